This is an optimization exercise on Yosys and OpenROAD, whose aim is small area, a short achievable clock period and few clock cycles per item, not a production implementation.
Where RTL was checked, it was by simulation tests only, not by an equivalence proof against the original.
The runs stand in the order in which they began. Some may have run side by side, so a run need not build on the results above it, and the first need not be the original design.
Some runs may be left out. An edit can pass the tests and still lose a function that they never use.
No functional check of the RTL was part of run 1.
Power and IR drop assume default switching activity.

==> config.mk <==
export PLATFORM = sky130hd
export DESIGN_NAME = pcie_app
export DESIGN_NICKNAME = pcie_app
export VERILOG_FILES = /design/flow/design.v
export SDC_FILE = /design/flow/constraint.sdc
export NUM_CORES = 4
export LEC_CHECK = 0
export ABC_CLOCK_PERIOD_IN_PS = 3000
export CAP_MARGIN = 20
export CORE_MARGIN = 2
export CORE_UTILIZATION = 40
export SETUP_SLACK_MARGIN = 4.0
export SLEW_MARGIN = 20
==> constraint.sdc <==
create_clock -name core_clock -period 7.0 [get_ports {clk_i}]
set_input_delay 1.4000 -clock core_clock [delete_from_list [all_inputs] [get_ports {clk_i}]]
set_output_delay 1.4000 -clock core_clock [all_outputs]
set_load 0.01 [all_outputs]
==> design.v <==
`timescale 1ns/100ps
package pcie_app_pkg;
  localparam int NUM_STRM   = 4;
  localparam int DATA_W     = 64;
  localparam int REG_ADDR_W = 10;
  localparam int BUF_DEPTH  = 16;
  localparam logic [REG_ADDR_W-1:0] REG_CTRL     = 10'd0;
  localparam logic [REG_ADDR_W-1:0] REG_STATUS   = 10'd1;
  localparam logic [REG_ADDR_W-1:0] REG_SRC_BASE = 10'd8;
  localparam logic [REG_ADDR_W-1:0] REG_LEN_BASE = 10'd9;
endpackage
`timescale 1ns/100ps
module pcie_reg_file (
  input  logic                                   clk_i,
  input  logic                                   rst_i,
  input  logic                                   reg_wr_i,
  input  logic                                   reg_rd_i,
  input  logic [pcie_app_pkg::REG_ADDR_W-1:0]    reg_addr_i,
  input  logic [31:0]                            reg_wdata_i,
  output logic [31:0]                            reg_rdata_o,
  output logic                                   reg_rd_ack_o,
  output logic [pcie_app_pkg::NUM_STRM-1:0]      strm_en_o,
  output logic [pcie_app_pkg::NUM_STRM*29-1:0]   src_o,
  output logic [pcie_app_pkg::NUM_STRM*29-1:0]   len_o,
  input  logic [pcie_app_pkg::NUM_STRM-1:0]      strm_done_i
);
  localparam int NUM_STRM   = pcie_app_pkg::NUM_STRM;
  localparam int REG_ADDR_W = pcie_app_pkg::REG_ADDR_W;
  localparam logic [REG_ADDR_W-1:0] REG_CTRL     = pcie_app_pkg::REG_CTRL;
  localparam logic [REG_ADDR_W-1:0] REG_STATUS   = pcie_app_pkg::REG_STATUS;
  localparam logic [REG_ADDR_W-1:0] REG_SRC_BASE = pcie_app_pkg::REG_SRC_BASE;
  localparam logic [REG_ADDR_W-1:0] REG_LEN_BASE = pcie_app_pkg::REG_LEN_BASE;
  logic [NUM_STRM-1:0] ctrl_q;
  logic [NUM_STRM-1:0] ctrl_nxt;
  logic [NUM_STRM-1:0] status_q;
  logic [NUM_STRM-1:0] status_nxt;
  logic [28:0]         src_q [NUM_STRM];
  logic [28:0]         len_q [NUM_STRM];
  logic [31:0]         rd_mux;
  logic [31:0]         rdata_q;
  logic                rd_ack_q;
  always_comb
  begin
    ctrl_nxt   = ctrl_q;
    status_nxt = status_q;
    if (reg_wr_i && reg_addr_i == REG_CTRL)
      ctrl_nxt = reg_wdata_i[NUM_STRM-1:0];
    if (reg_wr_i && reg_addr_i == REG_STATUS)
      status_nxt = status_q & ~reg_wdata_i[NUM_STRM-1:0];
    ctrl_nxt   = ctrl_nxt & ~strm_done_i;
    status_nxt = status_nxt | strm_done_i;
  end
  always_ff @(posedge clk_i)
  begin
    if (rst_i)
    begin
      ctrl_q   <= '0;
      status_q <= '0;
    end
    else
    begin
      ctrl_q   <= ctrl_nxt;
      status_q <= status_nxt;
    end
  end
  always_ff @(posedge clk_i)
  begin
    if (reg_wr_i)
    begin
      for (int n = 0; n < NUM_STRM; n++)
      begin
        if (reg_addr_i == REG_ADDR_W'(REG_SRC_BASE + 2 * n))
          src_q[n] <= reg_wdata_i[31:3];
        if (reg_addr_i == REG_ADDR_W'(REG_LEN_BASE + 2 * n))
          len_q[n] <= reg_wdata_i[31:3];
      end
    end
  end
  always_comb
  begin
    case (reg_addr_i)
      REG_CTRL:   rd_mux = 32'(ctrl_q);
      REG_STATUS: rd_mux = 32'(status_q);
      default:    rd_mux = '0;
    endcase
    for (int n = 0; n < NUM_STRM; n++)
    begin
      if (reg_addr_i == REG_ADDR_W'(REG_SRC_BASE + 2 * n))
        rd_mux = {src_q[n], 3'b000};
      if (reg_addr_i == REG_ADDR_W'(REG_LEN_BASE + 2 * n))
        rd_mux = {len_q[n], 3'b000};
    end
  end
  always_ff @(posedge clk_i)
  begin
    rdata_q <= rd_mux;
  end
  always_ff @(posedge clk_i)
  begin
    if (rst_i)
      rd_ack_q <= 1'b0;
    else
      rd_ack_q <= reg_rd_i;
  end
  assign reg_rdata_o  = rdata_q;
  assign reg_rd_ack_o = rd_ack_q;
  assign strm_en_o    = ctrl_q;
  for (genvar n = 0; n < NUM_STRM; n++)
  begin : gen_cfg
    assign src_o[n*29 +: 29] = src_q[n];
    assign len_o[n*29 +: 29] = len_q[n];
  end
endmodule
`timescale 1ns/100ps
module user_pcie_stream_gen (
  input  logic                                   clk_i,
  input  logic                                   rst_i,
  input  logic                                   taken_i,
  input  logic [1:0]                             taken_strm_i,
  input  logic [4:0]                             taken_words_i,
  output logic                                   ready_o,
  output logic [pcie_app_pkg::NUM_STRM-1:0]      strm_busy_o,
  input  logic                                   cpl_valid_i,
  input  logic [7:0]                             cpl_tag_i,
  input  logic [pcie_app_pkg::DATA_W-1:0]        cpl_data_i,
  output logic [pcie_app_pkg::NUM_STRM-1:0]      strm_valid_o,
  input  logic [pcie_app_pkg::NUM_STRM-1:0]      strm_ack_i,
  output logic [pcie_app_pkg::NUM_STRM*pcie_app_pkg::DATA_W-1:0] strm_data_o
);
  localparam int NS     = pcie_app_pkg::NUM_STRM;
  localparam int DEPTH  = pcie_app_pkg::BUF_DEPTH;
  localparam int DATA_W = pcie_app_pkg::DATA_W;
  logic [1:0]        own_q;      
  logic [4:0]        pend_q;     
  logic [4:0]        wp_q;
  logic [4:0]        rp_q;
  logic [DATA_W-1:0] mem_q [DEPTH];
  logic [NS-1:0]     hv_q;       
  logic [DATA_W-1:0] head_q;
  logic              push;
  logic              fifo_any;
  logic              head_free;
  logic              from_fifo;
  logic              to_fifo;
  logic [4:0]        pend_nxt;
  logic [4:0]        cnt_nxt;
  assign push      = cpl_valid_i;
  assign fifo_any  = (wp_q != rp_q);
  assign head_free = ((hv_q & strm_ack_i) != '0) || (hv_q == '0);
  assign from_fifo = head_free && fifo_any;
  assign to_fifo   = push && !(head_free && !fifo_any);
  assign pend_nxt = taken_i ? taken_words_i : pend_q - 5'(push);
  assign cnt_nxt  = wp_q - rp_q + 5'(to_fifo) - 5'(from_fifo);
  assign ready_o  = (pend_nxt == '0) && (cnt_nxt == '0);
  always_ff @(posedge clk_i)
  begin
    if (rst_i)
    begin
      pend_q <= '0;
      wp_q   <= '0;
      rp_q   <= '0;
      hv_q   <= '0;
    end
    else
    begin
      pend_q <= pend_nxt;
      if (to_fifo)
        wp_q <= wp_q + 1'b1;
      if (from_fifo)
        rp_q <= rp_q + 1'b1;
      if (head_free)
      begin
        if (fifo_any || push)
          hv_q <= NS'(1) << own_q;
        else
          hv_q <= '0;
      end
    end
  end
  always_ff @(posedge clk_i)
  begin
    if (taken_i)
      own_q <= taken_strm_i;
  end
  always_ff @(posedge clk_i)
  begin
    if (head_free)
      head_q <= fifo_any ? mem_q[rp_q[3:0]] : cpl_data_i;
  end
  always_ff @(posedge clk_i)
  begin
    for (int w = 0; w < DEPTH; w++)
      if (to_fifo && wp_q[3:0] == 4'(w))
        mem_q[w] <= cpl_data_i;
  end
  always_comb
  begin
    for (int n = 0; n < NS; n++)
    begin
      strm_busy_o[n] = hv_q[n] || ((pend_q != '0 || fifo_any) && own_q == 2'(n));
      strm_data_o[n*DATA_W +: DATA_W] = head_q;
    end
  end
  assign strm_valid_o = hv_q;
endmodule
`timescale 1ns/100ps
module user_dma_req_arbiter (
  input  logic                                  clk_i,
  input  logic                                  rst_i,
  input  logic [pcie_app_pkg::NUM_STRM-1:0]     strm_en_i,
  input  logic [pcie_app_pkg::NUM_STRM*29-1:0]  src_i,
  input  logic [pcie_app_pkg::NUM_STRM*29-1:0]  len_i,
  output logic [pcie_app_pkg::NUM_STRM-1:0]     strm_done_o,
  input  logic                                  buf_ready_i,
  input  logic [pcie_app_pkg::NUM_STRM-1:0]     buf_strm_busy_i,
  output logic                                  taken_o,
  output logic [1:0]                            taken_strm_o,
  output logic [4:0]                            taken_words_o,
  output logic [51:0]                           rd_req_o,
  output logic                                  rd_req_valid_o,
  input  logic                                  rd_req_ack_i
);
  localparam int NS = pcie_app_pkg::NUM_STRM;
  logic [NS-1:0] issued_q;        
  logic [NS-1:0] cand;
  logic [1:0]    pick;
  logic          cont_q;          
  logic          prep_q;          
  logic          vld_q;           
  logic          taken;
  logic          free;
  logic          load;
  logic          start;
  logic [1:0]    req_strm_q;
  logic [28:0]   req_addr_q;
  logic [4:0]    req_words_q;
  logic [28:0]   rem_q;           
  logic [28:0]   new_len;
  logic [28:0]   new_rem;
  logic [28:0]   nxt_addr;
  logic [28:0]   nxt_rem;
  logic [4:0]    nxt_words;
  logic          nxt_last;
  always_comb
  begin
    cand = strm_en_i & ~issued_q;
    pick = 2'd0;
    for (int n = NS - 1; n >= 0; n--)
      if (cand[n])
        pick = 2'(n);
    for (int n = 0; n < NS; n++)
      strm_done_o[n] = strm_en_i[n] && issued_q[n] && !buf_strm_busy_i[n] &&
                       !((prep_q || vld_q) && req_strm_q == 2'(n));
  end
  assign taken = vld_q && rd_req_ack_i;
  assign free  = !(prep_q || vld_q) || taken;
  assign start = !cont_q && (cand != '0);
  assign new_len = len_i[pick*29 +: 29];
  assign new_rem = {new_len[28:4] - 25'd1, new_len[3:0]};
  always_comb
  begin
    if (cont_q)
    begin
      nxt_addr = req_addr_q + 29'd16;
      nxt_last = (rem_q <= 29'd16);
      nxt_words = nxt_last ? rem_q[4:0] : 5'd16;
      nxt_rem  = {rem_q[28:4] - 25'd1, rem_q[3:0]};
    end
    else
    begin
      nxt_addr = src_i[pick*29 +: 29];
      nxt_last = (new_len <= 29'd16);
      nxt_words = nxt_last ? new_len[4:0] : 5'd16;
      nxt_rem  = new_rem;
    end
  end
  assign load = free && (cont_q || (start && nxt_words != '0));
  always_ff @(posedge clk_i)
  begin
    if (rst_i)
    begin
      prep_q <= 1'b0;
      vld_q  <= 1'b0;
      cont_q <= 1'b0;
    end
    else
    begin
      if (taken)
        vld_q <= 1'b0;
      if (prep_q && buf_ready_i)
      begin
        prep_q <= 1'b0;
        vld_q  <= 1'b1;
      end
      if (load)
      begin
        cont_q <= !nxt_last;
        if (!(prep_q || vld_q) && buf_ready_i)
          vld_q  <= 1'b1;
        else
          prep_q <= 1'b1;
      end
    end
  end
  always_ff @(posedge clk_i)
  begin
    if (load)
    begin
      if (!cont_q)
        req_strm_q <= pick;
      req_addr_q  <= nxt_addr;
      req_words_q <= nxt_words;
      rem_q       <= nxt_rem;
    end
  end
  always_ff @(posedge clk_i)
  begin
    for (int n = 0; n < NS; n++)
    begin
      if (rst_i || !strm_en_i[n])
        issued_q[n] <= 1'b0;
      else if (free && !cont_q && start && pick == 2'(n) && nxt_last)
        issued_q[n] <= 1'b1;
      else if (load && cont_q && req_strm_q == 2'(n) && nxt_last)
        issued_q[n] <= 1'b1;
    end
  end
  assign taken_o       = taken;
  assign taken_strm_o  = req_strm_q;
  assign taken_words_o = req_words_q;
  assign rd_req_valid_o = vld_q;
  assign rd_req_o       = {req_addr_q, 3'b000, 4'b0000, req_words_q, 3'b000, 6'b000001, req_strm_q};
endmodule
`timescale 1ns/100ps
module pcie_app (
  input  logic          clk_i,
  input  logic          rst_i,
  input  logic          reg_wr_i,
  input  logic          reg_rd_i,
  input  logic [9:0]    reg_addr_i,
  input  logic [31:0]   reg_wdata_i,
  output logic [31:0]   reg_rdata_o,
  output logic          reg_rd_ack_o,
  output logic [51:0]   rd_req_o,
  output logic          rd_req_valid_o,
  input  logic          rd_req_ack_i,
  input  logic          cpl_valid_i,
  input  logic [7:0]    cpl_tag_i,
  input  logic [63:0]   cpl_data_i,
  output logic [3:0]    strm_valid_o,
  input  logic [3:0]    strm_ack_i,
  output logic [255:0]  strm_data_o
);
  localparam int NS = pcie_app_pkg::NUM_STRM;
  logic [NS-1:0]    strm_en;
  logic [NS*29-1:0] src;
  logic [NS*29-1:0] len;
  logic [NS-1:0]    strm_done;
  logic             taken;
  logic [1:0]       taken_strm;
  logic [4:0]       taken_words;
  logic             buf_ready;
  logic [NS-1:0]    buf_strm_busy;
  pcie_reg_file reg_file_i (
    .clk_i        (clk_i),
    .rst_i        (rst_i),
    .reg_wr_i     (reg_wr_i),
    .reg_rd_i     (reg_rd_i),
    .reg_addr_i   (reg_addr_i),
    .reg_wdata_i  (reg_wdata_i),
    .reg_rdata_o  (reg_rdata_o),
    .reg_rd_ack_o (reg_rd_ack_o),
    .strm_en_o    (strm_en),
    .src_o        (src),
    .len_o        (len),
    .strm_done_i  (strm_done)
  );
  user_dma_req_arbiter dra_i (
    .clk_i           (clk_i),
    .rst_i           (rst_i),
    .strm_en_i       (strm_en),
    .src_i           (src),
    .len_i           (len),
    .strm_done_o     (strm_done),
    .buf_ready_i     (buf_ready),
    .buf_strm_busy_i (buf_strm_busy),
    .taken_o         (taken),
    .taken_strm_o    (taken_strm),
    .taken_words_o   (taken_words),
    .rd_req_o        (rd_req_o),
    .rd_req_valid_o  (rd_req_valid_o),
    .rd_req_ack_i    (rd_req_ack_i)
  );
  user_pcie_stream_gen psg_i (
    .clk_i          (clk_i),
    .rst_i          (rst_i),
    .taken_i        (taken),
    .taken_strm_i   (taken_strm),
    .taken_words_i  (taken_words),
    .ready_o        (buf_ready),
    .strm_busy_o    (buf_strm_busy),
    .cpl_valid_i    (cpl_valid_i),
    .cpl_tag_i      (cpl_tag_i),
    .cpl_data_i     (cpl_data_i),
    .strm_valid_o   (strm_valid_o),
    .strm_ack_i     (strm_ack_i),
    .strm_data_o    (strm_data_o)
  );
endmodule
==> run.sh <==
#!/bin/bash
# synth_recipe.tcl (not shown) runs the flow's synth.tcl, then flattens the netlist and writes it again
# the make line also repeats each setting of config.mk as NAME=value (left out here)
make -C /OpenROAD-flow-scripts/flow DESIGN_CONFIG=/design/flow/config.mk WORK_HOME=/design/flow/orfs CLKGATE_MAP_FILE= SYNTH_SCRIPT=/design/flow/synth_recipe.tcl finish
==> summary.txt, run 1 <==
Total Die Area -> 145,800 um2
worst slew pin tran -> 1065 ps
post-detailed-route count of antenna-violating nets -> 0
final critical path time including I/O delays and setup -> 4162 ps
Commonest cells post-synth -> 1,387 x sky130_fd_sc_hd__edfxtp_1, 350 x sky130_fd_sc_hd__a22oi_1, 222 x sky130_fd_sc_hd__nand2_1, 209 x sky130_fd_sc_hd__buf_4, 143 x sky130_fd_sc_hd__a21oi_1
highest achievable clock rate -> 240.2 MHz
cell accounting for the most synthesized area -> sky130_fd_sc_hd__edfxtp_1
Final period util -> 59.46%
PnR worst setup slack -> 2838 ps
share of Yosys cell area claimed by the top area cell type -> 72.93%
share of final-layout standard cells stronger than drive strength 1 -> 18.34%
cell with the most instances after synthesis -> sky130_fd_sc_hd__edfxtp_1
overall die width -> 381.8 um
result of the run -> no timing/DRC/antenna violations
TritonCTS sink count -> 1,454
antenna violations before repair -> 20
max-slew violations -> 0
signal arrival time at the worst endpoint -> 4800 ps
detail-routed via count per cell -> 5.971
number of placement rows -> 138
core outline area -> 141,600 um2
worst skew pair latency -> 800 ps
number of stages on the worst hold path -> 2
critical path data required time -> 7640 ps
total instance count after detailed placement -> 5,661
Max VDD drop -> 445.9 uV
maximum number of pins on one net before global-route repair -> 71
DRC violation total after the first TritonRoute iteration -> 4,785
cell area after synthesis -> 57,110 um2
startpoint of the tightest hold check path -> reg_file_i.src_q[0][18]
max_slew headroom -> 29.00%
power density normalized to cell area -> 321.7 nW/um2
Die Y-Extent -> 381.8 um
Worst Hold Endpoint -> reg_file_i.rdata_q[21]
number of global-route vias before repair -> 35,160
number of remaining DRC errors -> 0
crit start category -> primary input
CTS tree -> done
wire length of the first global-routing pass -> 251.3 mm
CTS Buf Count -> 151
count of hold buffers inserted by post-cts repair -> 0
type of the tightest min-delay check -> reg -> reg
post-synthesis area per instance -> 15.67 um2
post-layout power -> 22.73 mW
nature of the critical path endpoint -> flop
I/O pin count -> 470
total of flip-flops plus latches after synthesis -> 1,454
Post-Route Skew -> 49.51 ps
final wirelength -> 180.9 mm
placement-stage worst setup slack -> 1026 ps
root buf cell -> sky130_fd_sc_hd__clkbuf_16
EDFF count, synth -> 1,387
leakage power -> 23.81 nW
routability congestion estimate -> 0.8137
slack of the worst reg-to-reg path -> 2860 ps
number of vias in the routed layout -> 36,770
worst r2r src -> psg_i.hv_q[2]
net total in the final layout -> 4,292
number of warnings issued by yosys -> 6
maximum fanout along the worst path -> 3
setup repair after global routing missed its margin -> yes
post-synthesis cell count -> 3,645
grt total ovfl -> 0
Final Hold Viols -> 0
number of maximum-capacitance constraint violations -> 0
DRT Pass-1 Iters -> 10
top post-synthesis cells by area -> sky130_fd_sc_hd__edfxtp_1 73%, sky130_fd_sc_hd__a22oi_1 4.6%, sky130_fd_sc_hd__buf_4 2.7%
H-Tree Level Count -> 4
endpoint of the worst register-to-register path -> dra_i.prep_q
number of buffers on the longest clock path -> 3
layout-stage area growth over the synthesis result -> 23.72%
class of the most critical setup path -> in -> reg
share of synthesized flip-flops with an asynchronous set or reset -> 0%
WL per Instance -> 29.39 um
leading register cell type out of synthesis -> sky130_fd_sc_hd__edfxtp_1
Worst Reg-to-Reg Cells -> 16
fin cells -> 6,157
aggregate negative setup slack -> 0 ps
Finish-stage setup viols -> 0
initial cell density of the core -> 40.33%
sequential fraction of the synthesis area -> 75.28%
All-Layer GR Usage -> 23.68%
total half-perimeter wirelength after legalization and detailed placement -> 89.11 mm
number of unique standard cell types used by synthesis -> 75
count of port buffers added during placement -> 445
clock input transition at the sequential cells of the worst setup and hold paths -> 60 ps
report_power, final:
group	internal (mW)	switching, mW
Sequential	10.1	0.258
Combinational	1.71	2.69
Clock	4.52	3.44
Total	16.4	6.38
cells by family after synthesis:
family / after synthesis / share of synthesized area, %
xor gates and xnor gates: 81 / 1.242
and+or+nand+nor: 634 / 5.491
buffers and inverters: 440 / 4.314
muxes: 66 / 1.159
AOI/OAI and AO/OA: 943 / 11.91
other: 2 / 0.01315
adders and majority gates: 25 / 0.5872
DFF: 1454 / 75.28
repair_timing:
item	4_1_cts	5_1_grt
gates cloned	21	13
pin swaps	66	64
setup buffers	130	55
resized for setup	732	187
endpoints found under the setup margin	1766	800
per-layer routing:
layer / share of wire [%] / GRT usage (%) / vias up / wire length, um
li1: - / - / 15460 / -
met1: 39 / 32.62 / 18770 / 71390
met2: 47 / 37.86 / 2192 / 85730
met3: 10 / 4.797 / 324 / 18900
met4: 2.6 / 7.269 / 16 / 4789
met5: 0.061 / 0 / - / 110
registers in the layout, summed over array words and instances, names as in the netlist, 2 cells and up:
| name | count |
|---|---|
| reg_file_i.ctrl_q | 4 |
| psg_i.wp_q | 5 |
| psg_i.rp_q | 5 |
| reg_file_i.status_q | 4 |
| psg_i.hv_q | 4 |
| reg_file_i.rdata_q | 32 |
| reg_file_i.len_q | 116 |
| dra_i.req_strm_q | 2 |
| dra_i.req_addr_q | 29 |
| psg_i.own_q | 2 |
| psg_i.pend_q | 5 |
| psg_i.mem_q | 1024 |
| psg_i.head_q | 64 |
| dra_i.req_words_q | 5 |
| dra_i.issued_q | 4 |
| reg_file_i.src_q | 116 |
| dra_i.rem_q | 29 |
stage by stage:
stage          instance area, um2  hold slack (ps)  util (%)
2_1_floorplan               57310            448.9         -
3_3_place_gp                62640            471.0     44.24
3_5_place_dp                62640            466.8     44.24
4_1_cts                     69450            491.9     49.05
5_1_grt                     70640            517.5     49.89
6_report                    70650            491.8     49.90
worst max-delay path, stage by stage:
cell and delay [ps]:
sky130_fd_sc_hd__clkdlybuf4s15_1 170, sky130_fd_sc_hd__a22oi_2 60, sky130_fd_sc_hd__buf_12 160, sky130_fd_sc_hd__a21oi_4 140
sky130_fd_sc_hd__inv_2 60, sky130_fd_sc_hd__fa_2 370, sky130_fd_sc_hd__fa_1 590, sky130_fd_sc_hd__ha_4 160
sky130_fd_sc_hd__fa_2 420, sky130_fd_sc_hd__or4_4 490, sky130_fd_sc_hd__nor3_2 120, sky130_fd_sc_hd__nand4_1 130
sky130_fd_sc_hd__nor2_1 190, sky130_fd_sc_hd__a21oi_1 90, sky130_fd_sc_hd__o31ai_2 140, sky130_fd_sc_hd__a221oi_2 100
layout make-up:
type / instances / area (um2)
clock buffers: 196 / 4028
diodes: 8 / 20.02
inverters: 29 / 111.4
fillers: 11850 / 70930
well taps: 1890 / 2365
multi-input cells: 1785 / 13170
flip-flops and latches: 1454 / 43040
repair buffers: 722 / 7038
clock inverters: 73 / 874.6
cells in the final DEF, fill, tap and decap left out, types with 12 or more instances in the layout:
| master | synthesis | final |
|---|---|---|
| sky130_fd_sc_hd__conb_1 | 2 | 16 |
| sky130_fd_sc_hd__nand2_1 | 222 | 205 |
| sky130_fd_sc_hd__and2_2 | 0 | 14 |
| sky130_fd_sc_hd__nor2_4 | 0 | 23 |
| sky130_fd_sc_hd__xnor2_1 | 40 | 30 |
| sky130_fd_sc_hd__a221oi_1 | 79 | 71 |
| sky130_fd_sc_hd__buf_4 | 209 | 167 |
| sky130_fd_sc_hd__a221o_1 | 23 | 22 |
| sky130_fd_sc_hd__nand4_1 | 88 | 88 |
| sky130_fd_sc_hd__clkbuf_1 | 141 | 37 |
| sky130_fd_sc_hd__clkbuf_2 | 0 | 16 |
| sky130_fd_sc_hd__buf_2 | 4 | 15 |
| sky130_fd_sc_hd__ha_1 | 22 | 12 |
| sky130_fd_sc_hd__o21ai_1 | 2 | 15 |
| sky130_fd_sc_hd__dfxtp_1 | 67 | 48 |
| sky130_fd_sc_hd__nor3_4 | 0 | 15 |
| sky130_fd_sc_hd__clkbuf_16 | 0 | 159 |
| sky130_fd_sc_hd__dlygate4sd2_1 | 0 | 229 |
| sky130_fd_sc_hd__a222oi_1 | 54 | 54 |
| sky130_fd_sc_hd__clkdlybuf4s15_1 | 0 | 46 |
| sky130_fd_sc_hd__inv_1 | 28 | 21 |
| sky130_fd_sc_hd__buf_12 | 0 | 24 |
| sky130_fd_sc_hd__buf_6 | 3 | 78 |
| sky130_fd_sc_hd__nor2_1 | 94 | 67 |
| sky130_fd_sc_hd__mux2i_1 | 65 | 65 |
| sky130_fd_sc_hd__a22o_1 | 62 | 62 |
| sky130_fd_sc_hd__clkinv_2 | 0 | 21 |
| sky130_fd_sc_hd__a21oi_1 | 143 | 139 |
| sky130_fd_sc_hd__o22ai_1 | 97 | 95 |
| sky130_fd_sc_hd__o21ai_0 | 88 | 73 |
| sky130_fd_sc_hd__edfxtp_1 | 1387 | 1387 |
| sky130_fd_sc_hd__clkinv_1 | 1 | 21 |
| sky130_fd_sc_hd__nand3_1 | 78 | 72 |
| sky130_fd_sc_hd__nor3_1 | 38 | 20 |
| sky130_fd_sc_hd__xor2_1 | 41 | 35 |
| sky130_fd_sc_hd__clkdlybuf4s50_1 | 0 | 110 |
| sky130_fd_sc_hd__a22oi_1 | 350 | 347 |
| sky130_fd_sc_hd__and2_4 | 0 | 15 |
| sky130_fd_sc_hd__and3_1 | 25 | 19 |
| sky130_fd_sc_hd__nor2b_1 | 16 | 12 |
how the worst max path moves through the flow:
stage	cells after the start	from	end
floorplan	14	strm_ack_i[3]	dra_i.prep_q
global placement	15	strm_ack_i[3]	dra_i.prep_q
detailed placement	15	strm_ack_i[3]	dra_i.prep_q
CTS	16	strm_ack_i[3]	dra_i.prep_q
global route	16	psg_i.hv_q[2]	dra_i.prep_q
finish	16	strm_ack_i[0]	dra_i.prep_q
==> inputs of run 2 (changes only) <==
--- a/design.v
+++ b/design.v
@@ -22,6 +22,8 @@
   output logic [pcie_app_pkg::NUM_STRM-1:0]      strm_en_o,
   output logic [pcie_app_pkg::NUM_STRM*29-1:0]   src_o,
   output logic [pcie_app_pkg::NUM_STRM*29-1:0]   len_o,
+  output logic [pcie_app_pkg::NUM_STRM-1:0]      len_zero_o,
+  output logic [pcie_app_pkg::NUM_STRM-1:0]      len_short_o,
   input  logic [pcie_app_pkg::NUM_STRM-1:0]      strm_done_i
 );
   localparam int NUM_STRM   = pcie_app_pkg::NUM_STRM;
@@ -36,6 +38,8 @@
   logic [NUM_STRM-1:0] status_nxt;
   logic [28:0]         src_q [NUM_STRM];
   logic [28:0]         len_q [NUM_STRM];
+  logic [NUM_STRM-1:0] len_zero_q;
+  logic [NUM_STRM-1:0] len_short_q;
   logic [31:0]         rd_mux;
   logic [31:0]         rdata_q;
   logic                rd_ack_q;
@@ -72,7 +76,11 @@
         if (reg_addr_i == REG_ADDR_W'(REG_SRC_BASE + 2 * n))
           src_q[n] <= reg_wdata_i[31:3];
         if (reg_addr_i == REG_ADDR_W'(REG_LEN_BASE + 2 * n))
-          len_q[n] <= reg_wdata_i[31:3];
+        begin
+          len_q[n]       <= reg_wdata_i[31:3];
+          len_zero_q[n]  <= (reg_wdata_i[31:3] == '0);
+          len_short_q[n] <= (reg_wdata_i[31:3] <= 29'd16);
+        end
       end
     end
   end
@@ -105,6 +113,8 @@
   assign reg_rdata_o  = rdata_q;
   assign reg_rd_ack_o = rd_ack_q;
   assign strm_en_o    = ctrl_q;
+  assign len_zero_o   = len_zero_q;
+  assign len_short_o  = len_short_q;
   for (genvar n = 0; n < NUM_STRM; n++)
   begin : gen_cfg
     assign src_o[n*29 +: 29] = src_q[n];
@@ -132,49 +142,52 @@
   localparam int DATA_W = pcie_app_pkg::DATA_W;
   logic [1:0]        own_q;      
   logic [4:0]        pend_q;     
-  logic [4:0]        wp_q;
-  logic [4:0]        rp_q;
+  logic [DEPTH-1:0]  wsel_q;     
+  logic [DEPTH-1:0]  rsel_q;     
+  logic [4:0]        cnt_q;      
+  logic [DATA_W-1:0] rd_word;
   logic [DATA_W-1:0] mem_q [DEPTH];
   logic [NS-1:0]     hv_q;       
   logic [DATA_W-1:0] head_q;
   logic              push;
   logic              fifo_any;
   logic              head_free;
-  logic              from_fifo;
-  logic              to_fifo;
+  logic              head_load;
   logic [4:0]        pend_nxt;
-  logic [4:0]        cnt_nxt;
+  logic              cnt0;
+  logic              cnt1;
   assign push      = cpl_valid_i;
-  assign fifo_any  = (wp_q != rp_q);
+  assign fifo_any  = !cnt0;
   assign head_free = ((hv_q & strm_ack_i) != '0) || (hv_q == '0);
-  assign from_fifo = head_free && fifo_any;
-  assign to_fifo   = push && !(head_free && !fifo_any);
+  assign head_load = head_free && (fifo_any || push);
   assign pend_nxt = taken_i ? taken_words_i : pend_q - 5'(push);
-  assign cnt_nxt  = wp_q - rp_q + 5'(to_fifo) - 5'(from_fifo);
-  assign ready_o  = (pend_nxt == '0) && (cnt_nxt == '0);
+  assign cnt0    = (cnt_q == 5'd0);
+  assign cnt1    = (cnt_q == 5'd1);
+  assign ready_o = ((pend_q == 5'd0) || (pend_q == 5'd1 && push)) &&
+                   ((cnt0 && (!push || head_free)) || (cnt1 && !push && head_free));
   always_ff @(posedge clk_i)
   begin
     if (rst_i)
     begin
       pend_q <= '0;
-      wp_q   <= '0;
-      rp_q   <= '0;
+      wsel_q <= DEPTH'(1);
+      rsel_q <= DEPTH'(1);
+      cnt_q  <= '0;
       hv_q   <= '0;
     end
     else
     begin
       pend_q <= pend_nxt;
-      if (to_fifo)
-        wp_q <= wp_q + 1'b1;
-      if (from_fifo)
-        rp_q <= rp_q + 1'b1;
+      if (push)
+        wsel_q <= {wsel_q[DEPTH-2:0], wsel_q[DEPTH-1]};
+      if (head_load)
+        rsel_q <= {rsel_q[DEPTH-2:0], rsel_q[DEPTH-1]};
+      if (push && !head_load)
+        cnt_q <= cnt_q + 5'd1;
+      else if (!push && head_load)
+        cnt_q <= cnt_q - 5'd1;
       if (head_free)
-      begin
-        if (fifo_any || push)
-          hv_q <= NS'(1) << own_q;
-        else
-          hv_q <= '0;
-      end
+        hv_q <= head_load ? NS'(1) << own_q : '0;
     end
   end
   always_ff @(posedge clk_i)
@@ -185,16 +198,22 @@
   always_ff @(posedge clk_i)
   begin
     if (head_free)
-      head_q <= fifo_any ? mem_q[rp_q[3:0]] : cpl_data_i;
+      head_q <= fifo_any ? rd_word : cpl_data_i;
   end
   always_ff @(posedge clk_i)
   begin
     for (int w = 0; w < DEPTH; w++)
-      if (to_fifo && wp_q[3:0] == 4'(w))
+      if (push && wsel_q[w])
         mem_q[w] <= cpl_data_i;
   end
   always_comb
   begin
+    rd_word = '0;
+    for (int w = 0; w < DEPTH; w++)
+      rd_word = rd_word | (mem_q[w] & {DATA_W{rsel_q[w]}});
+  end
+  always_comb
+  begin
     for (int n = 0; n < NS; n++)
     begin
       strm_busy_o[n] = hv_q[n] || ((pend_q != '0 || fifo_any) && own_q == 2'(n));
@@ -210,6 +229,8 @@
   input  logic [pcie_app_pkg::NUM_STRM-1:0]     strm_en_i,
   input  logic [pcie_app_pkg::NUM_STRM*29-1:0]  src_i,
   input  logic [pcie_app_pkg::NUM_STRM*29-1:0]  len_i,
+  input  logic [pcie_app_pkg::NUM_STRM-1:0]     len_zero_i,
+  input  logic [pcie_app_pkg::NUM_STRM-1:0]     len_short_i,
   output logic [pcie_app_pkg::NUM_STRM-1:0]     strm_done_o,
   input  logic                                  buf_ready_i,
   input  logic [pcie_app_pkg::NUM_STRM-1:0]     buf_strm_busy_i,
@@ -222,6 +243,7 @@
 );
   localparam int NS = pcie_app_pkg::NUM_STRM;
   logic [NS-1:0] issued_q;        
+  logic [NS-1:0] zero_len;
   logic [NS-1:0] cand;
   logic [1:0]    pick;
   logic          cont_q;          
@@ -230,51 +252,48 @@
   logic          taken;
   logic          free;
   logic          load;
-  logic          start;
   logic [1:0]    req_strm_q;
   logic [28:0]   req_addr_q;
   logic [4:0]    req_words_q;
   logic [28:0]   rem_q;           
   logic [28:0]   new_len;
-  logic [28:0]   new_rem;
   logic [28:0]   nxt_addr;
   logic [28:0]   nxt_rem;
   logic [4:0]    nxt_words;
   logic          nxt_last;
   always_comb
   begin
-    cand = strm_en_i & ~issued_q;
+    zero_len = len_zero_i;
+    cand = strm_en_i & ~issued_q & ~zero_len;
     pick = 2'd0;
     for (int n = NS - 1; n >= 0; n--)
       if (cand[n])
         pick = 2'(n);
     for (int n = 0; n < NS; n++)
-      strm_done_o[n] = strm_en_i[n] && issued_q[n] && !buf_strm_busy_i[n] &&
+      strm_done_o[n] = strm_en_i[n] && (issued_q[n] || zero_len[n]) && !buf_strm_busy_i[n] &&
                        !((prep_q || vld_q) && req_strm_q == 2'(n));
   end
   assign taken = vld_q && rd_req_ack_i;
   assign free  = !(prep_q || vld_q) || taken;
-  assign start = !cont_q && (cand != '0);
   assign new_len = len_i[pick*29 +: 29];
-  assign new_rem = {new_len[28:4] - 25'd1, new_len[3:0]};
   always_comb
   begin
     if (cont_q)
     begin
-      nxt_addr = req_addr_q + 29'd16;
-      nxt_last = (rem_q <= 29'd16);
-      nxt_words = nxt_last ? rem_q[4:0] : 5'd16;
-      nxt_rem  = {rem_q[28:4] - 25'd1, rem_q[3:0]};
+      nxt_addr  = req_addr_q + 29'd16;
+      nxt_rem   = {rem_q[28:4] - 25'd1, rem_q[3:0]};
+      nxt_last  = (rem_q <= 29'd32);
+      nxt_words = nxt_last ? {~rem_q[4], rem_q[3:0]} : 5'd16;
     end
     else
     begin
-      nxt_addr = src_i[pick*29 +: 29];
-      nxt_last = (new_len <= 29'd16);
+      nxt_addr  = src_i[pick*29 +: 29];
+      nxt_rem   = new_len;
+      nxt_last  = len_short_i[pick];
       nxt_words = nxt_last ? new_len[4:0] : 5'd16;
-      nxt_rem  = new_rem;
     end
   end
-  assign load = free && (cont_q || (start && nxt_words != '0));
+  assign load = free && (cont_q || cand != '0);
   always_ff @(posedge clk_i)
   begin
     if (rst_i)
@@ -319,9 +338,7 @@
     begin
       if (rst_i || !strm_en_i[n])
         issued_q[n] <= 1'b0;
-      else if (free && !cont_q && start && pick == 2'(n) && nxt_last)
-        issued_q[n] <= 1'b1;
-      else if (load && cont_q && req_strm_q == 2'(n) && nxt_last)
+      else if (load && nxt_last && (cont_q ? req_strm_q : pick) == 2'(n))
         issued_q[n] <= 1'b1;
     end
   end
@@ -355,6 +372,8 @@
   logic [NS-1:0]    strm_en;
   logic [NS*29-1:0] src;
   logic [NS*29-1:0] len;
+  logic [NS-1:0]    len_zero;
+  logic [NS-1:0]    len_short;
   logic [NS-1:0]    strm_done;
   logic             taken;
   logic [1:0]       taken_strm;
@@ -373,6 +392,8 @@
     .strm_en_o    (strm_en),
     .src_o        (src),
     .len_o        (len),
+    .len_zero_o   (len_zero),
+    .len_short_o  (len_short),
     .strm_done_i  (strm_done)
   );
   user_dma_req_arbiter dra_i (
@@ -381,6 +402,8 @@
     .strm_en_i       (strm_en),
     .src_i           (src),
     .len_i           (len),
+    .len_zero_i      (len_zero),
+    .len_short_i     (len_short),
     .strm_done_o     (strm_done),
     .buf_ready_i     (buf_ready),
     .buf_strm_busy_i (buf_strm_busy),
==> summary.txt, run 2 <==
most common cell after layout, fill and taps aside -> sky130_fd_sc_hd__edfxtp_1
complex-gate fraction of the synthesized area -> 11.43%
CP Buf/Inv Count -> 3
Commonest cells post-synth -> 1,395 x sky130_fd_sc_hd__edfxtp_1, 300 x sky130_fd_sc_hd__a22oi_1, 210 x sky130_fd_sc_hd__buf_4, 167 x sky130_fd_sc_hd__mux2i_1, 163 x sky130_fd_sc_hd__nor2_1
share of power burned in combinational logic -> 17.4%
sequential fraction of the synthesis area -> 75.27%
post-synthesis area per instance -> 16.36 um2
post-layout power -> 22.49 mW
post-synthesis share of cell area spent on and, or, nand and nor gates -> 4.757%
share of synthesized flip-flops with an asynchronous set or reset -> 0%
maximum number of pins on one net before global-route repair -> 64
worst slew pin tran -> 1131 ps
root buf cell -> sky130_fd_sc_hd__clkbuf_16
post-synthesis cell count -> 3,555
Max VDD drop -> 225.8 uV
proportion of power drawn by the clock network -> 35.8%
worst path cell trace -> clkdlybuf4s50_1 -> buf_4 -> and2_4 -> buf_4
I/O pin count -> 470
part of the power in registers -> 46.8%
post-detailed-route count of antenna-violating nets -> 0
placement-stage worst setup slack -> 2066 ps
Top delay family on crit path -> buffers and inverters
DP Area -> 63,340 um2
cell accounting for the most synthesized area -> sky130_fd_sc_hd__edfxtp_1
total half-perimeter wirelength after legalization and detailed placement -> 88.61 mm
EDFF count, synth -> 1,395
fraction of power spent switching nets -> 27.37%
highest achievable clock rate -> 322.8 MHz
detail-routed via count per cell -> 5.956
Final period util -> 44.26%
number of warnings issued by yosys -> 6
grt total ovfl -> 0
max_slew headroom -> 24.58%
power density normalized to cell area -> 325.9 nW/um2
CTS Buf Count -> 155
power spent charging and discharging nets -> 6.156 mW
core outline area -> 144,000 um2
Finish-stage setup viols -> 0
setup repair after global routing missed its margin -> yes
nature of the critical path endpoint -> flop
total instance count after detailed placement -> 5,561
DRC violation total after the first TritonRoute iteration -> 4,243
largest family of logic cells by synthesized area -> compound AO/OA/AOI/OAI gates
worst skew pair latency -> 800 ps
critical path data required time -> 7400 ps
type of the tightest min-delay check -> reg -> reg
maximum fanout along the worst path -> 44
H-Tree Level Count -> 4
Post-Route Hold Slack -> 460.5 ps
Post-Route Skew -> 45.50 ps
Total Die Area -> 148,500 um2
max-slew violations -> 0
wire length of the first global-routing pass -> 246.2 mm
final critical path time including I/O delays and setup -> 3098 ps
Worst path max stage delay -> 590 ps
Pint -> 16.34 mW
signal arrival time at the worst endpoint -> 3500 ps
routability congestion estimate -> 0.7762
synthesized-area fraction occupied by adder cells -> 0.1721%
CTS tree -> done
crit start category -> primary input
parity-gate share of the synthesized area counting xor and xnor cells -> 0.7380%
largest registers in the final layout -> psg_i.mem_q (1024), reg_file_i.len_q (116), reg_file_i.src_q (116)
class of the most critical setup path -> in -> reg
All-Layer GR Usage -> 23.06%
Largest Register -> psg_i.mem_q
library cell contributing the largest single delay on the critical path -> sky130_fd_sc_hd__and2_4
number of buffers on the longest clock path -> 3
layout-stage area growth over the synthesis result -> 18.67%
Design Area, Final -> 69,010 um2
final wirelength -> 177.3 mm
cell area after synthesis -> 58,150 um2
leading register cell type out of synthesis -> sky130_fd_sc_hd__edfxtp_1
aggregate negative setup slack -> 0 ps
number of flip-flops under the largest register name -> 1,024
Die Y-Extent -> 385.3 um
Crit path top cell by count -> sky130_fd_sc_hd__buf_4
antenna violations before repair -> 22
share of final-layout standard cells stronger than drive strength 1 -> 13.38%
Final Hold Viols -> 0
number of remaining DRC errors -> 0
count of port buffers added during placement -> 445
clock input transition at the sequential cells of the worst setup and hold paths -> 60 ps
overall die width -> 385.3 um
DRT Pass-1 Iters -> 6
Layout Utilization -> 47.92%
count of hold buffers inserted by post-cts repair -> 0
multiplexer fraction of the synthesized cell area -> 3.223%
fin cells -> 5,939
result of the run -> no timing/DRC/antenna violations
share of Yosys cell area claimed by the top area cell type -> 72.03%
number of placement rows -> 139
number of global-route vias before repair -> 33,960
PnR worst setup slack -> 3902 ps
total of flip-flops plus latches after synthesis -> 1,489
leading cell types in the layout, fill and taps excluded -> 1,395 x sky130_fd_sc_hd__edfxtp_1, 298 x sky130_fd_sc_hd__a22oi_1, 253 x sky130_fd_sc_hd__dlygate4sd2_1, 167 x sky130_fd_sc_hd__mux2i_1, 159 x sky130_fd_sc_hd__clkbuf_16
net total in the final layout -> 4,047
WL per Instance -> 29.85 um
cell with the most instances after synthesis -> sky130_fd_sc_hd__edfxtp_1
number of vias in the routed layout -> 35,370
TritonCTS sink count -> 1,489
number of maximum-capacitance constraint violations -> 0
initial cell density of the core -> 40.38%
Filler cells -> 12,270
number of unique standard cell types used by synthesis -> 86
top post-synthesis cells by area -> sky130_fd_sc_hd__edfxtp_1 72%, sky130_fd_sc_hd__a22oi_1 3.9%, sky130_fd_sc_hd__dfxtp_1 3.2%
leakage power -> 22.59 nW
## run 2: cell count changes after synthesis, sizes merged, moves of 28 or more
cell and change:
a22oi -50, and3 +28, nand4 -38, mux2i +102, nand2 -154, a22o +52, a211oi +28, a222oi -28
o22ai -94, a221oi +43, nor2 +68, a21oi -47, o21ai -51
## run 2: worst register-to-register path, stage by stage (launching register included)
cell	delay, ps
sky130_fd_sc_hd__edfxtp_1	430
sky130_fd_sc_hd__or3b_1	550
sky130_fd_sc_hd__o21ai_4	260
sky130_fd_sc_hd__buf_4	410
sky130_fd_sc_hd__nand2_4	310
sky130_fd_sc_hd__a211oi_1	510
sky130_fd_sc_hd__a221oi_1	130
## run 2: per-layer routing
metal  wire [um]  global-route usage (%)
met5          88                       0
met4        3972                   6.139
met3       15610                   4.247
met2       86290                   38.28
met1       71300                   31.20
## run 2: power by group through the flow
stage | Sequential [mW] | Clock, mW | Combinational (mW)
2_1_floorplan | 10.7 | 0 | 2.46
3_3_place_gp | 10.8 | 0 | 4.06
3_5_place_dp | 10.8 | 0 | 4.08
4_1_cts | 10.5 | 8.14 | 3.92
5_1_grt | 10.6 | 8.48 | 4.20
6_report | 10.5 | 8.05 | 3.91
## run 2: layout make-up
class | count | area (um2) | share of cell area, %
diodes | 8 | 20.02 | 0.02901
clock buffers | 202 | 4179 | 6.055
clock inverters | 68 | 737.0 | 1.068
inverters | 26 | 105.1 | 0.1523
multi-input cells | 1655 | 12340 | 17.88
flip-flops and latches | 1489 | 43860 | 63.55
well taps | 1903 | 2381 | 3.450
repair buffers | 586 | 5379 | 7.794
repair inverters | 2 | 12.51 | 0.01813
## run 2: timing repair
item	4_1_cts	5_1_grt
pin swaps	27	12
setup buffers	60	14
endpoints found under the hold margin	0	0
cloned	19	7
endpoints found under the setup margin	1035	493
gates resized for setup	503	78
## run 2: cell families after synthesis
logic type	count (synthesis)
fa+ha+maj	8
compound gates	854
xor+xnor	49
buf+inv	447
simple gates	527
other cells	2
flops	1489
mux	179
## run 2: path summary, 6_finish.rpt
kind,startpoint,endpoint,slack [ps],cells past startpoint
min reg2reg,reg_file_i.status_q[0],reg_file_i.status_q[0],460,2
min,reg_file_i.status_q[0],reg_file_i.status_q[0],460,2
max reg2reg,reg_file_i.len_zero_q[3],dra_i.req_addr_q[19],4100,6
max,cpl_valid_i,psg_i.mem_q[4][34],3900,4
Testbench counts for the RTL of run 2, summed over its fixed seeds: cycles 29,398, words 15,263.
==> inputs of run 3 (changes only) <==
--- a/design.v
+++ b/design.v
@@ -20,6 +20,7 @@
   output logic [31:0]                            reg_rdata_o,
   output logic                                   reg_rd_ack_o,
   output logic [pcie_app_pkg::NUM_STRM-1:0]      strm_en_o,
+  output logic [pcie_app_pkg::NUM_STRM-1:0]      strm_en_nxt_o,
   output logic [pcie_app_pkg::NUM_STRM*29-1:0]   src_o,
   output logic [pcie_app_pkg::NUM_STRM*29-1:0]   len_o,
   output logic [pcie_app_pkg::NUM_STRM-1:0]      len_zero_o,
@@ -113,6 +114,7 @@
   assign reg_rdata_o  = rdata_q;
   assign reg_rd_ack_o = rd_ack_q;
   assign strm_en_o    = ctrl_q;
+  assign strm_en_nxt_o = (reg_wr_i && reg_addr_i == REG_CTRL) ? reg_wdata_i[NUM_STRM-1:0] : ctrl_q;
   assign len_zero_o   = len_zero_q;
   assign len_short_o  = len_short_q;
   for (genvar n = 0; n < NUM_STRM; n++)
@@ -203,7 +205,7 @@
   always_ff @(posedge clk_i)
   begin
     for (int w = 0; w < DEPTH; w++)
-      if (push && wsel_q[w])
+      if (wsel_q[w] && !cnt_q[4])
         mem_q[w] <= cpl_data_i;
   end
   always_comb
@@ -227,6 +229,7 @@
   input  logic                                  clk_i,
   input  logic                                  rst_i,
   input  logic [pcie_app_pkg::NUM_STRM-1:0]     strm_en_i,
+  input  logic [pcie_app_pkg::NUM_STRM-1:0]     strm_en_nxt_i,
   input  logic [pcie_app_pkg::NUM_STRM*29-1:0]  src_i,
   input  logic [pcie_app_pkg::NUM_STRM*29-1:0]  len_i,
   input  logic [pcie_app_pkg::NUM_STRM-1:0]     len_zero_i,
@@ -243,9 +246,12 @@
 );
   localparam int NS = pcie_app_pkg::NUM_STRM;
   logic [NS-1:0] issued_q;        
-  logic [NS-1:0] zero_len;
-  logic [NS-1:0] cand;
-  logic [1:0]    pick;
+  logic [NS-1:0] issued_set;
+  logic [NS-1:0] cand_nxt;
+  logic [NS-1:0] pick_nxt;
+  logic [NS-1:0] pick_q;          
+  logic          cand_any_q;      
+  logic [1:0]    pick_idx;
   logic          cont_q;          
   logic          prep_q;          
   logic          vld_q;           
@@ -256,28 +262,55 @@
   logic [28:0]   req_addr_q;
   logic [4:0]    req_words_q;
   logic [28:0]   rem_q;           
+  logic [28:0]   new_src;
   logic [28:0]   new_len;
+  logic          new_short;
   logic [28:0]   nxt_addr;
   logic [28:0]   nxt_rem;
   logic [4:0]    nxt_words;
   logic          nxt_last;
+  assign taken = vld_q && rd_req_ack_i;
+  assign free  = !(prep_q || vld_q) || taken;
+  assign load  = free && (cont_q || cand_any_q);
   always_comb
   begin
-    zero_len = len_zero_i;
-    cand = strm_en_i & ~issued_q & ~zero_len;
-    pick = 2'd0;
-    for (int n = NS - 1; n >= 0; n--)
-      if (cand[n])
-        pick = 2'(n);
+    pick_idx = 2'd0;
+    for (int n = 0; n < NS; n++)
+      if (pick_q[n])
+        pick_idx = 2'(n);
+    issued_set = '0;
+    if (load && nxt_last)
+      issued_set[cont_q ? req_strm_q : pick_idx] = 1'b1;
+    cand_nxt = strm_en_nxt_i & ~issued_q & ~issued_set & ~len_zero_i;
+    pick_nxt = cand_nxt & ~(cand_nxt - 1'b1);
     for (int n = 0; n < NS; n++)
-      strm_done_o[n] = strm_en_i[n] && (issued_q[n] || zero_len[n]) && !buf_strm_busy_i[n] &&
+      strm_done_o[n] = strm_en_i[n] && (issued_q[n] || len_zero_i[n]) && !buf_strm_busy_i[n] &&
                        !((prep_q || vld_q) && req_strm_q == 2'(n));
   end
-  assign taken = vld_q && rd_req_ack_i;
-  assign free  = !(prep_q || vld_q) || taken;
-  assign new_len = len_i[pick*29 +: 29];
+  always_ff @(posedge clk_i)
+  begin
+    if (rst_i)
+    begin
+      pick_q     <= '0;
+      cand_any_q <= 1'b0;
+    end
+    else
+    begin
+      pick_q     <= pick_nxt;
+      cand_any_q <= (cand_nxt != '0);
+    end
+  end
   always_comb
   begin
+    new_src   = '0;
+    new_len   = '0;
+    new_short = 1'b0;
+    for (int n = 0; n < NS; n++)
+    begin
+      new_src   = new_src | (src_i[n*29 +: 29] & {29{pick_q[n]}});
+      new_len   = new_len | (len_i[n*29 +: 29] & {29{pick_q[n]}});
+      new_short = new_short | (len_short_i[n] & pick_q[n]);
+    end
     if (cont_q)
     begin
       nxt_addr  = req_addr_q + 29'd16;
@@ -287,13 +320,12 @@
     end
     else
     begin
-      nxt_addr  = src_i[pick*29 +: 29];
+      nxt_addr  = new_src;
       nxt_rem   = new_len;
-      nxt_last  = len_short_i[pick];
-      nxt_words = nxt_last ? new_len[4:0] : 5'd16;
+      nxt_last  = new_short;
+      nxt_words = new_short ? new_len[4:0] : 5'd16;
     end
   end
-  assign load = free && (cont_q || cand != '0);
   always_ff @(posedge clk_i)
   begin
     if (rst_i)
@@ -326,7 +358,7 @@
     if (load)
     begin
       if (!cont_q)
-        req_strm_q <= pick;
+        req_strm_q <= pick_idx;
       req_addr_q  <= nxt_addr;
       req_words_q <= nxt_words;
       rem_q       <= nxt_rem;
@@ -338,7 +370,7 @@
     begin
       if (rst_i || !strm_en_i[n])
         issued_q[n] <= 1'b0;
-      else if (load && nxt_last && (cont_q ? req_strm_q : pick) == 2'(n))
+      else if (issued_set[n])
         issued_q[n] <= 1'b1;
     end
   end
@@ -370,6 +402,7 @@
 );
   localparam int NS = pcie_app_pkg::NUM_STRM;
   logic [NS-1:0]    strm_en;
+  logic [NS-1:0]    strm_en_nxt;
   logic [NS*29-1:0] src;
   logic [NS*29-1:0] len;
   logic [NS-1:0]    len_zero;
@@ -390,6 +423,7 @@
     .reg_rdata_o  (reg_rdata_o),
     .reg_rd_ack_o (reg_rd_ack_o),
     .strm_en_o    (strm_en),
+    .strm_en_nxt_o (strm_en_nxt),
     .src_o        (src),
     .len_o        (len),
     .len_zero_o   (len_zero),
@@ -400,6 +434,7 @@
     .clk_i           (clk_i),
     .rst_i           (rst_i),
     .strm_en_i       (strm_en),
+    .strm_en_nxt_i   (strm_en_nxt),
     .src_i           (src),
     .len_i           (len),
     .len_zero_i      (len_zero),
==> summary.txt, run 3 <==
Finish-stage setup viols -> 0
grt total ovfl -> 0
total half-perimeter wirelength after legalization and detailed placement -> 84.11 mm
final wirelength -> 167.0 mm
power density normalized to cell area -> 332.0 nW/um2
antenna violations before repair -> 9
top post-synthesis cells by area -> sky130_fd_sc_hd__edfxtp_1 73%, sky130_fd_sc_hd__a22oi_1 5.4%, sky130_fd_sc_hd__dfxtp_1 3.4%
post-synthesis cell count -> 3,595
I/O pin count -> 470
max-slew violations -> 0
number of unique standard cell types used by synthesis -> 67
crit start category -> flop
maximum number of pins on one net before global-route repair -> 72
number of flip-flops under the largest register name -> 1,024
leading register cell type out of synthesis -> sky130_fd_sc_hd__edfxtp_1
number of warnings issued by yosys -> 6
CTS Buf Count -> 155
Commonest cells post-synth -> 1,395 x sky130_fd_sc_hd__edfxtp_1, 413 x sky130_fd_sc_hd__a22oi_1, 208 x sky130_fd_sc_hd__buf_4, 184 x sky130_fd_sc_hd__nor2_1, 169 x sky130_fd_sc_hd__clkbuf_1
setup repair after global routing missed its margin -> yes
number of global-route vias before repair -> 34,130
cell area after synthesis -> 57,530 um2
CTS tree -> done
nature of the critical path endpoint -> output port
maximum fanout along the worst path -> 2
root buf cell -> sky130_fd_sc_hd__clkbuf_16
net total in the final layout -> 4,059
critical path data required time -> 5600 ps
Largest Register -> psg_i.mem_q
wire length of the first global-routing pass -> 237.6 mm
number of buffers on the longest clock path -> 3
highest achievable clock rate -> 324.1 MHz
DRT Pass-1 Iters -> 6
synthesized-area fraction occupied by adder cells -> 0.1740%
Die Y-Extent -> 383.2 um
complex-gate fraction of the synthesized area -> 12.53%
core outline area -> 143,100 um2
EDFF count, synth -> 1,395
Final Hold Viols -> 0
post-synthesis area per instance -> 16.00 um2
final critical path time including I/O delays and setup -> 3085 ps
TritonCTS sink count -> 1,494
largest family of logic cells by synthesized area -> compound AO/OA/AOI/OAI gates
routability congestion estimate -> 0.7672
type of the tightest min-delay check -> reg -> reg
number of placement rows -> 139
overall die width -> 383.2 um
result of the run -> no timing/DRC/antenna violations
number of vias in the routed layout -> 34,880
leading cell types in the layout, fill and taps excluded -> 1,395 x sky130_fd_sc_hd__edfxtp_1, 411 x sky130_fd_sc_hd__a22oi_1, 243 x sky130_fd_sc_hd__dlygate4sd2_1, 178 x sky130_fd_sc_hd__nor2_1, 157 x sky130_fd_sc_hd__clkbuf_16
share of synthesized flip-flops with an asynchronous set or reset -> 0%
Max VDD drop -> 327.8 uV
class of the most critical setup path -> reg -> out
Post-Route Skew -> 79.66 ps
cell accounting for the most synthesized area -> sky130_fd_sc_hd__edfxtp_1
leakage power -> 22.34 nW
cell with the most instances after synthesis -> sky130_fd_sc_hd__edfxtp_1
clock input transition at the sequential cells of the worst setup and hold paths -> 60 ps
DRC violation total after the first TritonRoute iteration -> 3,921
initial cell density of the core -> 40.19%
H-Tree Level Count -> 4
count of port buffers added during placement -> 445
count of hold buffers inserted by post-cts repair -> 0
Layout Utilization -> 47.83%
share of final-layout standard cells stronger than drive strength 1 -> 12.48%
Total Die Area -> 146,900 um2
detail-routed via count per cell -> 5.852
multiplexer fraction of the synthesized cell area -> 0.9787%
number of remaining DRC errors -> 0
All-Layer GR Usage -> 22.14%
aggregate negative setup slack -> 0 ps
max_slew headroom -> 27.23%
signal arrival time at the worst endpoint -> 1690 ps
parity-gate share of the synthesized area counting xor and xnor cells -> 0.7460%
post-detailed-route count of antenna-violating nets -> 0
post-synthesis share of cell area spent on and, or, nand and nor gates -> 5.011%
most common cell after layout, fill and taps aside -> sky130_fd_sc_hd__edfxtp_1
share of Yosys cell area claimed by the top area cell type -> 72.81%
largest registers in the final layout -> psg_i.mem_q (1024), reg_file_i.len_q (116), reg_file_i.src_q (116)
layout-stage area growth over the synthesis result -> 19.00%
worst slew pin tran -> 1089 ps
sequential fraction of the synthesis area -> 76.26%
WL per Instance -> 28.02 um
number of maximum-capacitance constraint violations -> 0
Final period util -> 44.07%
worst skew pair latency -> 800 ps
total of flip-flops plus latches after synthesis -> 1,494
==> run 3: cell count changes in the layout (fill, tap and decap cells not counted), sizes merged, moves of 24 or more <==
cell and delta:
a21oi +24, a221o -26, a222oi -24, a22oi +113
and2 -34, mux2i -113, nand2 +27, nor3 +24
o21ai -30, o22a -24, o22ai +26
==> run 3: path summary, 6_finish.rpt <==
path	start	end	slack [ps]	depth (start not counted)
worst max-delay path	psg_i.head_q[53]	strm_data_o[53]	3910	4
worst min-delay path	reg_file_i.ctrl_q[2]	dra_i.issued_q[2]	500	1
worst max register to register	dra_i.rem_q[12]	dra_i.cand_any_q	4090	6
worst min register to register	reg_file_i.ctrl_q[2]	dra_i.issued_q[2]	500	1
==> run 3: critical path, cell delays in order, from the launching register on <==
cell and delay [ps]:
sky130_fd_sc_hd__edfxtp_1 410, sky130_fd_sc_hd__buf_12 160, sky130_fd_sc_hd__buf_6 120, sky130_fd_sc_hd__buf_6 110
sky130_fd_sc_hd__buf_6 110
==> run 3: layer usage <==
| layer | vias up | share of wire [%] | global-route usage [%] |
|---|---|---|---|
| li1 | 14980 | - | - |
| met1 | 17880 | 40 | 30.11 |
| met2 | 1757 | 49 | 36.82 |
| met3 | 250 | 8.4 | 3.532 |
| met4 | 10 | 2.2 | 6.153 |
| met5 | - | 0.043 | 0 |
==> run 3: area by class of cell <==
cell class                      instances  area (um2)
Tap cell                             1903        2381
Inverter                               22       86.33
Clock buffer                          200        4140
Clock inverter                         84       864.6
Timing Repair Buffer                  583        5394
Antenna cell                            3       7.507
Multi-Input combinational cell       1671       11630
Sequential cell                      1494       43950
Fill cell                           12100       74670
==> run 3: metrics by stage <==
step / worst slack (ps) / area [um2] / hold slack (ps) / std cells / power (mW)
after floorplan: 2280 / 57840 / 450.3 / 3609 / 13.34
after global placement: 2399 / 62840 / 473.6 / 5601 / 15.08
after detailed placement: 2423 / 62840 / 479.1 / 5601 / 15.12
after CTS: 3840 / 68180 / 495.7 / 5947 / 22.80
after global routing: 3856 / 68450 / 514.2 / 5958 / 23.56
final: 3915 / 68460 / 498.5 / 5960 / 22.73
==> run 3: what timing repair did <==
action | CTS | global route
setup endpoints to repair | 664 | 350
cloned | 4 | 0
pin swaps | 7 | 3
gates resized for setup | 531 | 82
setup buffers | 58 | 10
==> run 3: where the power goes <==
group / switching (mW) / leakage (nW) / internal (mW)
Clock: 3.52 / 2.42 / 4.53
Sequential: 0.345 / 13.5 / 10.3
Combinational: 2.36 / 6.40 / 1.68
Total: 6.22 / 22.3 / 16.5
==> run 3: kinds of logic (layout without fill, tap and decap cells) <==
| kind of cell | count (synthesis) | in the layout |
|---|---|---|
| compound gates | 955 | 955 |
| xor+xnor | 49 | 49 |
| fa+ha+maj | 8 | 8 |
| buf+inv | 448 | 889 |
| flops | 1494 | 1494 |
| mux | 56 | 56 |
| other cells | 2 | 19 |
| simple gates | 583 | 587 |
Testbench counts for the RTL of run 3, summed over its fixed seeds: cycles 29,398, words 15,263.
==> inputs of run 4 (changes only) <==
==> flow/run.sh (new file) <==
#!/bin/bash
# Standard layout, with the port buffers made from buf_2 cells instead of
# the delay buffers the flow picks by default. Every port keeps its buffer.
set -euo pipefail
cat >> config.mk <<'MK'
export BUFFER_PORTS_ARGS = -buffer_cell sky130_fd_sc_hd__buf_2
MK
bash standard.sh > standard.log 2>&1
==> standard.sh (new file) <==
#!/bin/bash
# synth_recipe.tcl (not shown) runs the flow's synth.tcl, then flattens the netlist and writes it again
# the make line also repeats each setting of config.mk as NAME=value (left out here)
make -C /OpenROAD-flow-scripts/flow DESIGN_CONFIG=/design/flow/config.mk WORK_HOME=/design/flow/orfs CLKGATE_MAP_FILE= SYNTH_SCRIPT=/design/flow/synth_recipe.tcl "${@:-finish}"
--- a/config.mk
+++ b/config.mk
@@ -11,3 +11,4 @@
 export CORE_UTILIZATION = 40
 export SETUP_SLACK_MARGIN = 4.0
 export SLEW_MARGIN = 20
+export BUFFER_PORTS_ARGS = -buffer_cell sky130_fd_sc_hd__buf_2
removed: run.sh
==> summary.txt, run 4 <==
sequential fraction of the synthesis area -> 76.26%
clock input transition at the sequential cells of the worst setup and hold paths -> 60 ps
Total Die Area -> 146,900 um2
total half-perimeter wirelength after legalization and detailed placement -> 82.80 mm
count of port buffers added during placement -> 445
Design Area, Final -> 65,730 um2
DP Area -> 60,580 um2
max-slew violations -> 0
class of the most critical setup path -> in -> reg
signal arrival time at the worst endpoint -> 3400 ps
fin cells -> 5,895
largest registers in the final layout -> psg_i.mem_q (1024), reg_file_i.len_q (116), reg_file_i.src_q (116)
H-Tree Level Count -> 4
count of hold buffers inserted by post-cts repair -> 0
number of global-route vias before repair -> 33,210
Largest Register -> psg_i.mem_q
aggregate negative setup slack -> 0 ps
post-synthesis area per instance -> 16.00 um2
Max VDD drop -> 342.0 uV
leading cell types in the layout, fill and taps excluded -> 1,395 x sky130_fd_sc_hd__edfxtp_1, 444 x sky130_fd_sc_hd__buf_2, 411 x sky130_fd_sc_hd__a22oi_1, 179 x sky130_fd_sc_hd__nor2_1, 156 x sky130_fd_sc_hd__clkbuf_16
Final period util -> 42.60%
WL per Instance -> 27.94 um
number of unique standard cell types used by synthesis -> 67
total of flip-flops plus latches after synthesis -> 1,494
net total in the final layout -> 3,992
initial cell density of the core -> 40.19%
DRC violation total after the first TritonRoute iteration -> 3,487
maximum number of pins on one net before global-route repair -> 69
worst skew pair latency -> 790 ps
crit start category -> primary input
nature of the critical path endpoint -> flop
CTS tree -> done
number of buffers on the longest clock path -> 3
leading register cell type out of synthesis -> sky130_fd_sc_hd__edfxtp_1
wire length of the first global-routing pass -> 234.1 mm
I/O pin count -> 470
antenna violations before repair -> 18
result of the run -> no timing/DRC/antenna violations
post-detailed-route count of antenna-violating nets -> 0
Post-Route Skew -> 51.47 ps
number of maximum-capacitance constraint violations -> 0
Final Hold Viols -> 0
max_slew headroom -> 27.36%
Worst Reg-to-Reg Cells -> 4
detail-routed via count per cell -> 5.858
leakage power -> 21.42 nW
core outline area -> 143,100 um2
Commonest cells post-synth -> 1,395 x sky130_fd_sc_hd__edfxtp_1, 413 x sky130_fd_sc_hd__a22oi_1, 208 x sky130_fd_sc_hd__buf_4, 184 x sky130_fd_sc_hd__nor2_1, 169 x sky130_fd_sc_hd__clkbuf_1
share of final-layout standard cells stronger than drive strength 1 -> 20.44%
number of flip-flops under the largest register name -> 1,024
Finish-stage setup viols -> 0
share of synthesized flip-flops with an asynchronous set or reset -> 0%
critical path data required time -> 7420 ps
grt total ovfl -> 0
cell area after synthesis -> 57,530 um2
post-synthesis cell count -> 3,595
highest achievable clock rate -> 335.3 MHz
total instance count after detailed placement -> 5,595
maximum fanout along the worst path -> 16
CTS Buf Count -> 156
All-Layer GR Usage -> 21.94%
EDFF count, synth -> 1,395
number of vias in the routed layout -> 34,530
Die Y-Extent -> 383.2 um
layout-stage area growth over the synthesis result -> 14.26%
number of remaining DRC errors -> 0
root buf cell -> sky130_fd_sc_hd__clkbuf_16
number of warnings issued by yosys -> 6
type of the tightest min-delay check -> reg -> reg
cell accounting for the most synthesized area -> sky130_fd_sc_hd__edfxtp_1
number of stages on the worst hold path -> 1
worst slew pin tran -> 1087 ps
power density normalized to cell area -> 336.2 nW/um2
most common cell after layout, fill and taps aside -> sky130_fd_sc_hd__edfxtp_1
cell with the most instances after synthesis -> sky130_fd_sc_hd__edfxtp_1
routability congestion estimate -> 0.7609
final wirelength -> 164.7 mm
top post-synthesis cells by area -> sky130_fd_sc_hd__edfxtp_1 73%, sky130_fd_sc_hd__a22oi_1 5.4%, sky130_fd_sc_hd__dfxtp_1 3.4%
share of Yosys cell area claimed by the top area cell type -> 72.81%
DRT Pass-1 Iters -> 6
number of placement rows -> 139
final critical path time including I/O delays and setup -> 2982 ps
setup repair after global routing missed its margin -> yes
TritonCTS sink count -> 1,494
overall die width -> 383.2 um
==> run 4: cell counts after synthesis <==
No cell type changed its count.
==> run 4: timing repair <==
item                       4_1_cts  5_1_grt
gates resized for setup          7        9
pin swaps                        2        4
setup buffers                    4        2
setup endpoints to repair      124      152
gates cloned                     2        1
==> run 4: final cells by class <==
class | count | area, um2
Timing Repair Buffer | 516 | 2830
Tap cell | 1903 | 2381
Inverter | 22 | 86.33
Multi-Input combinational cell | 1670 | 11540
Antenna cell | 5 | 12.51
Clock buffer | 195 | 4120
Clock inverter | 90 | 825.8
Fill cell | 12330 | 77400
Sequential cell | 1494 | 43940
==> run 4: metal layers <==
metal  global-route usage (%)  share of wire, %
met1                    29.06                40
met2                    37.17                50
met3                    4.091               8.4
met4                    5.556               1.9
met5                        0             0.062
==> run 4: path summary, 6_finish.rpt <==
kind                        start  slack, ps                endpoint
min reg2reg  reg_file_i.ctrl_q[0]        490       dra_i.issued_q[0]
max                 reg_addr_i[5]       4020  reg_file_i.src_q[2][0]
max reg2reg          dra_i.cont_q       4060     dra_i.req_addr_q[0]
min          reg_file_i.ctrl_q[0]        490       dra_i.issued_q[0]
==> run 4: per-stage QoR <==
stage	hold slack (ps)	util [%]	worst slack, ps	total power, mW
after floorplan	450.3	-	2280	13.34
after global placement	477.0	42.32	2862	14.28
after detailed placement	480.4	42.33	2844	14.30
after CTS	490.7	45.85	3992	22.30
after global routing	502.0	45.92	3934	22.94
final	490.8	45.93	4018	22.10
==> run 4: cells by family after synthesis <==
family                   Yosys count  share of synthesized area (%)
flip-flops                      1494                          76.26
XOR/XNOR                          49                         0.7460
adder cells (fa/ha/maj)            8                         0.1740
AND/OR/NAND/NOR                  583                          5.011
other                              2                        0.01305
buffers and inverters            448                          4.293
AO/OA/AOI/OAI                    955                          12.53
multiplexers                      56                         0.9787
==> run 4: worst max-delay path: stages <==
cell and delay [ps]:
sky130_fd_sc_hd__buf_2 120, sky130_fd_sc_hd__or4_4 590, sky130_fd_sc_hd__nor2_4 150, sky130_fd_sc_hd__and3_2 520, sky130_fd_sc_hd__and2_2 600
==> run 4: power breakdown <==
group	internal [mW]	switching, mW	leakage [nW]	total, mW
clock network	4.48	3.51	2.40	7.99
logic	1.20	2.26	5.50	3.46
registers	10.3	0.369	13.5	10.7
==> inputs of run 5 (changes only) <==
--- a/config.mk
+++ b/config.mk
@@ -8,7 +8,9 @@
 export ABC_CLOCK_PERIOD_IN_PS = 3000
 export CAP_MARGIN = 20
 export CORE_MARGIN = 2
-export CORE_UTILIZATION = 40
+export CORE_UTILIZATION = 70
+export CTS_CLUSTER_DIAMETER = 80
+export CTS_CLUSTER_SIZE = 30
 export SETUP_SLACK_MARGIN = 4.0
 export SLEW_MARGIN = 20
 export BUFFER_PORTS_ARGS = -buffer_cell sky130_fd_sc_hd__buf_2
==> summary.txt, run 5 <==
result of the run -> no timing/DRC/antenna violations
CTS Buf Count -> 57
maximum number of pins on one net before global-route repair -> 67
type of the tightest min-delay check -> reg -> reg
highest achievable clock rate -> 336.3 MHz
worst r2r src -> psg_i.rsel_q[8]
library cell contributing the largest single delay on the critical path -> sky130_fd_sc_hd__dfxtp_2
clock input transition at the sequential cells of the worst setup and hold paths -> 110 ps
last element of the critical path -> psg_i.head_q[63]
number of flip-flops under the largest register name -> 1,024
cell with the most instances after synthesis -> sky130_fd_sc_hd__edfxtp_1
leading register cell type out of synthesis -> sky130_fd_sc_hd__edfxtp_1
Max VDD drop -> 296.3 uV
power spent charging and discharging nets -> 5.131 mW
endpoint of the worst register-to-register path -> psg_i.head_q[63]
cell area after synthesis -> 57,530 um2
net total in the final layout -> 3,897
Final period util -> 42.48%
Largest Register -> psg_i.mem_q
antenna violations before repair -> 13
Finish-stage setup viols -> 0
nature of the critical path endpoint -> flop
Post-Route Skew -> 26.00 ps
All-Layer GR Usage -> 35.52%
post-synthesis area per instance -> 16.00 um2
signal arrival time at the worst endpoint -> 3400 ps
I/O pin count -> 470
aggregate negative setup slack -> 0 ps
sequential fraction of the synthesis area -> 76.26%
synthesized-area fraction occupied by adder cells -> 0.1740%
number of unique standard cell types used by synthesis -> 67
EDFF count, synth -> 1,395
count of port buffers added during placement -> 445
Commonest cells post-synth -> 1,395 x sky130_fd_sc_hd__edfxtp_1, 413 x sky130_fd_sc_hd__a22oi_1, 208 x sky130_fd_sc_hd__buf_4, 184 x sky130_fd_sc_hd__nor2_1, 169 x sky130_fd_sc_hd__clkbuf_1
setup repair after global routing missed its margin -> yes
part of the power in registers -> 58.4%
core outline area -> 81,720 um2
share of power burned in combinational logic -> 18.6%
DRT Pass-1 Iters -> 6
Top delay family on crit path -> flip-flops
share of Yosys cell area claimed by the top area cell type -> 72.81%
Worst Reg-to-Reg Cells -> 5
initial cell density of the core -> 70.40%
most common cell after layout, fill and taps aside -> sky130_fd_sc_hd__edfxtp_1
layout-stage area growth over the synthesis result -> 6.703%
H-Tree Level Count -> 2
class of the most critical setup path -> reg -> reg
number of warnings issued by yosys -> 6
fraction of power spent switching nets -> 28.17%
number of buffers on the longest clock path -> 3
leading cell types in the layout, fill and taps excluded -> 1,395 x sky130_fd_sc_hd__edfxtp_1, 444 x sky130_fd_sc_hd__buf_2, 411 x sky130_fd_sc_hd__a22oi_1, 179 x sky130_fd_sc_hd__nor2_1, 142 x sky130_fd_sc_hd__a221oi_1
count of hold buffers inserted by post-cts repair -> 0
WL per Instance -> 31.45 um
post-detailed-route count of antenna-violating nets -> 0
post-synthesis share of cell area spent on and, or, nand and nor gates -> 5.011%
final wirelength -> 153.1 mm
number of placement rows -> 105
max_slew headroom -> 22.53%
multiplexer fraction of the synthesized cell area -> 0.9787%
complex-gate fraction of the synthesized area -> 12.53%
number of maximum-capacitance constraint violations -> 0
critical path data required time -> 7430 ps
Die Y-Extent -> 290.7 um
Stages on worst setup path -> 5
number of global-route vias before repair -> 33,850
power density normalized to cell area -> 296.7 nW/um2
max-slew violations -> 0
number of remaining DRC errors -> 0
post-synthesis cell count -> 3,595
start point of the critical path -> psg_i.rsel_q[8]
routability congestion estimate -> 0.8938
final critical path time including I/O delays and setup -> 2974 ps
largest family of logic cells by synthesized area -> compound AO/OA/AOI/OAI gates
parity-gate share of the synthesized area counting xor and xnor cells -> 0.7460%
Final Hold Viols -> 0
Layout Utilization -> 75.12%
maximum fanout along the worst path -> 39
share of final-layout standard cells stronger than drive strength 1 -> 17.74%
proportion of power drawn by the clock network -> 23.0%
Total Die Area -> 84,490 um2
worst slew pin tran -> 1162 ps
worst path cell trace -> buf_4 -> a22o_1 -> a221oi_1 -> and3_1 -> a41oi_1
worst skew pair latency -> 690 ps
CTS tree -> done
overall die width -> 290.7 um
Pint -> 13.08 mW
total of flip-flops plus latches after synthesis -> 1,494
detail-routed via count per cell -> 7.149
Worst path max stage delay -> 1040 ps
DRC violation total after the first TritonRoute iteration -> 4,763
largest registers in the final layout -> psg_i.mem_q (1024), reg_file_i.len_q (116), reg_file_i.src_q (116)
TritonCTS sink count -> 1,494
crit start category -> flop
wire length of the first global-routing pass -> 219.9 mm
share of synthesized flip-flops with an asynchronous set or reset -> 0%
slack of the worst reg-to-reg path -> 4030 ps
number of vias in the routed layout -> 34,820
total half-perimeter wirelength after legalization and detailed placement -> 79.92 mm
leakage power -> 19.79 nW
cell accounting for the most synthesized area -> sky130_fd_sc_hd__edfxtp_1
top post-synthesis cells by area -> sky130_fd_sc_hd__edfxtp_1 73%, sky130_fd_sc_hd__a22oi_1 5.4%, sky130_fd_sc_hd__dfxtp_1 3.4%
root buf cell -> sky130_fd_sc_hd__clkbuf_16
grt total ovfl -> 0
CP Buf/Inv Count -> 1
[run 5: cell counts after synthesis]
Identical to the previous run, type by type.
[run 5: cell families after synthesis]
logic type	Yosys count
XOR/XNOR	49
buffers and inverters	448
other	2
flip-flops	1494
adder cells (fa/ha/maj)	8
AO/OA/AOI/OAI	955
AND/OR/NAND/NOR	583
multiplexers	56
[run 5: how the worst min path moves through the flow]
stage                                 from                endpoint  cells past startpoint
global route          reg_file_i.ctrl_q[0]       dra_i.issued_q[0]                      1
floorplan             reg_file_i.ctrl_q[2]       dra_i.issued_q[2]                      1
CTS                   reg_file_i.ctrl_q[3]       dra_i.issued_q[3]                      1
finish                reg_file_i.ctrl_q[3]       dra_i.issued_q[3]                      1
detailed placement    reg_file_i.ctrl_q[3]       dra_i.issued_q[3]                      1
global placement    reg_file_i.status_q[1]  reg_file_i.status_q[1]                      2
[run 5: layout make-up]
class / count / area, um2
Timing Repair Buffer: 519 / 2805
Sequential cell: 1494 / 43920
Antenna cell: 6 / 15.01
Fill cell: 4838 / 20330
Clock inverter: 13 / 116.4
Clock buffer: 75 / 1568
Tap cell: 1070 / 1339
Inverter: 22 / 86.33
Multi-Input combinational cell: 1671 / 11530
[run 5: metal layers]
metal | global-route usage (%) | share of wire (%) | routed length [um]
met3 | 5.950 | 12 | 17760
met1 | 47.70 | 35 | 53500
met4 | 12.70 | 3.6 | 5482
met2 | 59.63 | 50 | 76290
met5 | 0 | 0.068 | 104
[run 5: timing repair]
item                       4_1_cts  5_1_grt
gates cloned                     1        3
pin swaps                        2        4
gates resized for setup         10        4
setup buffers                    1        9
setup endpoints to repair      151       98
[run 5: per-stage QoR]
step	cell area [um2]	std cells	total power [mW]	worst slack, ps	hold slack, ps
after floorplan	57840	3609	13.34	2280	450.3
after global placement	59520	4762	14.12	2974	470.7
after detailed placement	59520	4762	14.19	2967	479.5
after CTS	61260	4852	18.21	4000	496.9
after global routing	61380	4867	18.77	3985	518.1
final	61390	4870	18.22	4026	499.7
[run 5: power by group through the flow]
stage	Combinational (mW)	Sequential (mW)	Clock, mW
CTS	3.38	10.6	4.20
finish	3.39	10.6	4.19
detailed placement	3.36	10.8	0
global route	3.60	10.7	4.48
global placement	3.31	10.8	0
floorplan	2.52	10.8	0
==> inputs of run 6 (changes only) <==
--- a/design.v
+++ b/design.v
@@ -262,6 +262,7 @@
   logic [28:0]   req_addr_q;
   logic [4:0]    req_words_q;
   logic [28:0]   rem_q;           
+  logic          le32_q;          
   logic [28:0]   new_src;
   logic [28:0]   new_len;
   logic          new_short;
@@ -315,7 +316,7 @@
     begin
       nxt_addr  = req_addr_q + 29'd16;
       nxt_rem   = {rem_q[28:4] - 25'd1, rem_q[3:0]};
-      nxt_last  = (rem_q <= 29'd32);
+      nxt_last  = le32_q;
       nxt_words = nxt_last ? {~rem_q[4], rem_q[3:0]} : 5'd16;
     end
     else
@@ -362,6 +363,7 @@
       req_addr_q  <= nxt_addr;
       req_words_q <= nxt_words;
       rem_q       <= nxt_rem;
+      le32_q      <= cont_q ? (rem_q <= 29'd48) : (new_len <= 29'd32);
     end
   end
   always_ff @(posedge clk_i)
--- a/config.mk
+++ b/config.mk
@@ -11,6 +11,6 @@
 export CORE_UTILIZATION = 70
 export CTS_CLUSTER_DIAMETER = 80
 export CTS_CLUSTER_SIZE = 30
-export SETUP_SLACK_MARGIN = 4.0
+export SETUP_SLACK_MARGIN = 4.3
 export SLEW_MARGIN = 20
 export BUFFER_PORTS_ARGS = -buffer_cell sky130_fd_sc_hd__buf_2
==> summary.txt, run 6 <==
post-detailed-route count of antenna-violating nets -> 0
leakage power -> 20.47 nW
placement-stage worst setup slack -> 2664 ps
startpoint of the tightest hold check path -> reg_file_i.status_q[1]
All-Layer GR Usage -> 35.29%
H-Tree Level Count -> 2
count of port buffers added during placement -> 445
number of warnings issued by yosys -> 6
number of flip-flops under the largest register name -> 1,024
Worst Reg-to-Reg Cells -> 5
Worst Hold Endpoint -> reg_file_i.status_q[1]
number of placement rows -> 105
number of remaining DRC errors -> 0
TritonCTS sink count -> 1,495
leading register cell type out of synthesis -> sky130_fd_sc_hd__edfxtp_1
maximum fanout along the worst path -> 4
post-synthesis area per instance -> 16.20 um2
sequential fraction of the synthesis area -> 75.80%
number of stages on the worst hold path -> 2
Design Area, Final -> 62,480 um2
grt total ovfl -> 0
DRT Pass-1 Iters -> 8
total of flip-flops plus latches after synthesis -> 1,495
largest registers in the final layout -> psg_i.mem_q (1024), reg_file_i.len_q (116), reg_file_i.src_q (116)
final wirelength -> 153.6 mm
antenna violations before repair -> 17
uppermost routed layer -> met5
signal arrival time at the worst endpoint -> 1400 ps
Filler cells -> 4,779
worst slew pin tran -> 1067 ps
I/O pin count -> 470
type of the tightest min-delay check -> reg -> reg
Final Hold Viols -> 0
share of final-layout standard cells stronger than drive strength 1 -> 19.82%
worst path cell trace -> buf_2
cell area after synthesis -> 57,920 um2
Total Die Area -> 85,060 um2
CTS Buf Count -> 57
number of maximum-capacitance constraint violations -> 0
number of vias in the routed layout -> 34,680
count of hold buffers inserted by post-cts repair -> 0
core outline area -> 81,980 um2
Worst path max stage delay -> 530 ps
slack of the worst reg-to-reg path -> 4270 ps
Largest Register -> psg_i.mem_q
net total in the final layout -> 3,930
DRT met1 WL -> 53.91 mm
highest achievable clock rate -> 356.7 MHz
critical path data required time -> 5600 ps
total half-perimeter wirelength after legalization and detailed placement -> 78.62 mm
routability congestion estimate -> 0.8601
wire length on met2 -> 76.34 mm
maximum number of pins on one net before global-route repair -> 93
Commonest cells post-synth -> 1,396 x sky130_fd_sc_hd__edfxtp_1, 369 x sky130_fd_sc_hd__a22oi_1, 215 x sky130_fd_sc_hd__nor2_1, 208 x sky130_fd_sc_hd__buf_4, 156 x sky130_fd_sc_hd__a22o_1
share of synthesized flip-flops with an asynchronous set or reset -> 0%
number of buffers on the longest clock path -> 3
initial cell density of the core -> 70.65%
layout-stage area growth over the synthesis result -> 7.874%
number of global-route vias before repair -> 33,590
max_slew headroom -> 28.84%
most common cell after layout, fill and taps aside -> sky130_fd_sc_hd__edfxtp_1
cell with the most instances after synthesis -> sky130_fd_sc_hd__edfxtp_1
post-synthesis cell count -> 3,575
fin cells -> 4,904
DP Area -> 59,990 um2
worst r2r src -> psg_i.rsel_q[9]
result of the run -> no timing/DRC/antenna violations
root buf cell -> sky130_fd_sc_hd__clkbuf_16
leading cell types in the layout, fill and taps excluded -> 1,396 x sky130_fd_sc_hd__edfxtp_1, 435 x sky130_fd_sc_hd__buf_2, 369 x sky130_fd_sc_hd__a22oi_1, 211 x sky130_fd_sc_hd__nor2_1, 156 x sky130_fd_sc_hd__a22o_1
Max VDD drop -> 260.1 uV
EDFF count, synth -> 1,396
CP Buf/Inv Count -> 1
power density normalized to cell area -> 295.8 nW/um2
top post-synthesis cells by area -> sky130_fd_sc_hd__edfxtp_1 72%, sky130_fd_sc_hd__a22oi_1 4.8%, sky130_fd_sc_hd__dfxtp_1 3.4%
DRC violation total after the first TritonRoute iteration -> 4,546
Post-Route Skew -> 34.40 ps
Top delay family on crit path -> flip-flops
nature of the critical path endpoint -> output port
Final period util -> 40.05%
class of the most critical setup path -> reg -> out
wire length of the first global-routing pass -> 219.6 mm
CTS tree -> done
endpoint of the worst register-to-register path -> psg_i.head_q[20]
total instance count after detailed placement -> 4,750
crit start category -> flop
WL per Instance -> 31.32 um
Die Y-Extent -> 291.7 um
clock input transition at the sequential cells of the worst setup and hold paths -> 110 ps
overall die width -> 291.7 um
aggregate negative setup slack -> 0 ps
number of unique standard cell types used by synthesis -> 76
PnR worst setup slack -> 4196 ps
setup repair after global routing missed its margin -> yes
cell accounting for the most synthesized area -> sky130_fd_sc_hd__edfxtp_1
Finish-stage setup viols -> 0
length of routed met3 wiring -> 17.11 mm
library cell contributing the largest single delay on the critical path -> sky130_fd_sc_hd__edfxtp_1
share of Yosys cell area claimed by the top area cell type -> 72.38%
detail-routed via count per cell -> 7.072
worst skew pair latency -> 670 ps
final critical path time including I/O delays and setup -> 2804 ps
max-slew violations -> 0
run 6: cell types whose count changed in the layout (fill, tap and decap cells not counted), moves of 23 or more:
| cell | previous run | this run |
|---|---|---|
| sky130_fd_sc_hd__a22o_1 | 117 | 156 |
| sky130_fd_sc_hd__mux4_2 | 0 | 30 |
| sky130_fd_sc_hd__nor2_1 | 179 | 211 |
| sky130_fd_sc_hd__o22ai_1 | 29 | 1 |
| sky130_fd_sc_hd__a211oi_1 | 31 | 6 |
| sky130_fd_sc_hd__a221oi_1 | 142 | 109 |
| sky130_fd_sc_hd__a22oi_1 | 411 | 369 |
| sky130_fd_sc_hd__and3_1 | 74 | 29 |
| sky130_fd_sc_hd__o211ai_1 | 26 | 3 |
run 6: how the worst max path moves through the flow:
stage / end / depth (start not counted) / from / slack, ps
2_1_floorplan: psg_i.mem_q[10][0] / 2 / psg_i.cnt_q[4] / 3200
3_3_place_gp: reg_file_i.src_q[1][9] / 7 / reg_addr_i[5] / 2570
3_5_place_dp: reg_file_i.src_q[3][12] / 6 / reg_addr_i[5] / 2660
4_1_cts: strm_data_o[194] / 1 / psg_i.head_q[2] / 4170
5_1_grt: strm_data_o[194] / 1 / psg_i.head_q[2] / 4130
6_report: strm_data_o[194] / 1 / psg_i.head_q[2] / 4200
run 6: cell type report:
cell class	count	area, um2	area share (%)
flip-flops and latches	1495	43950	70.35
clock inverters	9	128.9	0.2063
diodes	9	22.52	0.03605
repair buffers	558	3368	5.391
inverters	21	107.6	0.1722
well taps	1070	1339	2.143
clock buffers	77	1565	2.505
multi-input cells	1665	12000	19.20
run 6: repair_timing:
action                                 4_1_cts  5_1_grt
setup endpoints to repair                  508      464
cloned                                       5        3
gates resized for setup                     37       27
setup buffers                               32       19
pin swaps                                   10        6
endpoints found under the hold margin        0        0
run 6: worst min-delay path, stage by stage, from the launching register on:
cell and delay (ps):
sky130_fd_sc_hd__dfxtp_1 330, sky130_fd_sc_hd__nand2_1 50, sky130_fd_sc_hd__a21oi_1 60
run 6: power breakdown:
part | total [mW] | internal (mW) | switching, mW
sequential | 10.7 | 10.3 | 0.406
clock | 4.20 | 1.67 | 2.53
combinational | 3.58 | 1.25 | 2.33
run 6: logic make-up (layout without fill, tap and decap cells):
logic type               Yosys count  after routing  synth area share, %
flip-flops                      1495           1495                75.80
AO/OA/AOI/OAI                    893            893                11.75
AND/OR/NAND/NOR                  608            615                5.130
buffers and inverters            436            665                4.290
multiplexers                      84             84                2.108
XOR/XNOR                          49             49               0.7409
adder cells (fa/ha/maj)            8              8               0.1728
other                              2             25              0.01297
run 6: layer usage:
| metal | vias up | GRT usage, % |
|---|---|---|
| li1 | 14520 | - |
| met1 | 17410 | 48.20 |
| met2 | 2409 | 59.13 |
| met3 | 333 | 4.757 |
| met4 | 18 | 12.99 |
| met5 | - | 0 |
run 6: through the flow:
stage / power, mW / hold WS [ps] / utilization, %
after global placement: 14.18 / 445.5 / 73.11
final: 18.48 / 480.3 / 76.22
after floorplan: 13.40 / 436.0 / -
after detailed placement: 14.28 / 462.6 / 73.17
after global routing: 19.05 / 515.7 / 76.21
after CTS: 18.35 / 478.6 / 75.78
Testbench counts for the RTL of run 6, summed over its fixed seeds: cycles 29,398, words 15,263.
==> inputs of run 7 (changes only) <==
==> flow/run.sh (replaced) <==
#!/bin/bash
# Standard layout, with the port buffers made from buf_1 cells instead of
# the delay buffers the flow picks by default. Every port keeps its buffer.
set -euo pipefail
cat >> config.mk <<'MK'
export BUFFER_PORTS_ARGS = -buffer_cell sky130_fd_sc_hd__buf_1
MK
bash standard.sh > standard.log 2>&1
--- a/config.mk
+++ b/config.mk
@@ -8,9 +8,9 @@
 export ABC_CLOCK_PERIOD_IN_PS = 3000
 export CAP_MARGIN = 20
 export CORE_MARGIN = 2
-export CORE_UTILIZATION = 70
+export CORE_UTILIZATION = 80
 export CTS_CLUSTER_DIAMETER = 80
 export CTS_CLUSTER_SIZE = 30
 export SETUP_SLACK_MARGIN = 4.3
 export SLEW_MARGIN = 20
-export BUFFER_PORTS_ARGS = -buffer_cell sky130_fd_sc_hd__buf_2
+export BUFFER_PORTS_ARGS = -buffer_cell sky130_fd_sc_hd__buf_1
==> summary.txt, run 7 <==
cell accounting for the most synthesized area -> sky130_fd_sc_hd__edfxtp_1
most common cell after layout, fill and taps aside -> sky130_fd_sc_hd__edfxtp_1
setup repair after global routing missed its margin -> yes
WL per Instance -> 33.02 um
Final period util -> 40.34%
share of Yosys cell area claimed by the top area cell type -> 72.38%
fraction of power spent switching nets -> 28.95%
Worst Hold Endpoint -> reg_file_i.status_q[1]
Largest Register -> psg_i.mem_q
sequential fraction of the synthesis area -> 75.80%
signal arrival time at the worst endpoint -> 3230 ps
max_slew headroom -> 23.42%
detail-routed via count per cell -> 7.665
post-synthesis cell count -> 3,575
nature of the critical path endpoint -> flop
final wirelength -> 157.6 mm
count of port buffers added during placement -> 445
Finish-stage setup viols -> 0
final critical path time including I/O delays and setup -> 2824 ps
post-layout power -> 18.28 mW
antenna violations before repair -> 8
leakage power -> 19.67 nW
maximum number of pins on one net before global-route repair -> 77
TritonCTS sink count -> 1,495
total half-perimeter wirelength after legalization and detailed placement -> 80.75 mm
Post-Route Skew -> 23.10 ps
crit start category -> flop
All-Layer GR Usage -> 41.46%
Worst path max stage delay -> 620 ps
Design Area, Final -> 61,870 um2
number of placement rows -> 98
routability congestion estimate -> 0.8948
wire length of the first global-routing pass -> 223.7 mm
DP Area -> 59,250 um2
number of maximum-capacitance constraint violations -> 0
I/O pin count -> 470
root buf cell -> sky130_fd_sc_hd__clkbuf_16
Crit path top cell by count -> sky130_fd_sc_hd__nand3_1
core outline area -> 71,610 um2
CTS Buf Count -> 56
Max VDD drop -> 358.7 uV
number of buffers on the longest clock path -> 3
power density normalized to cell area -> 295.5 nW/um2
H-Tree Level Count -> 2
DRC violation total after the first TritonRoute iteration -> 6,035
Die Y-Extent -> 273.1 um
CP Buf/Inv Count -> 2
worst r2r src -> dra_i.req_addr_q[4]
proportion of power drawn by the clock network -> 22.0%
top post-synthesis cells by area -> sky130_fd_sc_hd__edfxtp_1 72%, sky130_fd_sc_hd__a22oi_1 4.8%, sky130_fd_sc_hd__dfxtp_1 3.4%
worst skew pair latency -> 680 ps
leading register cell type out of synthesis -> sky130_fd_sc_hd__edfxtp_1
highest achievable clock rate -> 354.1 MHz
worst slew pin tran -> 1149 ps
overall die width -> 273.1 um
Pint -> 12.99 mW
number of remaining DRC errors -> 0
share of synthesized flip-flops with an asynchronous set or reset -> 0%
worst path cell trace -> buf_12 -> buf_4 -> nand3_1 -> or3_1 -> nor2_1 -> nand3_1 -> xor2_1 -> a21oi_1
maximum fanout along the worst path -> 4
initial cell density of the core -> 80.88%
Commonest cells post-synth -> 1,396 x sky130_fd_sc_hd__edfxtp_1, 369 x sky130_fd_sc_hd__a22oi_1, 215 x sky130_fd_sc_hd__nor2_1, 208 x sky130_fd_sc_hd__buf_4, 156 x sky130_fd_sc_hd__a22o_1
Top delay family on crit path -> simple AND/OR/NAND/NOR gates
clock input transition at the sequential cells of the worst setup and hold paths -> 110 ps
number of unique standard cell types used by synthesis -> 76
startpoint of the tightest hold check path -> reg_file_i.status_q[1]
number of warnings issued by yosys -> 6
type of the tightest min-delay check -> reg -> reg
cell area after synthesis -> 57,920 um2
slack of the worst reg-to-reg path -> 4180 ps
critical path data required time -> 7410 ps
library cell contributing the largest single delay on the critical path -> sky130_fd_sc_hd__nor2_1
grt total ovfl -> 0
number of flip-flops under the largest register name -> 1,024
EDFF count, synth -> 1,396
max-slew violations -> 0
total of flip-flops plus latches after synthesis -> 1,495
aggregate negative setup slack -> 0 ps
DRT Pass-1 Iters -> 6
post-detailed-route count of antenna-violating nets -> 0
number of stages on the worst hold path -> 2
layout-stage area growth over the synthesis result -> 6.822%
number of global-route vias before repair -> 35,730
power spent charging and discharging nets -> 5.292 mW
endpoint of the worst register-to-register path -> dra_i.req_addr_q[27]
number of vias in the routed layout -> 36,580
leading cell types in the layout, fill and taps excluded -> 1,396 x sky130_fd_sc_hd__edfxtp_1, 369 x sky130_fd_sc_hd__a22oi_1, 256 x sky130_fd_sc_hd__buf_1, 211 x sky130_fd_sc_hd__nor2_1, 174 x sky130_fd_sc_hd__clkbuf_2
Total Die Area -> 74,570 um2
class of the most critical setup path -> reg -> reg
Final Hold Viols -> 0
part of the power in registers -> 58.8%
result of the run -> no timing/DRC/antenna violations
share of power burned in combinational logic -> 19.2%
net total in the final layout -> 3,921
largest registers in the final layout -> psg_i.mem_q (1024), reg_file_i.len_q (116), reg_file_i.src_q (116)
post-synthesis area per instance -> 16.20 um2
share of final-layout standard cells stronger than drive strength 1 -> 12.96%
cell with the most instances after synthesis -> sky130_fd_sc_hd__edfxtp_1
CTS tree -> done
Worst Reg-to-Reg Cells -> 8
count of hold buffers inserted by post-cts repair -> 0
-- run 7: cell count changes in the layout (fill, tap and decap cells not counted), sizes merged --
cell / delta
bufinv: -2
clkinv: +1
diode: +2
nor2: +1
clkbuf: +173
inv: -2
nand2: -1
buf: -183
-- run 7: kinds of logic after synthesis --
family          Yosys count  share of synthesized area [%]
compound gates          893                          11.75
xor+xnor                 49                         0.7409
fa+ha+maj                 8                         0.1728
buf+inv                 436                          4.290
flops                  1495                          75.80
mux                      84                          2.108
other cells               2                        0.01297
simple gates            608                          5.130
-- run 7: worst max path at each step --
stage                         endpoint           startpoint  cells past startpoint  slack [ps]
2_1_floorplan       psg_i.mem_q[10][0]       psg_i.cnt_q[4]                      2        3200
3_3_place_gp   reg_file_i.len_q[1][11]        reg_addr_i[5]                      7        2580
3_5_place_dp   reg_file_i.src_q[1][12]        reg_addr_i[5]                      7        2620
4_1_cts               strm_data_o[211]     psg_i.head_q[19]                      1        4190
5_1_grt                strm_data_o[26]     psg_i.head_q[26]                      1        4170
6_report          dra_i.req_addr_q[27]  dra_i.req_addr_q[4]                      8        4180
-- run 7: power by group through the flow --
stage / combinational (mW) / sequential (mW) / clock [mW]
finish: 3.52 / 10.7 / 4.02
global route: 3.72 / 10.8 / 4.25
CTS: 3.30 / 10.7 / 3.98
detailed placement: 3.16 / 10.9 / 0
global placement: 3.05 / 10.9 / 0
floorplan: 2.57 / 10.8 / 0
-- run 7: worst reg2reg max path: stages (launching register included) --
cell	delay, ps
sky130_fd_sc_hd__edfxtp_1	390
sky130_fd_sc_hd__buf_12	130
sky130_fd_sc_hd__buf_4	170
sky130_fd_sc_hd__nand3_1	140
sky130_fd_sc_hd__or3_1	480
sky130_fd_sc_hd__nor2_1	620
sky130_fd_sc_hd__nand3_1	290
sky130_fd_sc_hd__xor2_1	250
sky130_fd_sc_hd__a21oi_1	100
-- run 7: per-stage QoR --
stage                     hold WS (ps)  setup WS [ps]  cells  utilization, %
final                            490.2           4176   4773           86.40
after floorplan                  436.0           3195   3589               -
after detailed placement         470.1           2625   4624           82.74
after CTS                        486.8           4189   4744           85.68
after global placement           444.5           2581   4622           82.66
after global routing             512.6           4172   4767           86.38
-- run 7: metal layers --
| layer | up-vias | wire (um) | track usage, % |
|---|---|---|---|
| met4 | 2 | 9137 | 21.41 |
| li1 | 14500 | - | - |
| met1 | 17850 | 48850 | 53.93 |
| met2 | 3599 | 77960 | 68.24 |
| met5 | - | 9 | 0 |
| met3 | 630 | 21650 | 7.706 |
-- run 7: what timing repair did --
| action | in CTS | in global routing |
|---|---|---|
| cloned | 6 | 2 |
| pin swaps | 9 | 2 |
| setup buffers | 33 | 16 |
| resized for setup | 58 | 209 |
| endpoints found under the setup margin | 643 | 386 |
| hold endpoints to repair | 0 | 0 |
-- run 7: layout make-up --
type | count | area (um2)
Sequential cell | 1495 | 43950
Fill cell | 3048 | 9737
Antenna cell | 11 | 27.53
Timing Repair Buffer | 550 | 3023
Clock buffer | 75 | 1494
Multi-Input combinational cell | 1665 | 12020
Inverter | 21 | 107.6
Tap cell | 950 | 1189
Clock inverter | 6 | 60.06
==> inputs of run 8 (changes only) <==
--- a/design.v
+++ b/design.v
@@ -37,8 +37,8 @@
   logic [NUM_STRM-1:0] ctrl_nxt;
   logic [NUM_STRM-1:0] status_q;
   logic [NUM_STRM-1:0] status_nxt;
-  logic [28:0]         src_q [NUM_STRM];
-  logic [28:0]         len_q [NUM_STRM];
+  logic [31:0]         src_q [NUM_STRM];
+  logic [31:0]         len_q [NUM_STRM];
   logic [NUM_STRM-1:0] len_zero_q;
   logic [NUM_STRM-1:0] len_short_q;
   logic [31:0]         rd_mux;
@@ -75,10 +75,10 @@
       for (int n = 0; n < NUM_STRM; n++)
       begin
         if (reg_addr_i == REG_ADDR_W'(REG_SRC_BASE + 2 * n))
-          src_q[n] <= reg_wdata_i[31:3];
+          src_q[n] <= reg_wdata_i;
         if (reg_addr_i == REG_ADDR_W'(REG_LEN_BASE + 2 * n))
         begin
-          len_q[n]       <= reg_wdata_i[31:3];
+          len_q[n]       <= reg_wdata_i;
           len_zero_q[n]  <= (reg_wdata_i[31:3] == '0);
           len_short_q[n] <= (reg_wdata_i[31:3] <= 29'd16);
         end
@@ -95,9 +95,9 @@
     for (int n = 0; n < NUM_STRM; n++)
     begin
       if (reg_addr_i == REG_ADDR_W'(REG_SRC_BASE + 2 * n))
-        rd_mux = {src_q[n], 3'b000};
+        rd_mux = src_q[n];
       if (reg_addr_i == REG_ADDR_W'(REG_LEN_BASE + 2 * n))
-        rd_mux = {len_q[n], 3'b000};
+        rd_mux = len_q[n];
     end
   end
   always_ff @(posedge clk_i)
@@ -119,8 +119,8 @@
   assign len_short_o  = len_short_q;
   for (genvar n = 0; n < NUM_STRM; n++)
   begin : gen_cfg
-    assign src_o[n*29 +: 29] = src_q[n];
-    assign len_o[n*29 +: 29] = len_q[n];
+    assign src_o[n*29 +: 29] = src_q[n][31:3];
+    assign len_o[n*29 +: 29] = len_q[n][31:3];
   end
 endmodule
 `timescale 1ns/100ps
==> summary.txt, run 8 <==
share of Yosys cell area claimed by the top area cell type -> 72.41%
post-synthesis cell count -> 3,748
WL per Instance -> 33.63 um
Finish-stage setup viols -> 0
net total in the final layout -> 4,112
Largest Register -> psg_i.mem_q
number of flip-flops under the largest register name -> 1,024
cell with the most instances after synthesis -> sky130_fd_sc_hd__edfxtp_1
core outline area -> 72,960 um2
Final period util -> 41.25%
CTS tree -> done
Total Die Area -> 75,800 um2
sequential fraction of the synthesis area -> 75.77%
library cell contributing the largest single delay on the critical path -> sky130_fd_sc_hd__nor4_2
worst r2r src -> dra_i.req_addr_q[10]
detail-routed via count per cell -> 7.657
Top delay family on crit path -> simple AND/OR/NAND/NOR gates
start point of the critical path -> reg_addr_i[2]
cell accounting for the most synthesized area -> sky130_fd_sc_hd__edfxtp_1
number of maximum-capacitance constraint violations -> 0
H-Tree Level Count -> 2
max_slew headroom -> 21.95%
routability congestion estimate -> 0.8976
leading register cell type out of synthesis -> sky130_fd_sc_hd__edfxtp_1
DRC violation total after the first TritonRoute iteration -> 6,760
largest registers in the final layout -> psg_i.mem_q (1024), reg_file_i.len_q (128), reg_file_i.src_q (128)
max-slew violations -> 0
overall die width -> 275.3 um
startpoint of the tightest hold check path -> reg_file_i.len_q[3][29]
wire length on met2 -> 80.86 mm
number of warnings issued by yosys -> 6
leakage power -> 20.22 nW
number of unique standard cell types used by synthesis -> 76
count of hold buffers inserted by post-cts repair -> 0
power density normalized to cell area -> 295.5 nW/um2
nature of the critical path endpoint -> flop
worst path cell trace -> buf_1 -> buf_4 -> nor4_2 -> nand4_4 -> mux2i_1 -> mux2_4 -> o31ai_1 -> a21oi_1
wire length of the first global-routing pass -> 234.0 mm
final critical path time including I/O delays and setup -> 2887 ps
worst skew pair latency -> 680 ps
CP Buf/Inv Count -> 2
Commonest cells post-synth -> 1,420 x sky130_fd_sc_hd__edfxtp_1, 419 x sky130_fd_sc_hd__a22oi_1, 274 x sky130_fd_sc_hd__nor2_1, 209 x sky130_fd_sc_hd__buf_4, 148 x sky130_fd_sc_hd__clkbuf_1
maximum fanout along the worst path -> 22
DRT met1 WL -> 51.10 mm
root buf cell -> sky130_fd_sc_hd__clkbuf_16
CTS Buf Count -> 57
most common cell after layout, fill and taps aside -> sky130_fd_sc_hd__edfxtp_1
initial cell density of the core -> 80.72%
power spent charging and discharging nets -> 5.526 mW
Worst path max stage delay -> 480 ps
signal arrival time at the worst endpoint -> 3430 ps
antenna violations before repair -> 14
combined area of the multi-input logic cells -> 12,550 um2
EDFF count, synth -> 1,420
share of final-layout standard cells stronger than drive strength 1 -> 14.13%
number of global-route vias before repair -> 36,760
type of the tightest min-delay check -> reg -> reg
I/O pin count -> 470
storage element area -> 44,670 um2
crit start category -> primary input
critical path data required time -> 7540 ps
length of routed met3 wiring -> 23.66 mm
cell area after synthesis -> 58,890 um2
post-detailed-route count of antenna-violating nets -> 0
Filler cells -> 2,978
DRT Pass-1 Iters -> 8
aggregate negative setup slack -> 0 ps
part of the power in registers -> 58.1%
uppermost routed layer -> met5
number of remaining DRC errors -> 0
fraction of power spent switching nets -> 29.45%
slack of the worst reg-to-reg path -> 4160 ps
Layout Utilization -> 87.04%
share of synthesized flip-flops with an asynchronous set or reset -> 0%
proportion of power drawn by the clock network -> 21.9%
TritonCTS sink count -> 1,519
total of flip-flops plus latches after synthesis -> 1,519
top post-synthesis cells by area -> sky130_fd_sc_hd__edfxtp_1 72%, sky130_fd_sc_hd__a22oi_1 5.3%, sky130_fd_sc_hd__dfxtp_1 3.4%
leading cell types in the layout, fill and taps excluded -> 1,420 x sky130_fd_sc_hd__edfxtp_1, 417 x sky130_fd_sc_hd__a22oi_1, 265 x sky130_fd_sc_hd__nor2_1, 242 x sky130_fd_sc_hd__buf_1, 184 x sky130_fd_sc_hd__clkbuf_2
clock input transition at the sequential cells of the worst setup and hold paths -> 110 ps
layout-stage area growth over the synthesis result -> 7.829%
Die Y-Extent -> 275.3 um
All-Layer GR Usage -> 42.95%
number of buffers on the longest clock path -> 3
class of the most critical setup path -> in -> reg
number of vias in the routed layout -> 38,170
count of port buffers added during placement -> 445
post-synthesis area per instance -> 15.71 um2
result of the run -> no timing/DRC/antenna violations
Final Hold Viols -> 0
Max VDD drop -> 400.2 uV
final wirelength -> 167.6 mm
share of power burned in combinational logic -> 19.9%
number of placement rows -> 99
total half-perimeter wirelength after legalization and detailed placement -> 85.60 mm
grt total ovfl -> 0
Post-Route Skew -> 36.18 ps
maximum number of pins on one net before global-route repair -> 73
Pint -> 13.24 mW
setup repair after global routing missed its margin -> yes
worst slew pin tran -> 1171 ps
highest achievable clock rate -> 346.3 MHz
run 8: cell count changes in the layout (fill, tap and decap cells not counted), moves of 21 or more:
cell                       delta
sky130_fd_sc_hd__nor2_1      +54
sky130_fd_sc_hd__mux2_2      +21
sky130_fd_sc_hd__o22ai_1     +25
sky130_fd_sc_hd__a22oi_1     +48
sky130_fd_sc_hd__nor3_1      -22
sky130_fd_sc_hd__nand2_1     +22
sky130_fd_sc_hd__mux4_2      -26
sky130_fd_sc_hd__o31a_1      +21
sky130_fd_sc_hd__a22o_1      -39
sky130_fd_sc_hd__edfxtp_1    +24
run 8: through the flow:
| step | std cells | power, mW | instance area, um2 | setup WS, ps | hold slack, ps |
|---|---|---|---|---|---|
| global route | 4982 | 19.26 | 63490 | 3958 | 514.9 |
| floorplan | 3762 | 13.62 | 59510 | 3192 | 432.1 |
| CTS | 4956 | 18.42 | 62850 | 4062 | 491.9 |
| finish | 4985 | 18.77 | 63500 | 4113 | 493.1 |
| global placement | 4801 | 14.19 | 60410 | 2186 | 456.0 |
| detailed placement | 4804 | 14.36 | 60490 | 2150 | 467.2 |
run 8: final cells by class:
class,instances,share of cell area [%]
timing repair inverter,1,0.01182
antenna,12,0.04729
timing repair buffer,577,5.255
clock buffer,86,2.418
sequential,1519,70.35
tap,959,1.890
multi-input combinational,1802,19.76
inverter,22,0.1675
clock inverter,7,0.1064
run 8: final timing paths:
| kind | depth (start not counted) | endpoint |
|---|---|---|
| setup reg to reg | 7 | dra_i.req_addr_q[28] |
| setup / recovery | 8 | dra_i.cand_any_q |
| hold / removal | 2 | reg_file_i.rdata_q[29] |
| hold reg to reg | 2 | reg_file_i.rdata_q[29] |
run 8: timing repair:
item,4_1_cts,5_1_grt
cloned,7,5
setup buffers,52,12
pin swaps,16,6
gates resized for setup,61,244
setup endpoints to repair,622,596
run 8: cells by family after synthesis:
family          count (synthesis)  share of synthesized area [%]
mux                            62                          1.192
simple gates                  675                          5.496
buf+inv                       449                          4.215
compound gates                985                          12.43
xor+xnor                       48                         0.7139
fa+ha+maj                       8                         0.1700
flops                        1519                          75.77
other cells                     2                        0.01275
run 8: power by group through the flow:
| stage | combinational (mW) | clock, mW | sequential (mW) |
|---|---|---|---|
| 4_1_cts | 3.48 | 4.07 | 10.9 |
| 2_1_floorplan | 2.62 | 0 | 11.0 |
| 6_report | 3.74 | 4.12 | 10.9 |
| 5_1_grt | 3.95 | 4.36 | 10.9 |
| 3_3_place_gp | 3.17 | 0 | 11.0 |
| 3_5_place_dp | 3.29 | 0 | 11.1 |
run 8: routing by layer:
| layer | vias to the layer above | GRT usage (%) |
|---|---|---|
| met3 | 784 | 8.073 |
| li1 | 15160 | - |
| met1 | 18360 | 55.38 |
| met5 | - | 0 |
| met4 | 6 | 24.35 |
| met2 | 3865 | 70.07 |
run 8: worst reg2reg max path, stage by stage, from the launching register on:
cell	delay (ps)
sky130_fd_sc_hd__edfxtp_1	530
sky130_fd_sc_hd__buf_4	170
sky130_fd_sc_hd__and4_1	260
sky130_fd_sc_hd__nand2_1	110
sky130_fd_sc_hd__or3_1	500
sky130_fd_sc_hd__nor3_2	590
sky130_fd_sc_hd__xnor2_1	240
sky130_fd_sc_hd__a22oi_1	150
Testbench counts for the RTL of run 8, summed over its fixed seeds: cycles 29,398, words 15,263.
==> inputs of run 9 (changes only) <==
--- a/config.mk
+++ b/config.mk
@@ -9,8 +9,8 @@
 export CAP_MARGIN = 20
 export CORE_MARGIN = 2
 export CORE_UTILIZATION = 80
-export CTS_CLUSTER_DIAMETER = 80
-export CTS_CLUSTER_SIZE = 30
+export CTS_CLUSTER_DIAMETER = 70
+export CTS_CLUSTER_SIZE = 25
 export SETUP_SLACK_MARGIN = 4.3
 export SLEW_MARGIN = 20
 export BUFFER_PORTS_ARGS = -buffer_cell sky130_fd_sc_hd__buf_1
==> summary.txt, run 9 <==
result of the run -> no timing/DRC/antenna violations
share of Yosys cell area claimed by the top area cell type -> 72.41%
max-slew violations -> 0
Post-Route Hold Slack -> 481.5 ps
top post-synthesis cells by area -> sky130_fd_sc_hd__edfxtp_1 72%, sky130_fd_sc_hd__a22oi_1 5.3%, sky130_fd_sc_hd__dfxtp_1 3.4%
antenna violations before repair -> 18
parity-gate share of the synthesized area counting xor and xnor cells -> 0.7139%
type of the tightest min-delay check -> reg -> reg
worst slew pin tran -> 1181 ps
leakage power -> 20.18 nW
cell accounting for the most synthesized area -> sky130_fd_sc_hd__edfxtp_1
core outline area -> 72,960 um2
number of remaining DRC errors -> 0
CTS Buf Count -> 71
largest registers in the final layout -> psg_i.mem_q (1024), reg_file_i.len_q (128), reg_file_i.src_q (128)
All-Layer GR Usage -> 43.82%
number of unique standard cell types used by synthesis -> 76
routability congestion estimate -> 0.8976
synthesized-area fraction occupied by adder cells -> 0.1700%
Largest Register -> psg_i.mem_q
cell with the most instances after synthesis -> sky130_fd_sc_hd__edfxtp_1
class of the most critical setup path -> in -> reg
DRC violation total after the first TritonRoute iteration -> 7,569
sequential fraction of the synthesis area -> 75.77%
layout-stage area growth over the synthesis result -> 8.509%
final wirelength -> 170.6 mm
CTS tree -> done
Post-Route Skew -> 26.51 ps
total half-perimeter wirelength after legalization and detailed placement -> 85.60 mm
initial cell density of the core -> 80.72%
critical path data required time -> 7320 ps
number of buffers on the longest clock path -> 3
EDFF count, synth -> 1,420
wire length of the first global-routing pass -> 237.6 mm
H-Tree Level Count -> 3
Max VDD drop -> 357.0 uV
root buf cell -> sky130_fd_sc_hd__clkbuf_16
number of maximum-capacitance constraint violations -> 0
post-synthesis share of cell area spent on and, or, nand and nor gates -> 5.496%
most common cell after layout, fill and taps aside -> sky130_fd_sc_hd__edfxtp_1
leading register cell type out of synthesis -> sky130_fd_sc_hd__edfxtp_1
Final Hold Viols -> 0
net total in the final layout -> 4,132
DRT Pass-1 Iters -> 7
number of global-route vias before repair -> 36,980
WL per Instance -> 34.14 um
Total Die Area -> 75,800 um2
total of flip-flops plus latches after synthesis -> 1,519
post-synthesis cell count -> 3,748
Die Y-Extent -> 275.3 um
grt total ovfl -> 0
share of synthesized flip-flops with an asynchronous set or reset -> 0%
maximum number of pins on one net before global-route repair -> 73
number of vias in the routed layout -> 38,500
post-synthesis area per instance -> 15.71 um2
share of final-layout standard cells stronger than drive strength 1 -> 11.87%
final critical path time including I/O delays and setup -> 2875 ps
count of port buffers added during placement -> 445
power density normalized to cell area -> 302.2 nW/um2
nature of the critical path endpoint -> flop
overall die width -> 275.3 um
aggregate negative setup slack -> 0 ps
highest achievable clock rate -> 347.8 MHz
worst skew pair latency -> 660 ps
setup repair after global routing missed its margin -> yes
number of flip-flops under the largest register name -> 1,024
largest family of logic cells by synthesized area -> compound AO/OA/AOI/OAI gates
count of hold buffers inserted by post-cts repair -> 0
signal arrival time at the worst endpoint -> 3200 ps
max_slew headroom -> 20.89%
clock input transition at the sequential cells of the worst setup and hold paths -> 90 ps
post-detailed-route count of antenna-violating nets -> 0
Commonest cells post-synth -> 1,420 x sky130_fd_sc_hd__edfxtp_1, 419 x sky130_fd_sc_hd__a22oi_1, 274 x sky130_fd_sc_hd__nor2_1, 209 x sky130_fd_sc_hd__buf_4, 148 x sky130_fd_sc_hd__clkbuf_1
number of warnings issued by yosys -> 6
TritonCTS sink count -> 1,519
complex-gate fraction of the synthesized area -> 12.43%
number of placement rows -> 99
leading cell types in the layout, fill and taps excluded -> 1,420 x sky130_fd_sc_hd__edfxtp_1, 417 x sky130_fd_sc_hd__a22oi_1, 355 x sky130_fd_sc_hd__buf_1, 265 x sky130_fd_sc_hd__nor2_1, 135 x sky130_fd_sc_hd__a21oi_1
I/O pin count -> 470
multiplexer fraction of the synthesized cell area -> 1.192%
Finish-stage setup viols -> 0
crit start category -> primary input
detail-routed via count per cell -> 7.702
maximum fanout along the worst path -> 18
Final period util -> 41.07%
cell area after synthesis -> 58,890 um2
## run 9: logic make-up after synthesis
| group | count (synthesis) |
|---|---|
| and+or+nand+nor | 675 |
| AOI/OAI and AO/OA | 985 |
| adders and majority gates | 8 |
| other | 2 |
| xor gates and xnor gates | 48 |
| buffers and inverters | 449 |
| DFF | 1519 |
| muxes | 62 |
## run 9: final timing paths
check / slack [ps] / cells past startpoint / endpoint / startpoint
setup / recovery: 4120 / 5 / reg_file_i.len_q[3][19] / reg_addr_i[9]
hold / removal: 480 / 2 / reg_file_i.rdata_q[1] / reg_file_i.len_q[3][1]
setup reg to reg: 4300 / 3 / psg_i.mem_q[12][35] / psg_i.cnt_q[4]
hold reg to reg: 480 / 2 / reg_file_i.rdata_q[1] / reg_file_i.len_q[3][1]
## run 9: layout make-up
class | instances | area [um2]
flip-flops and latches | 1519 | 44670
multi-input cells | 1805 | 12600
fillers | 2910 | 9057
repair buffers | 580 | 3263
clock buffers | 90 | 1933
well taps | 959 | 1200
inverters | 22 | 103.9
clock inverters | 9 | 93.84
diodes | 13 | 32.53
repair inverters | 1 | 7.507
## run 9: per-layer routing
| layer | routed length, um | share of wire, % | GRT usage, % | up-vias |
|---|---|---|---|---|
| met5 | 102 | 0.060 | 0 | - |
| met4 | 12010 | 7.0 | 26.23 | 10 |
| met3 | 24900 | 15 | 8.682 | 783 |
| met2 | 82530 | 48 | 70.97 | 4124 |
| met1 | 51070 | 30 | 56.04 | 18370 |
| li1 | - | - | - | 15210 |
## run 9: stage by stage
| step | std cells | setup slack [ps] | area, um2 | utilization, % | power, mW |
|---|---|---|---|---|---|
| 2_1_floorplan | 3762 | 3192 | 59510 | - | 13.62 |
| 3_3_place_gp | 4801 | 2186 | 60410 | 82.80 | 14.19 |
| 3_5_place_dp | 4804 | 2150 | 60490 | 82.91 | 14.36 |
| 4_1_cts | 4953 | 4119 | 63250 | 86.69 | 18.90 |
| 5_1_grt | 4995 | 4124 | 63890 | 87.58 | 19.80 |
| 6_report | 4998 | 4125 | 63900 | 87.59 | 19.31 |
## run 9: worst max-delay path, cell delays in order
cell,delay (ps)
sky130_fd_sc_hd__buf_1,180
sky130_fd_sc_hd__nor3b_4,390
sky130_fd_sc_hd__nand2_1,420
sky130_fd_sc_hd__nor3_4,400
sky130_fd_sc_hd__buf_4,390
## run 9: timing repair
item,CTS,global route
gates resized for setup,53,142
endpoints found under the setup margin,564,432
setup buffers,40,26
gates cloned,10,6
pin swaps,15,12
## run 9: power by group
group | switching [mW] | internal [mW] | total [mW]
registers | 0.428 | 10.5 | 10.9
clock network | 2.65 | 2.01 | 4.66
logic | 2.61 | 1.15 | 3.76
total | 5.69 | 13.6 | 19.3
==> inputs of run 10 (changes only) <==
--- a/design.v
+++ b/design.v
@@ -37,8 +37,8 @@
   logic [NUM_STRM-1:0] ctrl_nxt;
   logic [NUM_STRM-1:0] status_q;
   logic [NUM_STRM-1:0] status_nxt;
-  logic [31:0]         src_q [NUM_STRM];
-  logic [31:0]         len_q [NUM_STRM];
+  logic [28:0]         src_q [NUM_STRM];
+  logic [28:0]         len_q [NUM_STRM];
   logic [NUM_STRM-1:0] len_zero_q;
   logic [NUM_STRM-1:0] len_short_q;
   logic [31:0]         rd_mux;
@@ -75,10 +75,10 @@
       for (int n = 0; n < NUM_STRM; n++)
       begin
         if (reg_addr_i == REG_ADDR_W'(REG_SRC_BASE + 2 * n))
-          src_q[n] <= reg_wdata_i;
+          src_q[n] <= reg_wdata_i[31:3];
         if (reg_addr_i == REG_ADDR_W'(REG_LEN_BASE + 2 * n))
         begin
-          len_q[n]       <= reg_wdata_i;
+          len_q[n]       <= reg_wdata_i[31:3];
           len_zero_q[n]  <= (reg_wdata_i[31:3] == '0);
           len_short_q[n] <= (reg_wdata_i[31:3] <= 29'd16);
         end
@@ -95,9 +95,9 @@
     for (int n = 0; n < NUM_STRM; n++)
     begin
       if (reg_addr_i == REG_ADDR_W'(REG_SRC_BASE + 2 * n))
-        rd_mux = src_q[n];
+        rd_mux = {src_q[n], 3'b000};
       if (reg_addr_i == REG_ADDR_W'(REG_LEN_BASE + 2 * n))
-        rd_mux = len_q[n];
+        rd_mux = {len_q[n], 3'b000};
     end
   end
   always_ff @(posedge clk_i)
@@ -119,8 +119,8 @@
   assign len_short_o  = len_short_q;
   for (genvar n = 0; n < NUM_STRM; n++)
   begin : gen_cfg
-    assign src_o[n*29 +: 29] = src_q[n][31:3];
-    assign len_o[n*29 +: 29] = len_q[n][31:3];
+    assign src_o[n*29 +: 29] = src_q[n];
+    assign len_o[n*29 +: 29] = len_q[n];
   end
 endmodule
 `timescale 1ns/100ps
==> summary.txt, run 10 <==
result of the run -> no timing/DRC/antenna violations
cell accounting for the most synthesized area -> sky130_fd_sc_hd__edfxtp_1
Worst path max stage delay -> 690 ps
Top delay family on crit path -> simple AND/OR/NAND/NOR gates
critical path data required time -> 7420 ps
crit start category -> primary input
Final Hold Viols -> 0
leakage power -> 19.54 nW
CTS tree -> done
final wirelength -> 158.9 mm
Final period util -> 39.81%
share of synthesized flip-flops with an asynchronous set or reset -> 0%
count of hold buffers inserted by post-cts repair -> 0
TritonCTS sink count -> 1,495
wire length of the first global-routing pass -> 225.7 mm
routing usage on met3 -> 8.699%
total of flip-flops plus latches after synthesis -> 1,495
share of final-layout standard cells stronger than drive strength 1 -> 10.44%
CTS Buf Count -> 70
overall die width -> 273.1 um
grt total ovfl -> 0
cell area after synthesis -> 57,920 um2
number of flip-flops under the largest register name -> 1,024
highest achievable clock rate -> 358.9 MHz
initial cell density of the core -> 80.88%
number of vias in the routed layout -> 36,520
post-detailed-route count of antenna-violating nets -> 0
fin cells -> 4,784
number of maximum-capacitance constraint violations -> 0
top post-synthesis cells by area -> sky130_fd_sc_hd__edfxtp_1 72%, sky130_fd_sc_hd__a22oi_1 4.8%, sky130_fd_sc_hd__dfxtp_1 3.4%
leading cell types in the layout, fill and taps excluded -> 1,396 x sky130_fd_sc_hd__edfxtp_1, 369 x sky130_fd_sc_hd__a22oi_1, 354 x sky130_fd_sc_hd__buf_1, 211 x sky130_fd_sc_hd__nor2_1, 156 x sky130_fd_sc_hd__a22o_1
net total in the final layout -> 3,928
worst slew pin tran -> 1140 ps
Layout Utilization -> 86.76%
cell with the most instances after synthesis -> sky130_fd_sc_hd__edfxtp_1
class of the most critical setup path -> in -> reg
max_slew headroom -> 23.97%
Largest Register -> psg_i.mem_q
largest registers in the final layout -> psg_i.mem_q (1024), reg_file_i.len_q (116), reg_file_i.src_q (116)
share of Yosys cell area claimed by the top area cell type -> 72.38%
signal arrival time at the worst endpoint -> 3210 ps
Die Y-Extent -> 273.1 um
H-Tree Level Count -> 3
number of warnings issued by yosys -> 6
WL per Instance -> 33.21 um
type of the tightest min-delay check -> reg -> reg
EDFF count, synth -> 1,396
worst path cell trace -> buf_1 -> nor4_1 -> nand4_1 -> nor4_2
final critical path time including I/O delays and setup -> 2786 ps
core outline area -> 71,610 um2
DRC violation total after the first TritonRoute iteration -> 6,260
Total Die Area -> 74,570 um2
library cell contributing the largest single delay on the critical path -> sky130_fd_sc_hd__nor4_1
met2 usage in global routing -> 69.30%
Post-Route Skew -> 23.60 ps
maximum number of pins on one net before global-route repair -> 77
worst skew pair latency -> 660 ps
number of buffers on the longest clock path -> 3
post-synthesis area per instance -> 16.20 um2
detail-routed via count per cell -> 7.633
number of global-route vias before repair -> 35,700
leading register cell type out of synthesis -> sky130_fd_sc_hd__edfxtp_1
antenna violations before repair -> 11
clock input transition at the sequential cells of the worst setup and hold paths -> 90 ps
routability congestion estimate -> 0.8948
aggregate negative setup slack -> 0 ps
max-slew violations -> 0
Max VDD drop -> 305.1 uV
total instance count after detailed placement -> 4,624
most used routing layer in global routing -> met2
nature of the critical path endpoint -> flop
root buf cell -> sky130_fd_sc_hd__clkbuf_16
CP Buf/Inv Count -> 1
number of unique standard cell types used by synthesis -> 76
maximum fanout along the worst path -> 9
DRT Pass-1 Iters -> 6
layout-stage area growth over the synthesis result -> 7.260%
All-Layer GR Usage -> 42.04%
setup repair after global routing missed its margin -> yes
Commonest cells post-synth -> 1,396 x sky130_fd_sc_hd__edfxtp_1, 369 x sky130_fd_sc_hd__a22oi_1, 215 x sky130_fd_sc_hd__nor2_1, 208 x sky130_fd_sc_hd__buf_4, 156 x sky130_fd_sc_hd__a22o_1
count of port buffers added during placement -> 445
number of placement rows -> 98
power density normalized to cell area -> 301.1 nW/um2
most common cell after layout, fill and taps aside -> sky130_fd_sc_hd__edfxtp_1
sequential fraction of the synthesis area -> 75.80%
met1 Usage GRT -> 54.25%
I/O pin count -> 470
Finish-stage setup viols -> 0
post-synthesis cell count -> 3,575
number of remaining DRC errors -> 0
total half-perimeter wirelength after legalization and detailed placement -> 80.75 mm
run 10: changes by cell type after synthesis, sizes merged, moves of 20 or more:
cell	change
o31a	-21
o2bb2ai	+20
nand2	-26
o22ai	-45
mux2	-21
a22oi	-50
nor3	+25
edfxtp	-24
mux4	+26
nor2	-58
o31ai	-20
a22o	+39
run 10: final timing paths:
check,from,endpoint,slack (ps),depth (start not counted)
max,reg_wdata_i[8],reg_file_i.len_zero_q[2],4210,4
min,reg_file_i.status_q[1],reg_file_i.status_q[1],480,2
max reg2reg,dra_i.req_addr_q[4],dra_i.req_addr_q[16],4220,9
min reg2reg,reg_file_i.status_q[1],reg_file_i.status_q[1],480,2
run 10: repair_timing:
item	4_1_cts	5_1_grt
endpoints found under the setup margin	543	280
gates cloned	6	1
setup buffers	30	13
pin swaps	10	2
resized for setup	50	112
run 10: per-layer routing:
layer,wire [um],vias to the layer above
met1,48900,17680
met4,9164,6
met2,78370,3646
met5,35,-
met3,22410,652
li1,-,14530
run 10: layout make-up:
type                       instances  area (um2)
timing repair buffer             544        2879
multi-input combinational       1664       12010
clock buffer                      93        1923
sequential                      1495       43950
antenna                           13       32.53
fill                            3001        9483
tap                              950        1189
inverter                          21       107.6
clock inverter                     4       33.78
run 10: cells by family after synthesis:
kind of cell             synth area share (%)
other                                 0.01297
multiplexers                            2.108
XOR/XNOR                               0.7409
adder cells (fa/ha/maj)                0.1728
AO/OA/AOI/OAI                           11.75
AND/OR/NAND/NOR                         5.130
flip-flops                              75.80
buffers and inverters                   4.290
run 10: power by group:
part	leakage, nW	total (mW)	switching [mW]	internal, mW
clock network	0.948	4.53	2.59	1.95
logic	5.06	3.43	2.33	1.09
registers	13.5	10.7	0.457	10.3
run 10: per-stage QoR:
stage                     power, mW  hold WS (ps)  setup WS (ps)  cell area [um2]
after detailed placement      14.08         470.1           2625            59250
after global placement        13.93         444.5           2581            59190
after global routing          19.18         510.2           4182            62110
after floorplan               13.40         436.0           3195            58320
after CTS                     18.51         483.5           4199            61730
final                         18.71         482.7           4214            62130
run 10: worst min-delay path: cells and delay by family, from the launching register on:
family | cells | cell delay (ps)
AND/OR/NAND/NOR | 1 | 60
AO/OA/AOI/OAI | 1 | 60
flip-flops | 1 | 330
Testbench counts for the RTL of run 10, summed over its fixed seeds: cycles 29,398, words 15,263.

==> static timing again, ports no longer ideal <==
The results above use ideal ports. As a check the final layouts listed here were re-extracted and re-timed, cells and wires unchanged. Step 1 sets driving cells, clkbuf_16 on the clock port and buf_2 on the other inputs (assumed; they add their load-dependent delay and slew). Step 2 times the ports against the registers' clock, not the clock port: input delays grow and output delays shrink by t, the midpoint of the rising clock arrivals with the driver on. a / b / c = ideal / step 1 / step 2; a / b = the first two.
| run | shift t [ns] | slack for setup (ns) | hold WS [ns] | worst setup path after step 2 |
|---|---|---|---|---|
| run 1 | 0.866 | 2.838 / 2.865 / 2.031 | 0.492 / 0.492 / 0.492 | input to register |
| run 2 | 0.855 | 3.902 / 3.918 / 3.070 | 0.460 / 0.460 / 0.460 | input to register |
| run 3 | 0.828 | 3.915 / 3.849 / 3.185 | 0.498 / 0.498 / 0.498 | input to register |
| run 4 | 0.842 | 4.018 / 3.984 / 3.232 | 0.491 / 0.491 / 0.491 | input to register |
| run 5 | 0.746 | 4.026 / 4.016 / 3.341 | 0.500 / 0.500 / 0.500 | input to register |
| run 6 | 0.733 | 4.196 / 4.126 / 3.643 | 0.480 / 0.480 / 0.480 | input to register |
| run 7 | 0.738 | 4.176 / 4.136 / 3.515 | 0.490 / 0.490 / 0.490 | input to register |
| run 8 | 0.738 | 4.113 / 4.083 / 3.419 | 0.493 / 0.493 / 0.493 | input to register |
| run 9 | 0.718 | 4.125 / 4.147 / 3.452 | 0.481 / 0.481 / 0.481 | input to register |
| run 10 | 0.718 | 4.214 / 4.143 / 3.501 | 0.483 / 0.483 / 0.483 | input to register |
After both steps setup and hold are still met in every run listed. For run 2, which loses most, drivers alone change the setup slack by +0.016 ns; drivers and shift together by -0.832 ns.
